Source: an optimization exercise on an open RTL-to-GDS flow (aim: small area and a short achievable clock period). Production flows keep margins and buffers that such runs may drop. Where RTL was checked, it was by simulation tests only, not by an equivalence proof against the original. Order is by start time. A run may have started before the one above it ended, and the first run may already hold edits. The series may have gaps, and a smaller design here may also do less where the tests do not look. Function not checked in runs 1 and 2: the RTL went through the layout flow alone. Power and IR drop assume default switching activity.

### design/flow/run.sh
#!/bin/bash
# synth_recipe.tcl (not shown) runs the flow's synth.tcl, then flattens the netlist and writes it again
# the make line also repeats each setting of config.mk as NAME=value (left out here)
make -C /OpenROAD-flow-scripts/flow DESIGN_CONFIG=/design/flow/config.mk WORK_HOME=/design/flow/orfs CLKGATE_MAP_FILE= SYNTH_SCRIPT=/design/flow/synth_recipe.tcl finish
### design/flow/config.mk
export PLATFORM = sky130hd
export DESIGN_NAME = pixel_compositor
export DESIGN_NICKNAME = pixel_compositor
export VERILOG_FILES = /design/flow/design.v
export SDC_FILE = /design/flow/constraint.sdc
export NUM_CORES = 4
export LEC_CHECK = 0
export CAP_MARGIN = 20
export CORE_MARGIN = 2
export CORE_UTILIZATION = 40
export SLEW_MARGIN = 20
### design/flow/constraint.sdc
create_clock -name core_clock -period 10.0 [get_ports {Clk}]
set_input_delay 2.0000 -clock core_clock [delete_from_list [all_inputs] [get_ports {Clk}]]
set_output_delay 2.0000 -clock core_clock [all_outputs]
set_load 0.01 [all_outputs]
### design/flow/design.v
module pixel_compositor #(
  parameter int          N_SPRITES  = 4,
  parameter int          TILE_SHIFT = 4,
  parameter int          TILE_ROWS  = 30,
  parameter int          TILE_COLS  = 40,
  parameter logic [23:0] TILE_RGB   = 24'h555500
) (
  input  logic                            Clk,
  input  logic                            Reset,
  input  logic                            frame_start,
  input  logic                            pix_valid,
  input  logic [9:0]                      DrawX,
  input  logic [9:0]                      DrawY,
  input  logic [N_SPRITES-1:0]            spr_en,
  input  logic [10*N_SPRITES-1:0]         spr_x,
  input  logic [10*N_SPRITES-1:0]         spr_y,
  input  logic [10*N_SPRITES-1:0]         spr_w,
  input  logic [10*N_SPRITES-1:0]         spr_h,
  input  logic [24*N_SPRITES-1:0]         spr_rgb,
  input  logic                            tile_we,
  input  logic [$clog2(TILE_ROWS)-1:0]    tile_row,
  input  logic [$clog2(TILE_COLS)-1:0]    tile_col,
  input  logic                            tile_din,
  output logic                            out_valid,
  output logic [7:0]                      Red,
  output logic [7:0]                      Green,
  output logic [7:0]                      Blue,
  output logic [$clog2(N_SPRITES):0]      hit_idx
);
  localparam int RW = $clog2(TILE_ROWS);
  localparam int CW = $clog2(TILE_COLS);
  function automatic logic [10:0] addsub11(input logic [9:0] a, input logic [9:0] b,
                                           input logic sub);
    logic [10:0] x, y, g, p, gg, pp, c;
    x = {1'b0, a};
    y = sub ? {1'b1, ~b} : {1'b0, b};
    g = x & y;
    p = x ^ y;
    gg = g;
    pp = p;
    gg[0] = g[0] | (p[0] & sub);
    for (int d = 1; d < 11; d = d * 2) begin
      for (int i = 10; i >= d; i--) begin
        gg[i] = gg[i] | (pp[i] & gg[i-d]);
        pp[i] = pp[i] & pp[i-d];
      end
    end
    c = {gg[9:0], sub};
    addsub11 = p ^ c;
  endfunction
  function automatic logic ge10(input logic [9:0] a, input logic [9:0] b);
    logic [9:0] gt, eq;
    logic       r_gt, r_eq;
    gt = a & ~b;
    eq = ~(a ^ b);
    r_gt = 1'b0;
    r_eq = 1'b1;
    for (int i = 9; i >= 0; i--) begin
      r_gt = r_gt | (r_eq & gt[i]);
      r_eq = r_eq & eq[i];
    end
    ge10 = r_gt | r_eq;
  endfunction
  logic [N_SPRITES-1:0]    act_en_q;
  logic [10:0]             lox_q [N_SPRITES];
  logic [10:0]             hix_q [N_SPRITES];
  logic [10:0]             loy_q [N_SPRITES];
  logic [10:0]             hiy_q [N_SPRITES];
  logic [24*N_SPRITES-1:0] act_rgb_q;
  always_ff @(posedge Clk) begin
    if (Reset)            act_en_q <= '0;
    else if (frame_start) act_en_q <= spr_en;
    if (frame_start) act_rgb_q <= spr_rgb;
  end
  for (genvar i = 0; i < N_SPRITES; i++) begin : g_spr
    always_ff @(posedge Clk) begin
      if (frame_start) begin
        lox_q[i] <= addsub11(spr_x[10*i +: 10], spr_w[10*i +: 10], 1'b1);
        hix_q[i] <= addsub11(spr_x[10*i +: 10], spr_w[10*i +: 10], 1'b0);
        loy_q[i] <= addsub11(spr_y[10*i +: 10], spr_h[10*i +: 10], 1'b1);
        hiy_q[i] <= addsub11(spr_y[10*i +: 10], spr_h[10*i +: 10], 1'b0);
      end
    end
  end
  logic [TILE_COLS-1:0] tile_q [TILE_ROWS];
  logic [TILE_ROWS-1:0] row_sel;
  logic [TILE_COLS-1:0] col_sel;
  logic                 wdat;
  always_comb begin
    for (int r = 0; r < TILE_ROWS; r++) row_sel[r] = Reset || (tile_we && (tile_row == RW'(r)));
    for (int c = 0; c < TILE_COLS; c++) col_sel[c] = Reset || (tile_col == CW'(c));
    wdat = tile_din && !Reset;
  end
  for (genvar r = 0; r < TILE_ROWS; r++) begin : g_row
    for (genvar c = 0; c < TILE_COLS; c++) begin : g_col
      always_ff @(posedge Clk) begin
        if (row_sel[r] && col_sel[c]) tile_q[r][c] <= wdat;
      end
    end
  end
  logic [N_SPRITES-1:0] hit, first;
  logic                 any_hit, prior;
  logic [1:0]           idx_d;
  logic [23:0]          rgb_d;
  logic [TILE_ROWS-1:0] rsel;
  logic [TILE_COLS-1:0] csel;
  logic [TILE_COLS-1:0] row_bits;
  logic                 tile_d;
  always_comb begin
    for (int i = 0; i < N_SPRITES; i++) begin
      hit[i] = act_en_q[i] &&
               (lox_q[i][10] || ge10(DrawX, lox_q[i][9:0])) &&
               (hix_q[i][10] || ge10(hix_q[i][9:0], DrawX)) &&
               (loy_q[i][10] || ge10(DrawY, loy_q[i][9:0])) &&
               (hiy_q[i][10] || ge10(hiy_q[i][9:0], DrawY));
    end
    any_hit = |hit;
    idx_d = hit[0] ? 2'd0 : hit[1] ? 2'd1 : hit[2] ? 2'd2 : 2'd3;
    prior = 1'b0;
    for (int i = 0; i < N_SPRITES; i++) begin
      first[i] = hit[i] & ~prior;
      prior    = prior | hit[i];
    end
    rgb_d = '0;
    for (int i = 0; i < N_SPRITES; i++) rgb_d = rgb_d | (act_rgb_q[24*i +: 24] & {24{first[i]}});
    for (int r = 0; r < TILE_ROWS; r++) rsel[r] = (DrawY[9:4] == 6'(r));
    for (int c = 0; c < TILE_COLS; c++) csel[c] = (DrawX[9:4] == 6'(c));
    row_bits = '0;
    for (int r = 0; r < TILE_ROWS; r++) row_bits = row_bits | (tile_q[r] & {TILE_COLS{rsel[r]}});
    tile_d = |(row_bits & csel);
  end
  logic        v1_q, hit1_q, tile1_q;
  logic [1:0]  idx1_q;
  logic [23:0] rgb1_q;
  logic [6:0]  bx1_q;
  always_ff @(posedge Clk) begin
    v1_q    <= pix_valid & ~Reset;
    hit1_q  <= any_hit;
    idx1_q  <= idx_d;
    rgb1_q  <= rgb_d;
    tile1_q <= tile_d;
    bx1_q   <= DrawX[9:3];
  end
  logic        v2_q, hit2_q, tile2_q;
  logic [1:0]  idx2_q;
  logic [23:0] rgb2_q;
  logic [6:0]  bx2_q;
  always_ff @(posedge Clk) begin
    v2_q    <= v1_q & ~Reset;
    hit2_q  <= hit1_q;
    idx2_q  <= idx1_q;
    rgb2_q  <= rgb1_q;
    tile2_q <= tile1_q;
    bx2_q   <= bx1_q;
  end
  logic        v3_q;
  logic [2:0]  idx3_q;
  logic [23:0] rgb3_q;
  always_ff @(posedge Clk) begin
    if (Reset || !v2_q) begin
      v3_q   <= 1'b0;
      idx3_q <= 3'd4;
      rgb3_q <= 24'h000000;
    end else begin
      v3_q   <= 1'b1;
      idx3_q <= hit2_q ? {1'b0, idx2_q} : 3'd4;
      rgb3_q <= hit2_q ? rgb2_q : tile2_q ? TILE_RGB : {16'h0000, 1'b0, ~bx2_q};
    end
  end
  assign out_valid = v3_q;
  assign Red       = rgb3_q[23:16];
  assign Green     = rgb3_q[15:8];
  assign Blue      = rgb3_q[7:0];
  assign hit_idx   = idx3_q;
endmodule
==> impl_metrics.json, run 1 <==
{
  "outcome": "timing/DRC/antenna clean",
  "holdPathStages": 0,
  "viasPerCell": 5.90,
  "floorplan.rows": 153,
  "nFillCells": 15700,
  "startpoint": "DrawY[8]",
  "pin_count_of_the_biggest_net_entering_global_routing": 278,
  "postLayoutCoreUtil": 0.471,
  "hpwl_after_dpl_mm": 134,
  "post-synth-top-count-cell": "edfxtp_1",
  "share_clk_of_total_power": 0.385,
  "effective_utilization_at_floorplan": 0.403,
  "p_int_mw": 11.7,
  "postSynth.asyncResetShare": 0,
  "muxShareOfSynthArea": 0.00171,
  "finalClockSkew_ps": 22.7,
  "worst_setup_timing_slack_at_the_placement_stage_ps": 3240,
  "r2r_cells": 13,
  "initial_antenna_violation_count": 21,
  "cp_data_required_time_ps": 10710,
  "switching_share": 0.245,
  "globalRouteOverflowTotal": 0,
  "leakagePower_nw": 29.5,
  "die_w_um": 423,
  "drcViolationCount": 0,
  "yosys.area_share.xor_xnor": 0.00898,
  "setup.worst_path.end_class": "flip-flop",
  "hold_path.class": "flip-flop to flip-flop",
  "cp_data_arrival_time_ps": 6790,
  "worstMarginPinSlew_ps": 1310,
  "main_combinational_cell_family_by_area_after_synthesis": "simple AND/OR/NAND/NOR gates",
  "postSynthNetCount": 6387,
  "synthDominantAreaCellType": "edfxtp_1",
  "hold_path_startpoint": "rgb1_q[21]",
  "cts.reportedPaths.clkPinSlew_ps": 60,
  "num_vias": 50000,
  "whs_endpoint": "rgb2_q[21]",
  "final-hold-violation-count": 0,
  "detail_route.iter0.violations": 7595,
  "flop2flop_setup_slack_ps": 6230,
  "syn-mean-instance-area_sq_um": 12.2,
  "timing.max_slew.rel_slack": 0.124,
  "synth-compound-area-share": 0.114,
  "number_of_register_bits_inferred_by_synthesis": 1568,
  "floorplan.die.height_um": 423,
  "finalMaxSlewViolations": 0,
  "postCtsSetupBuffers": 0,
  "yosys.area_share.simple": 0.117,
  "clk_latency_ps": 810,
  "grt_pass1_wl_mm": 335,
  "drt.antenna.violating_nets": 0,
  "yosys-top-cells-area": "edfxtp_1, nor2_1, ha_1",
  "number_of_global_route_vias_before_repair": 48400,
  "number_of_flops_mapped_to_enable_cells_by_yosys": 1464,
  "grt.total_usage": 0.257,
  "dominant_synthesized_flop_cell": "edfxtp_1",
  "ys_seq_area_frac": 0.656,
  "critical_path_fanout_max": 23,
  "synthAdderAreaFrac": 0.0616,
  "cts_max_path_buffers": 3,
  "final_layout_size_suffix_gt1_frac": 0.0827,
  "count_of_cells_resized_by_post_cts_repair": 0,
  "tritoncts_num_sinks": 1568,
  "layout_min_cycle_time_ps": 6080,
  "crit_type": "input pin to flip-flop",
  "netlist_area_sq_um": 70200,
  "numCtsBuffers": 164,
  "postRouteWirelength_mm": 236,
  "dr.pass1.iters": 6,
  "highest_ir_drop_seen_on_vdd_mv": 0.188,
  "power.share.sequential": 0.512,
  "core_region_area_sq_um": 174000,
  "area_taken_by_multi_input_logic_gates_sq_um": 22100,
  "worstReg2RegStart": "hiy_q[0][0]",
  "clock.fmax_mhz": 165,
  "synth_cell_types": 71,
  "synth_top_area_share": 0.626,
  "setup-tns-final_ps": 0,
  "finalSetupViolations": 0,
  "hold_slack_ps": 321,
  "power.combinational.fraction": 0.102,
  "cts-hold-fix-buffers": 0,
  "timing.max_cap.violations": 0,
  "setup.worst_path.start_class": "input pin",
  "setup_ws_ps": 3920,
  "clock_tree.root_cell": "clkbuf_16",
  "grt_setup_unrepaired": "no",
  "routedWlPerCell_um": 27.9,
  "p_switching_mw": 3.80,
  "h-tree-depth": 4,
  "netlist_instances": 5754,
  "pwr_density_cell_nw_per_um2": 189,
  "post_synthesis_to_final_layout_area_growth_pct": 16.8,
  "timing.final.crit_share": 0.608,
  "io_buffer_count": 324,
  "seqCellArea_sq_um": 46000,
  "io-pin-count": 325,
  "die_area_sq_um": 179000,
  "clock_tree_from_tritoncts": "done",
  "design.final.nets": 6632,
  "yosys-top-cells-count": "edfxtp_1, nor2_1, a22oi_1",
  "rr_endpoint": "rgb1_q[1]",
  "synth_warnings": 6,
  "globalplace.congestion": 0.877
}
==> power by group through the flow <==
| stage | clock (mW) | sequential, mW | combinational, mW |
|---|---|---|---|
| 6_report | 5.99 | 7.96 | 1.59 |
| 5_1_grt | 6.27 | 8.00 | 1.74 |
| 4_1_cts | 6.03 | 7.96 | 1.58 |
| 3_5_place_dp | 0 | 8.10 | 1.58 |
| 3_3_place_gp | 0 | 8.08 | 1.54 |
| 2_1_floorplan | 0 | 8.06 | 0.904 |
==> per-stage QoR <==
stage	total power, mW	area (sq um)	std cells
2_1_floorplan	8.96	70300	5754
3_3_place_gp	9.62	76800	8158
3_5_place_dp	9.67	76800	8158
4_1_cts	15.6	82000	8457
5_1_grt	16.0	82100	8464
6_report	15.5	82100	8469
==> area by class of cell <==
type | instances | area share
sequential | 1568 | 0.561
multi-input combinational | 3449 | 0.270
clock inverter | 84 | 0.00839
timing repair buffer | 487 | 0.0552
inverter | 329 | 0.0150
tap | 2325 | 0.0354
clock buffer | 215 | 0.0549
antenna | 12 | 0.000366
==> cell families after synthesis <==
kind of cell	after synthesis
AND/OR/NAND/NOR	1914
buffers and inverters	737
flip-flops	1568
multiplexers	12
XOR/XNOR	72
AO/OA/AOI/OAI	1115
adder cells (fa/ha/maj)	336
==> critical path: stages <==
cell             delay [ps]
clkdlybuf4s50_1         820
or4b_2                  970
nor2_4                  600
buf_4                   630
a22oi_1                 140
nand4_1                 130
nor3_1                   60
a31oi_1                 450
a2111oi_0               230
buf_4                   200
a41o_1                  270
a221oi_1                250
==> state kept, by name (all words and copies together) (netlist names) <==
name and count:
hit1_q 1, bx2_q 7, rgb3_q 24, rgb2_q 24
v1_q 1, idx1_q 2, rgb1_q 24, act_rgb_q 96
loy_q 41, v3_q 1, tile1_q 1, lox_q 40
idx2_q 2, hix_q 44, act_en_q 4, tile_q 1200
v2_q 1, hit2_q 1, tile2_q 1, bx1_q 7
idx3_q 3, hiy_q 43
==> cells in the final DEF, fill, tap and decap left out, types with 24 or more instances in the layout <==
cell type,Yosys,final
clkdlybuf4s50_1,0,322
a21oi_2,0,31
a21o_1,29,29
nand3_1,58,58
xnor2_1,56,56
clkbuf_1,331,39
o21bai_1,49,49
nor2_4,1,30
a2111oi_0,25,24
a221oi_1,107,107
o21a_1,37,37
nand4_1,78,78
a22oi_1,412,412
o2bb2ai_1,24,24
nand2_1,93,93
a21oi_1,186,120
inv_1,328,328
edfxtp_1,1464,1464
nor3_1,61,61
nor2_1,1389,1365
and3_1,105,105
clkbuf_16,0,172
clkinv_1,1,37
a22o_1,68,68
o21ai_0,85,85
ha_1,320,320
dfxtp_1,104,104
nor2b_1,31,28
buf_4,10,157
a21oi_4,0,35
nand2b_1,24,24
==> worst max-delay path by stage <==
stage | slack, ps | to
6_report | 3920 | tile1_q
2_1_floorplan | -3950 | tile_q[0][0]
5_1_grt | 3810 | tile1_q
4_1_cts | 4080 | tile1_q
3_5_place_dp | 3240 | tile1_q
3_3_place_gp | 3230 | tile1_q
==> layer usage <==
metal / vias to the layer above / part of all wire / track usage
met5: - / 0.00040 / 0
met4: 14 / 0.039 / 0.102
met3: 516 / 0.10 / 0.0434
met2: 2894 / 0.48 / 0.425
met1: 25100 / 0.38 / 0.337
li1: 21500 / - / -
==> run 2, diff against run 1 <==
--- a/design/flow/config.mk
+++ b/design/flow/config.mk
@@ -10,2 +10,3 @@
 export CORE_UTILIZATION = 40
+export SETUP_SLACK_MARGIN = 5
 export SLEW_MARGIN = 20
==> run 2 against run 1 <==
  * Still clean on timing, DRC and antenna
  * Combinational power is essentially flat
  * Sequential power hardly changed
  * Total power rose by 0.22%
  * Maximum frequency increased by 21%
  * First-iteration DRC count is 2.5% lower
  * Critical path type unchanged
  * Critical endpoint unchanged
==> impl_metrics.json, run 2 <==
{
  "outcome": "timing/DRC/antenna clean",
  "placed_cells_incl_taps": 8158,
  "synth_cell_types": 71,
  "netlist_area_sq_um": 70200,
  "clock_tree_from_tritoncts": "done",
  "timing.max_slew.rel_slack": 0.150,
  "finalClockSkew_ps": 21.3,
  "dominant_synthesized_flop_cell": "edfxtp_1",
  "die_area_sq_um": 179000,
  "main_combinational_cell_family_by_area_after_synthesis": "simple AND/OR/NAND/NOR gates",
  "synth_top_area_share": 0.626,
  "postSynth.asyncResetShare": 0,
  "routedWlPerCell_um": 28.1,
  "h-tree-depth": 4,
  "worstMarginPinSlew_ps": 1280,
  "largest_reg_flops": 1200,
  "effective_utilization_at_floorplan": 0.403,
  "setup_ws_ps": 4980,
  "synthDominantAreaCellType": "edfxtp_1",
  "setup.worst_path.start_class": "input pin",
  "die_w_um": 423,
  "io-pin-count": 325,
  "regMostFlops": "tile_q",
  "drcViolationCount": 0,
  "cp_data_arrival_time_ps": 5700,
  "clock.fmax_mhz": 199,
  "num_vias": 50500,
  "numCtsBuffers": 164,
  "number_of_flops_mapped_to_enable_cells_by_yosys": 1464,
  "postLayoutCoreUtil": 0.475,
  "clock_tree.root_cell": "clkbuf_16",
  "tritoncts_num_sinks": 1568,
  "grt_setup_unrepaired": "yes",
  "setup-tns-final_ps": 0,
  "leakagePower_nw": 29.8,
  "hpwl_after_dpl_mm": 134,
  "design.final.nets": 6673,
  "hold_slack_ps": 321,
  "grt_pass1_wl_mm": 338,
  "muxShareOfSynthArea": 0.00171,
  "critical_path_fanout_max": 19,
  "instances_no_fill": 8508,
  "dr.pass1.iters": 6,
  "post-synth-top-count-cell": "edfxtp_1",
  "synth-compound-area-share": 0.114,
  "core_region_area_sq_um": 174000,
  "finalSetupViolations": 0,
  "io_buffer_count": 324,
  "cts-hold-fix-buffers": 0,
  "hold_path.class": "flip-flop to flip-flop",
  "worst_path_largest_cell_delay_ps": 670,
  "final-hold-violation-count": 0,
  "globalplace.congestion": 0.877,
  "finalMaxSlewViolations": 0,
  "yosys-top-cells-count": "edfxtp_1, nor2_1, a22oi_1",
  "post_synthesis_to_final_layout_area_growth_pct": 17.9,
  "detail_route.iter0.violations": 7402,
  "drt.antenna.violating_nets": 0,
  "initial_antenna_violation_count": 20,
  "pin_count_of_the_biggest_net_entering_global_routing": 278,
  "post-layout-total-power_mw": 15.6,
  "ys_seq_area_frac": 0.656,
  "worstPathCellList": "clkdlybuf4s50_1 > buf_6 > nand4bb_2 > nor2_4 > buf_12 > buf_4 > a22oi_1 > nand2_1 > a221oi_1 > nand4_1 > a2111oi_1 > buf_4 > a41o_1 > a221oi_1",
  "yosys.area_share.simple": 0.117,
  "globalRouteOverflowTotal": 0,
  "setup.worst_path.end_class": "flip-flop",
  "viasPerCell": 5.93,
  "postRouteWirelength_mm": 239,
  "synth_warnings": 6,
  "cts_max_path_buffers": 3,
  "layout_min_cycle_time_ps": 5020,
  "final_layout_size_suffix_gt1_frac": 0.0933,
  "most_used_cells_in_the_layout_excluding_fill_and_tap_cells": "edfxtp_1, nor2_1, a22oi_1, inv_1, ha_1",
  "synthAdderAreaFrac": 0.0616,
  "syn-mean-instance-area_sq_um": 12.2,
  "number_of_global_route_vias_before_repair": 48600,
  "pwr_density_cell_nw_per_um2": 188,
  "yosys-top-cells-area": "edfxtp_1, nor2_1, ha_1",
  "grt.total_usage": 0.260,
  "cts.reportedPaths.clkPinSlew_ps": 60,
  "post_layout_inst_area_sq_um": 82800,
  "crit_type": "input pin to flip-flop",
  "cp_data_required_time_ps": 10680,
  "floorplan.rows": 153,
  "netlist_instances": 5754,
  "clk_latency_ps": 800,
  "highest_ir_drop_seen_on_vdd_mv": 0.188,
  "timing.final.crit_share": 0.502,
  "timing.max_cap.violations": 0,
  "post_dp_cell_area_sq_um": 76800,
  "number_of_register_bits_inferred_by_synthesis": 1568,
  "worst_setup_timing_slack_at_the_placement_stage_ps": 3240,
  "top_regs": "tile_q (1200), act_rgb_q (96), hix_q (44)",
  "floorplan.die.height_um": 423,
  "postSynthNetCount": 6387,
  "crit_path_top_delay_cell": "a2111oi_1",
  "yosys.area_share.xor_xnor": 0.00898,
  "mostFrequentLayoutCell": "edfxtp_1"
}
-- run 2: cell counts after synthesis --
Identical to the previous run, type by type.
-- run 2: area by class of cell --
| class | count | area, sq um |
|---|---|---|
| Fill cell | 15600 | 91400 |
| Sequential cell | 1568 | 46000 |
| Multi-Input combinational cell | 3449 | 22400 |
| Timing Repair Buffer | 528 | 5020 |
| Clock buffer | 215 | 4510 |
| Tap cell | 2325 | 2910 |
| Inverter | 329 | 1240 |
| Clock inverter | 84 | 688 |
| Antenna cell | 10 | 25.0 |
-- run 2: worst paths after layout --
kind	from	end	slack, ps	cells after the start
setup / recovery	DrawY[9]	tile1_q	4980	14
hold / removal	bx1_q[1]	bx2_q[1]	320	0
setup reg to reg	hiy_q[3][0]	rgb1_q[1]	6710	12
hold reg to reg	bx1_q[1]	bx2_q[1]	320	0
-- run 2: worst max-delay path, delay by kind of cell --
kind / cells / cell delay [ps]
compound gates: 5 / 1550
buf+inv: 5 / 1360
simple gates: 4 / 760
-- run 2: what timing repair did --
item,CTS,global route
resized for setup,47,31
cloned,0,1
setup buffers,37,2
pin swaps,15,2
setup endpoints to repair,26,25
-- run 2: layer usage --
metal	routed length (um)	GRT usage
met5	93	0
met4	9950	0.102
met3	25300	0.0471
met2	114000	0.427
met1	90200	0.341
-- run 2: cell families (layout without fill, tap and decap cells) --
logic type / count (synthesis) / after routing
AOI/OAI and AO/OA: 1115 / 1115
xor gates and xnor gates: 72 / 72
adders and majority gates: 336 / 336
buffers and inverters: 737 / 1156
DFF: 1568 / 1568
muxes: 12 / 12
other: 0 / 10
and+or+nand+nor: 1914 / 1914
-- run 2: power by group --
part	switching, mW	total (mW)	internal [mW]
sequential	0.168	7.96	7.80
combinational	1.06	1.62	0.558
clock	2.59	6.00	3.41
total	3.82	15.6	11.8
==> run 3, diff against run 2 <==
==> design/flow/design.v (replaced) <==
module pixel_compositor #(
  parameter int          N_SPRITES  = 4,
  parameter int          TILE_SHIFT = 4,
  parameter int          TILE_ROWS  = 30,
  parameter int          TILE_COLS  = 40,
  parameter logic [23:0] TILE_RGB   = 24'h555500
) (
  input  logic                            Clk,
  input  logic                            Reset,
  input  logic                            frame_start,
  input  logic                            pix_valid,
  input  logic [9:0]                      DrawX,
  input  logic [9:0]                      DrawY,
  input  logic [N_SPRITES-1:0]            spr_en,
  input  logic [10*N_SPRITES-1:0]         spr_x,
  input  logic [10*N_SPRITES-1:0]         spr_y,
  input  logic [10*N_SPRITES-1:0]         spr_w,
  input  logic [10*N_SPRITES-1:0]         spr_h,
  input  logic [24*N_SPRITES-1:0]         spr_rgb,
  input  logic                            tile_we,
  input  logic [$clog2(TILE_ROWS)-1:0]    tile_row,
  input  logic [$clog2(TILE_COLS)-1:0]    tile_col,
  input  logic                            tile_din,
  output logic                            out_valid,
  output logic [7:0]                      Red,
  output logic [7:0]                      Green,
  output logic [7:0]                      Blue,
  output logic [$clog2(N_SPRITES):0]      hit_idx
);
  localparam int RW = $clog2(TILE_ROWS);
  localparam int CW = $clog2(TILE_COLS);
  logic [N_SPRITES-1:0]    act_en_q;
  logic [10:0]             lox_q [N_SPRITES];
  logic [10:0]             hix_q [N_SPRITES];
  logic [10:0]             loy_q [N_SPRITES];
  logic [10:0]             hiy_q [N_SPRITES];
  logic [24*N_SPRITES-1:0] act_rgb_q;
  logic [24*N_SPRITES-1:0] prev_rgb_q;
  always_ff @(posedge Clk) begin
    if (Reset)            act_en_q <= '0;
    else if (frame_start) act_en_q <= spr_en;
    if (frame_start) act_rgb_q <= spr_rgb;
    prev_rgb_q <= act_rgb_q;
  end
  for (genvar i = 0; i < N_SPRITES; i++) begin : g_spr
    always_ff @(posedge Clk) begin
      if (frame_start) begin
        lox_q[i] <= {1'b0, spr_x[10*i +: 10]} - {1'b0, spr_w[10*i +: 10]};
        hix_q[i] <= {1'b0, spr_x[10*i +: 10]} + {1'b0, spr_w[10*i +: 10]};
        loy_q[i] <= {1'b0, spr_y[10*i +: 10]} - {1'b0, spr_h[10*i +: 10]};
        hiy_q[i] <= {1'b0, spr_y[10*i +: 10]} + {1'b0, spr_h[10*i +: 10]};
      end
    end
  end
  logic [TILE_COLS-1:0] tile_q [TILE_ROWS];
  logic [TILE_ROWS-1:0] row_sel;
  logic [TILE_COLS-1:0] col_sel;
  logic                 wdat;
  always_comb begin
    for (int r = 0; r < TILE_ROWS; r++) row_sel[r] = Reset || (tile_we && (tile_row == RW'(r)));
    for (int c = 0; c < TILE_COLS; c++) col_sel[c] = Reset || (tile_col == CW'(c));
    wdat = tile_din && !Reset;
  end
  for (genvar r = 0; r < TILE_ROWS; r++) begin : g_row
    for (genvar c = 0; c < TILE_COLS; c++) begin : g_col
      always_ff @(posedge Clk) begin
        if (row_sel[r] && col_sel[c]) tile_q[r][c] <= wdat;
      end
    end
  end
  logic [N_SPRITES-1:0] hit;
  logic [TILE_COLS-1:0] csel;
  logic [TILE_ROWS-1:0] col_bits;
  always_comb begin
    for (int c = 0; c < TILE_COLS; c++) csel[c] = (DrawX[9:4] == 6'(c));
    for (int r = 0; r < TILE_ROWS; r++) col_bits[r] = |(tile_q[r] & csel);
    for (int i = 0; i < N_SPRITES; i++) begin
      hit[i] = act_en_q[i] &&
               (lox_q[i][10] || (DrawX >= lox_q[i][9:0])) &&
               (hix_q[i][10] || (DrawX <= hix_q[i][9:0])) &&
               (loy_q[i][10] || (DrawY >= loy_q[i][9:0])) &&
               (hiy_q[i][10] || (DrawY <= hiy_q[i][9:0]));
    end
  end
  logic                 v1_q;
  logic [N_SPRITES-1:0] hit1_q;
  logic [9:3]           px1_q;
  logic [9:4]           py1_q;
  logic [TILE_ROWS-1:0] cb1_q;
  always_ff @(posedge Clk) begin
    v1_q   <= pix_valid & ~Reset;
    hit1_q <= hit;
    px1_q  <= DrawX[9:3];
    py1_q  <= DrawY[9:4];
    cb1_q  <= col_bits;
  end
  logic [N_SPRITES-1:0] first;
  logic                 prior;
  logic [23:0]          spr_c;
  logic [TILE_ROWS-1:0] rsel;
  logic                 tile_c;
  logic [2:0]           idx_c;
  logic [23:0]          rgb_c;
  always_comb begin
    prior = 1'b0;
    for (int i = 0; i < N_SPRITES; i++) begin
      first[i] = hit1_q[i] & ~prior;
      prior    = prior | hit1_q[i];
    end
    spr_c = '0;
    for (int i = 0; i < N_SPRITES; i++) spr_c = spr_c | (prev_rgb_q[24*i +: 24] & {24{first[i]}});
    idx_c = hit1_q[0] ? 3'd0 : hit1_q[1] ? 3'd1 : hit1_q[2] ? 3'd2 : hit1_q[3] ? 3'd3 : 3'd4;
    for (int r = 0; r < TILE_ROWS; r++) rsel[r] = (py1_q == 6'(r));
    tile_c = |(cb1_q & rsel);
    rgb_c = prior ? spr_c : tile_c ? TILE_RGB : {16'h0000, 1'b0, ~px1_q[9:3]};
  end
  logic        v2_q;
  logic [2:0]  idx2_q;
  logic [23:0] rgb2_q;
  always_ff @(posedge Clk) begin
    v2_q   <= v1_q & ~Reset;
    idx2_q <= idx_c;
    rgb2_q <= rgb_c;
  end
  logic        v3_q;
  logic [2:0]  idx3_q;
  logic [23:0] rgb3_q;
  always_ff @(posedge Clk) begin
    if (Reset || !v2_q) begin
      v3_q   <= 1'b0;
      idx3_q <= 3'd4;
      rgb3_q <= 24'h000000;
    end else begin
      v3_q   <= 1'b1;
      idx3_q <= idx2_q;
      rgb3_q <= rgb2_q;
    end
  end
  assign out_valid = v3_q;
  assign Red       = rgb3_q[23:16];
  assign Green     = rgb3_q[15:8];
  assign Blue      = rgb3_q[7:0];
  assign hit_idx   = idx3_q;
endmodule
==> design/flow/flow/run.sh (new file) <==
#!/bin/bash
# Standard synthesis, then the standard layout with timing repair aimed at a larger setup margin
# (the design is still laid out and signed off at the design's clock period and constraints).
set -euo pipefail
bash standard.sh synth > synth.log 2>&1
bash standard.sh SETUP_SLACK_MARGIN=6.5 finish > layout.log 2>&1
==> design/flow/standard.sh (new file) <==
#!/bin/bash
# synth_recipe.tcl (not shown) runs the flow's synth.tcl, then flattens the netlist and writes it again
# the make line also repeats each setting of config.mk as NAME=value (left out here)
make -C /OpenROAD-flow-scripts/flow DESIGN_CONFIG=/design/flow/config.mk WORK_HOME=/design/flow/orfs CLKGATE_MAP_FILE= SYNTH_SCRIPT=/design/flow/synth_recipe.tcl "${@:-finish}"
--- a/design/flow/config.mk
+++ b/design/flow/config.mk
@@ -10,3 +10,2 @@
 export CORE_UTILIZATION = 40
-export SETUP_SLACK_MARGIN = 5
 export SLEW_MARGIN = 20
removed: design/flow/run.sh
==> run 3 against run 2 <==
  * Count of clock-buffer cells in the layout grew 7
  * Worst hold slack gained 16 ps
  * Area after synthesis is 3.2% higher
  * Utilization up 1.1 points
  * Largest power group unchanged
==> impl_metrics.json, run 3 <==
{
  "setup.worst_path.start_class": "input pin",
  "critical_path_fanout_max": 39,
  "netlist_instances": 5931,
  "power.share.sequential": 0.510,
  "cp_data_arrival_time_ps": 4040,
  "pin_count_of_the_biggest_net_entering_global_routing": 243,
  "clock_tree.root_cell": "clkbuf_16",
  "viasPerCell": 6.01,
  "core_region_area_sq_um": 180000,
  "post-synth-top-count-cell": "edfxtp_1",
  "holdPathStages": 0,
  "regMostFlops": "tile_q",
  "worstReg2RegStart": "py1_q[4]",
  "post-layout-total-power_mw": 16.6,
  "effective_utilization_at_floorplan": 0.402,
  "floorplan.rows": 156,
  "number_of_register_bits_inferred_by_synthesis": 1668,
  "yosys-top-cells-count": "edfxtp_1, nor2_1, a22oi_1",
  "postSynth.asyncResetShare": 0,
  "numCtsBuffers": 169,
  "timing.max_cap.violations": 0,
  "syn-mean-instance-area_sq_um": 12.2,
  "outcome": "timing/DRC/antenna clean",
  "p_int_mw": 12.4,
  "detail_route.iter0.violations": 8311,
  "clk_latency_ps": 830,
  "p_switching_mw": 4.16,
  "postSynthNetCount": 6556,
  "r2r_cells": 5,
  "h-tree-depth": 4,
  "mostFrequentLayoutCell": "edfxtp_1",
  "final-hold-violation-count": 0,
  "nFillCells": 15900,
  "synth_cell_types": 67,
  "floorplan.die.height_um": 430,
  "cts-hold-fix-buffers": 0,
  "synthDominantAreaCellType": "edfxtp_1",
  "io-pin-count": 325,
  "grt_pass1_wl_mm": 361,
  "worst_setup_timing_slack_at_the_placement_stage_ps": 4140,
  "grt_setup_unrepaired": "yes",
  "power.combinational.fraction": 0.113,
  "num_vias": 52900,
  "worstMarginPinSlew_ps": 1020,
  "tritoncts_num_sinks": 1668,
  "postRouteWirelength_mm": 258,
  "finalSetupViolations": 0,
  "pwr_density_cell_nw_per_um2": 189,
  "setup-tns-final_ps": 0,
  "dr.pass1.iters": 8,
  "yosys-top-cells-area": "edfxtp_1, nor2_1, a22oi_1",
  "top_regs": "tile_q (1200), act_rgb_q (96), prev_rgb_q (96)",
  "cts_max_path_buffers": 3,
  "final_layout_size_suffix_gt1_frac": 0.132,
  "globalRouteOverflowTotal": 0,
  "whs_endpoint": "prev_rgb_q[1]",
  "ys_seq_area_frac": 0.663,
  "routedWlPerCell_um": 29.4,
  "hold_path_startpoint": "act_rgb_q[1]",
  "switching_share": 0.251,
  "leakagePower_nw": 31.4,
  "dominant_synthesized_flop_cell": "edfxtp_1",
  "layout_min_cycle_time_ps": 3560,
  "initial_antenna_violation_count": 13,
  "clock_tree_from_tritoncts": "done",
  "grt.total_usage": 0.271,
  "flop2flop_setup_slack_ps": 6830,
  "cp_data_required_time_ps": 10490,
  "rr_endpoint": "rgb2_q[8]",
  "share_clk_of_total_power": 0.376,
  "drcViolationCount": 0,
  "synth_top_area_share": 0.606,
  "number_of_flops_mapped_to_enable_cells_by_yosys": 1464,
  "globalplace.congestion": 0.831,
  "die_w_um": 430,
  "post_synthesis_to_final_layout_area_growth_pct": 21.0,
  "timing.final.crit_share": 0.356,
  "finalClockSkew_ps": 44.3,
  "setup.worst_path.end_class": "flip-flop",
  "timing.max_slew.rel_slack": 0.322,
  "drt.antenna.violating_nets": 0,
  "design.final.nets": 6902,
  "number_of_global_route_vias_before_repair": 49900,
  "synth_warnings": 6,
  "hold_path.class": "flip-flop to flip-flop",
  "largest_reg_flops": 1200,
  "io_buffer_count": 324,
  "crit_type": "input pin to flip-flop",
  "hold_slack_ps": 337,
  "clock.fmax_mhz": 281,
  "setup_ws_ps": 6440,
  "cts.reportedPaths.clkPinSlew_ps": 60,
  "finalMaxSlewViolations": 0,
  "most_used_cells_in_the_layout_excluding_fill_and_tap_cells": "edfxtp_1, nor2_1, a22oi_1, inv_1, ha_1",
  "highest_ir_drop_seen_on_vdd_mv": 0.167,
  "netlist_area_sq_um": 72500,
  "die_area_sq_um": 185000,
  "hpwl_after_dpl_mm": 131
}
run 3: changes by cell type in the layout (fill, tap and decap cells not counted), sizes merged, moves of 30 or more:
cell,previous run,this run
a221oi,107,21
a22o,68,0
a22oi,412,641
and2,3,33
and3,105,6
buf,205,259
clkdlybuf4s50,318,246
dfxtp,104,204
dlygate4sd2,0,35
nand3,58,21
nand4,78,143
nor2b,31,69
o21bai,49,16
run 3: power groups by stage:
| stage | Clock (mW) | Sequential (mW) | Combinational (mW) |
|---|---|---|---|
| detailed placement | 0 | 8.59 | 1.71 |
| finish | 6.23 | 8.45 | 1.88 |
| global route | 6.53 | 8.49 | 2.03 |
| global placement | 0 | 8.58 | 1.66 |
| CTS | 6.28 | 8.45 | 1.81 |
| floorplan | 0 | 8.53 | 0.997 |
run 3: cells by family (layout without fill, tap and decap cells):
logic type	Yosys count	after routing	synth area share
compound gates	1113	1123	0.109
xor+xnor	106	106	0.0128
fa+ha+maj	328	328	0.0583
buf+inv	758	1234	0.0394
flops	1668	1668	0.663
mux	16	16	0.00245
other cells	0	9	0
simple gates	1942	1943	0.116
run 3: area by class of cell:
class                           instances  area [sq um]  area share
Timing Repair Buffer                  584          6310      0.0720
Sequential cell                      1668         48000       0.548
Inverter                              338          1270      0.0145
Antenna cell                            9          22.5    0.000257
Clock inverter                         90           763     0.00870
Clock buffer                          222          4650      0.0530
Tap cell                             2370          2970      0.0338
Multi-Input combinational cell       3516         23700       0.270
run 3: repair_timing:
action / CTS / global route
cloned: 11 / 4
pin swaps: 68 / 47
endpoints found under the setup margin: 1567 / 1305
setup buffers: 103 / 23
resized for setup: 386 / 142
run 3: routing by layer:
metal | global-route usage | share of wire | up-vias | routed length, um
li1 | - | - | 22300 | -
met1 | 0.346 | 0.36 | 26200 | 92800
met2 | 0.442 | 0.47 | 3589 | 121000
met3 | 0.0558 | 0.12 | 739 | 30300
met4 | 0.127 | 0.053 | 20 | 13600
met5 | 0.00494 | 0.00095 | - | 245
run 3: how the worst max path moves through the flow:
| stage | from | to | slack, ps | depth (start not counted) |
|---|---|---|---|---|
| floorplan | Reset | tile_q[0][0] | -3920 | 4 |
| global placement | DrawX[3] | hit1_q[0] | 3950 | 8 |
| detailed placement | DrawX[4] | cb1_q[14] | 4140 | 8 |
| CTS | tile_col[3] | tile_q[25][23] | 6460 | 6 |
| global route | spr_y[30] | hiy_q[3][10] | 6430 | 10 |
| finish | Reset | tile_q[18][32] | 6440 | 6 |
run 3: metrics by stage:
step	instance area, sq um	cells	util
final	87700	8797	0.486
after global routing	87700	8791	0.486
after CTS	86900	8761	0.482
after detailed placement	79100	8335	0.439
after global placement	79100	8335	0.439
after floorplan	72500	5931	-
run 3: critical path, cell delays in order:
cell     delay [ps]
buf_12          330
buf_12          380
buf_6           420
a21oi_4          40
buf_4           440
nor2_1          260
==> run 4, diff against run 3 <==
==> design/flow/flow/run.sh (replaced) <==
#!/bin/bash
# Standard synthesis, then the standard layout with: timing repair aimed at a larger setup margin,
# buf_2 as the port buffer, and clock-tree sink clusters of up to 25 flip-flops. The design is
# still laid out and signed off at the design's clock period and constraints.
set -euo pipefail
bash standard.sh synth > synth.log 2>&1
bash standard.sh SETUP_SLACK_MARGIN=6.8 \
  "BUFFER_PORTS_ARGS=-buffer_cell sky130_fd_sc_hd__buf_2" \
  CTS_CLUSTER_SIZE=25 CTS_CLUSTER_DIAMETER=100 \
  finish > layout.log 2>&1
==> run 4 against run 3 <==
  * Maximum frequency grew 9.0%
  * Count of clock-buffer cells in the layout shrank 95
  * Worst setup slack improved by 290 ps
  * Largest cell class unchanged
  * Final cell count is 2.1% lower
  * Critical path depth stayed put
  * Flip-flop and latch count unchanged
  * Via count is 1.7% lower
  * Critical path type unchanged
  * Combinational power is essentially flat
  * First-iteration DRC count is 3.5% higher
==> impl_metrics.json, run 4 <==
{
  "dominant_synthesized_flop_cell": "edfxtp_1",
  "yosys-top-cells-count": "edfxtp_1, nor2_1, a22oi_1",
  "yosys-top-cells-area": "edfxtp_1, nor2_1, a22oi_1",
  "pwr_density_cell_nw_per_um2": 169,
  "finalMaxSlewViolations": 0,
  "effective_utilization_at_floorplan": 0.402,
  "critical_path.endpoint": "tile_q[10][31]",
  "globalRouteOverflowTotal": 0,
  "leakagePower_nw": 29.7,
  "layout_min_cycle_time_ps": 3260,
  "r2r_cells": 5,
  "die_w_um": 430,
  "synth_warnings": 6,
  "number_of_flops_mapped_to_enable_cells_by_yosys": 1464,
  "clk_latency_ps": 740,
  "synth_cell_types": 67,
  "globalplace.congestion": 0.829,
  "cts.reportedPaths.clkPinSlew_ps": 100,
  "syn-mean-instance-area_sq_um": 12.2,
  "synthDominantAreaCellType": "edfxtp_1",
  "num_vias": 51900,
  "synth_top_area_share": 0.606,
  "detail_route.iter0.violations": 8602,
  "number_of_global_route_vias_before_repair": 49300,
  "drcViolationCount": 0,
  "hold_path.class": "flip-flop to flip-flop",
  "pin_count_of_the_biggest_net_entering_global_routing": 265,
  "timing.max_slew.rel_slack": 0.185,
  "flop2flop_setup_slack_ps": 6840,
  "crit_type": "input pin to flip-flop",
  "top_regs": "tile_q (1200), act_rgb_q (96), prev_rgb_q (96)",
  "cp_data_required_time_ps": 10450,
  "mostFrequentLayoutCell": "edfxtp_1",
  "critical_path_fanout_max": 30,
  "dr.pass1.iters": 6,
  "critical-path-top-cell-by-count": "buf_6",
  "h-tree-depth": 3,
  "netlist_area_sq_um": 72500,
  "viasPerCell": 6.03,
  "routedWlPerCell_um": 29.9,
  "setup.worst_path.start_class": "input pin",
  "hpwl_after_dpl_mm": 133,
  "worst_path_largest_cell_delay_ps": 550,
  "crit_path_top_delay_cell": "buf_6",
  "hold_slack_ps": 345,
  "postSynth.asyncResetShare": 0,
  "outcome": "timing/DRC/antenna clean",
  "final_layout_size_suffix_gt1_frac": 0.168,
  "die_area_sq_um": 185000,
  "final-hold-violation-count": 0,
  "postRouteWirelength_mm": 258,
  "setup.worst_path.end_class": "flip-flop",
  "worstPathCellList": "buf_6 > buf_16 > bufbuf_16 > a31oi_4 > buf_6 > nor2_1",
  "initial_antenna_violation_count": 18,
  "worstMarginPinSlew_ps": 1220,
  "cts_max_path_buffers": 3,
  "cp_data_arrival_time_ps": 3720,
  "clock_tree.root_cell": "clkbuf_16",
  "clock.fmax_mhz": 306,
  "netlist_instances": 5931,
  "postSynthNetCount": 6556,
  "core_region_area_sq_um": 180000,
  "most_used_cells_in_the_layout_excluding_fill_and_tap_cells": "edfxtp_1, nor2_1, a22oi_1, inv_1, ha_1",
  "grt.total_usage": 0.269,
  "startpoint": "Reset",
  "regMostFlops": "tile_q",
  "finalSetupViolations": 0,
  "finalClockSkew_ps": 54.2,
  "numCtsBuffers": 79,
  "number_of_register_bits_inferred_by_synthesis": 1668,
  "post_synthesis_to_final_layout_area_growth_pct": 15.2,
  "highest_ir_drop_seen_on_vdd_mv": 0.119,
  "timing.final.crit_share": 0.326,
  "io-pin-count": 325,
  "largest_reg_flops": 1200,
  "grt_pass1_wl_mm": 356,
  "grt_setup_unrepaired": "yes",
  "clock_tree_from_tritoncts": "done",
  "drt.antenna.violating_nets": 0,
  "post-synth-top-count-cell": "edfxtp_1",
  "ys_seq_area_frac": 0.663,
  "tritoncts_num_sinks": 1668,
  "floorplan.die.height_um": 430,
  "timing.max_cap.violations": 0,
  "post-layout-total-power_mw": 14.1,
  "floorplan.rows": 156,
  "io_buffer_count": 324,
  "design.final.nets": 6798,
  "worstReg2RegStart": "py1_q[4]",
  "rr_endpoint": "rgb2_q[22]"
}
[run 4: cell counts after synthesis]
No cell type changed its count.
[run 4: cell families after synthesis]
logic type               count (synthesis)  share of synthesized area
AND/OR/NAND/NOR                       1942                      0.116
adder cells (fa/ha/maj)                328                     0.0583
buffers and inverters                  758                     0.0394
AO/OA/AOI/OAI                         1113                      0.109
XOR/XNOR                               106                     0.0128
flip-flops                            1668                      0.663
multiplexers                            16                    0.00245
[run 4: per-stage QoR]
stage / cell area (sq um) / instances / util / setup TNS [ps] / worst slack (ps)
after detailed placement: 77600 / 8345 / 0.431 / 0 / 5020
after global routing: 83500 / 8603 / 0.463 / 0 / 6730
after global placement: 77500 / 8340 / 0.430 / 0 / 4330
after floorplan: 72500 / 5931 / - / -4703380 / -3920
final: 83500 / 8611 / 0.463 / 0 / 6740
after CTS: 82200 / 8554 / 0.456 / 0 / 6720
[run 4: power by group]
| group | switching, mW | total, mW | leakage [nW] | internal (mW) |
|---|---|---|---|---|
| clock | 2.25 | 3.84 | 1.14 | 1.58 |
| combinational | 1.22 | 1.88 | 13.8 | 0.656 |
| sequential | 0.199 | 8.43 | 14.8 | 8.24 |
[run 4: final cells by class]
cell class,count,area (sq um)
Fill cell,16100,96800
Tap cell,2370,2970
Clock inverter,9,133
Inverter,338,1270
Clock buffer,127,2240
Multi-Input combinational cell,3507,23800
Sequential cell,1668,48100
Antenna cell,13,32.5
Timing Repair Buffer,579,5060
[run 4: timing repair]
item                       in CTS  in global routing
hold buffers                    0                  0
gates resized for setup       356                205
setup buffers                  63                 41
pin swaps                      63                 98
setup endpoints to repair    2272                617
cloned                         10                  1
[run 4: worst max-delay path: cells and delay by family]
| kind | cells | cell delay, ps |
|---|---|---|
| and+or+nand+nor | 1 | 140 |
| AOI/OAI and AO/OA | 1 | 160 |
| buffers and inverters | 4 | 1290 |
[run 4: layer usage]
layer,up-vias,part of all wire,track usage,routed length [um]
met5,-,0.00048,0,125
li1,21900,-,-,-
met4,22,0.054,0.132,14000
met2,3308,0.47,0.439,121000
met1,26000,0.36,0.342,92900
met3,717,0.12,0.0531,29900
[run 4: worst min path at each step]
stage,start,to,slack [ps],cells after the start
3_3_place_gp,act_rgb_q[16],prev_rgb_q[16],320,0
3_5_place_dp,act_rgb_q[1],prev_rgb_q[1],330,0
5_1_grt,act_rgb_q[1],prev_rgb_q[1],350,0
4_1_cts,act_rgb_q[28],prev_rgb_q[28],340,0
2_1_floorplan,act_rgb_q[0],prev_rgb_q[0],320,0
6_report,act_rgb_q[2],prev_rgb_q[2],350,0
==> run 5, diff against run 4 <==
--- a/design/flow/design.v
+++ b/design/flow/design.v
@@ -54,2 +54,12 @@
   end
+  logic          trst_q, twe_q, tdin_q;
+  logic [RW-1:0] trow_q;
+  logic [CW-1:0] tcol_q;
+  always_ff @(posedge Clk) begin
+    trst_q <= Reset;
+    twe_q  <= tile_we;
+    tdin_q <= tile_din;
+    trow_q <= tile_row;
+    tcol_q <= tile_col;
+  end
   logic [TILE_COLS-1:0] tile_q [TILE_ROWS];
@@ -59,5 +69,5 @@
   always_comb begin
-    for (int r = 0; r < TILE_ROWS; r++) row_sel[r] = Reset || (tile_we && (tile_row == RW'(r)));
-    for (int c = 0; c < TILE_COLS; c++) col_sel[c] = Reset || (tile_col == CW'(c));
-    wdat = tile_din && !Reset;
+    for (int r = 0; r < TILE_ROWS; r++) row_sel[r] = trst_q || (twe_q && (trow_q == RW'(r)));
+    for (int c = 0; c < TILE_COLS; c++) col_sel[c] = trst_q || (tcol_q == CW'(c));
+    wdat = tdin_q && !trst_q;
   end
@@ -89,2 +99,4 @@
   logic [TILE_ROWS-1:0] cb1_q;
+  logic                 pw1_q, pdin1_q, pclr1_q;
+  logic [RW-1:0]        prow1_q;
   always_ff @(posedge Clk) begin
@@ -95,2 +107,6 @@
     cb1_q  <= col_bits;
+    pw1_q   <= twe_q && (tcol_q == DrawX[9:4]) && (int'(tcol_q) < TILE_COLS);
+    pdin1_q <= tdin_q;
+    prow1_q <= trow_q;
+    pclr1_q <= trst_q;
   end
@@ -114,2 +130,4 @@
     tile_c = |(cb1_q & rsel);
+    if (pw1_q && ({1'b0, prow1_q} == py1_q) && (int'(prow1_q) < TILE_ROWS)) tile_c = pdin1_q;
+    if (pclr1_q) tile_c = 1'b0;
     rgb_c = prior ? spr_c : tile_c ? TILE_RGB : {16'h0000, 1'b0, ~px1_q[9:3]};
==> run 5 against run 4 <==
  * Clock power grew 2%
  * Combinational power fell by 6%
  * Synthesized cell count up 1.3%
  * Final area decreased by 1.2%
  * Worst setup slack worse by 29 ps
  * Flip-flop and latch count is 22 higher
  * Non-clock buffer count shrank 60
  * Final cell count grew 1.2%
  * Via count is 0.57% higher
  * Sequential share of layout area up 1.2 points
  * Total power grew 0.71%
==> impl_metrics.json, run 5 <==
{
  "post-layout-total-power_mw": 14.2,
  "finalClockSkew_ps": 83.7,
  "effective_utilization_at_floorplan": 0.402,
  "postSynth.asyncResetShare": 0,
  "nFillCells": 16700,
  "yosys.area_share.simple": 0.117,
  "finalMaxSlewViolations": 0,
  "cts-hold-fix-buffers": 0,
  "post_layout_inst_area_sq_um": 82500,
  "yosys.area_share.xor_xnor": 0.0133,
  "muxShareOfSynthArea": 0.00182,
  "grt_setup_unrepaired": "yes",
  "numCtsBuffers": 79,
  "viasPerCell": 6.00,
  "grt_pass1_wl_mm": 351,
  "final_layout_size_suffix_gt1_frac": 0.141,
  "most_used_cells_in_the_layout_excluding_fill_and_tap_cells": "edfxtp_1, nor2_1, a22oi_1, inv_1, ha_1",
  "synth_top_area_share": 0.597,
  "main_combinational_cell_family_by_area_after_synthesis": "simple AND/OR/NAND/NOR gates",
  "largest_reg_flops": 1200,
  "crit_path_top_delay_cell": "nor4_1",
  "cp_data_required_time_ps": 10650,
  "die_area_sq_um": 187000,
  "worstMarginPinSlew_ps": 1200,
  "timing.final.crit_share": 0.329,
  "die_w_um": 433,
  "clock.fmax_mhz": 304,
  "worst_path_dominant_cell_family": "buffers and inverters",
  "area_taken_by_multi_input_logic_gates_sq_um": 23400,
  "setup-tns-final_ps": 0,
  "pin_count_of_the_biggest_net_entering_global_routing": 264,
  "number_of_global_route_vias_before_repair": 48900,
  "crit_type": "input pin to flip-flop",
  "grt.total_usage": 0.262,
  "syn-mean-instance-area_sq_um": 12.3,
  "postRouteWirelength_mm": 253,
  "clock_tree.root_cell": "clkbuf_16",
  "num_vias": 52200,
  "dr.pass1.iters": 7,
  "synth_warnings": 6,
  "hold_path.class": "flip-flop to flip-flop",
  "netlist_area_sq_um": 73600,
  "globalplace.congestion": 0.871,
  "seqCellArea_sq_um": 48500,
  "globalRouteOverflowTotal": 0,
  "dr_wl_met2_mm": 113,
  "timing.max_slew.rel_slack": 0.200,
  "core_region_area_sq_um": 183000,
  "worst_path_largest_cell_delay_ps": 330,
  "h-tree-depth": 3,
  "number_of_flops_mapped_to_enable_cells_by_yosys": 1464,
  "cp_data_arrival_time_ps": 3940,
  "yosys-top-cells-area": "edfxtp_1, nor2_1, a22oi_1",
  "post-synth-top-count-cell": "edfxtp_1",
  "cts_max_path_buffers": 3,
  "number_of_register_bits_inferred_by_synthesis": 1690,
  "cts.reportedPaths.clkPinSlew_ps": 100,
  "floorplan.die.height_um": 433,
  "setup.worst_path.start_class": "input pin",
  "tritoncts_num_sinks": 1690,
  "leakagePower_nw": 29.4,
  "netlist_instances": 6006,
  "timing.max_cap.violations": 0,
  "detail_route.iter0.violations": 8814,
  "worstPathCellList": "buf_8 > nand4b_1 > buf_4 > buf_4 > nor2_4 > buf_4 > buf_6 > a22oi_1 > nand4_1 > nor4_1 > nand4_1",
  "top_regs": "tile_q (1200), act_rgb_q (96), prev_rgb_q (96)",
  "ys_seq_area_frac": 0.659,
  "synthAdderAreaFrac": 0.0574,
  "postLayoutCoreUtil": 0.451,
  "floorplan.rows": 157,
  "finalSetupViolations": 0,
  "initial_antenna_violation_count": 24,
  "layout_min_cycle_time_ps": 3290,
  "critical_path_buf_inv_count": 5,
  "hpwl_after_dpl_mm": 144,
  "postSynthNetCount": 6631,
  "dominant_synthesized_flop_cell": "edfxtp_1",
  "post_synthesis_to_final_layout_area_growth_pct": 12.1,
  "drcViolationCount": 0,
  "io_buffer_count": 324,
  "routedWlPerCell_um": 29.1,
  "critical_path_fanout_max": 22,
  "drt.antenna.violating_nets": 0,
  "clock_tree_from_tritoncts": "done",
  "synth-compound-area-share": 0.109,
  "setup.worst_path.end_class": "flip-flop",
  "mostFrequentLayoutCell": "edfxtp_1",
  "outcome": "timing/DRC/antenna clean",
  "regMostFlops": "tile_q",
  "clk_latency_ps": 780,
  "dr_wl_met3_mm": 32.3,
  "highest-signal-layer": "met5",
  "highest_ir_drop_seen_on_vdd_mv": 0.127,
  "pwr_density_cell_nw_per_um2": 173,
  "final-hold-violation-count": 0,
  "critical-path-top-cell-by-count": "buf_4",
  "io-pin-count": 325,
  "synth_cell_types": 81,
  "routedLengthMet1_mm": 96.6,
  "design.final.nets": 6801,
  "synthDominantAreaCellType": "edfxtp_1",
  "yosys-top-cells-count": "edfxtp_1, nor2_1, a22oi_1",
  "post_dp_cell_area_sq_um": 78400
}
-- run 5: final cells by class --
cell class	count	share of cell area
timing repair buffer	519	0.0454
tap	2464	0.0374
multi-input combinational	3536	0.284
clock inverter	11	0.00209
sequential	1690	0.588
inverter	350	0.0160
clock buffer	134	0.0274
antenna	7	0.000212
-- run 5: logic make-up after synthesis --
logic type	after synthesis
compound gates	1132
xor+xnor	112
fa+ha+maj	328
buf+inv	781
flops	1690
mux	12
simple gates	1951
-- run 5: timing repair --
item | 4_1_cts | 5_1_grt
pin swaps | 34 | 65
resized for setup | 162 | 146
gates cloned | 1 | 0
setup buffers | 45 | 15
endpoints found under the setup margin | 422 | 405
endpoints found under the hold margin | 0 | 0
-- run 5: report_power, final --
| part | internal (mW) | switching, mW | leakage [nW] |
|---|---|---|---|
| logic | 0.581 | 1.18 | 13.3 |
| registers | 8.33 | 0.233 | 15.0 |
| clock network | 1.61 | 2.31 | 1.16 |
-- run 5: per-stage QoR --
stage	cells	hold slack (ps)	setup WS, ps
floorplan	6006	323	-2120
global placement	8497	324	5010
detailed placement	8498	327	4880
CTS	8689	341	6740
global route	8708	348	6610
finish	8711	343	6710
-- run 5: worst reg2reg max path: cells and delay by family, from the launching register on --
kind             cells  cell delay (ps)
flip-flops           1             1060
AND/OR/NAND/NOR      2              920
AO/OA/AOI/OAI        3              810
XOR/XNOR             1              220
-- run 5: worst paths after layout --
kind                          to  slack [ps]  cells past startpoint           from
hold / removal    prev_rgb_q[53]         340                      0  act_rgb_q[53]
setup reg to reg      rgb2_q[20]        6810                      6       py1_q[5]
setup / recovery       cb1_q[27]        6710                     11       DrawX[9]
hold reg to reg   prev_rgb_q[53]         340                      0  act_rgb_q[53]
-- run 5: per-layer routing --
metal  vias to the layer above  track usage
li1                      22000            -
met1                     26000        0.356
met2                      3493        0.404
met3                       647       0.0604
met4                        10        0.103
met5                         -            0
==> run 6, diff against run 5 <==
--- a/design/flow/design.v
+++ b/design/flow/design.v
@@ -31,7 +31,9 @@
   localparam int CW = $clog2(TILE_COLS);
+  function automatic logic nonneg3(input logic [9:0] a, input logic [9:0] b, input logic [9:0] m);
+    logic [11:0] t;
+    t = {2'b00, a} + {2'b00, b} + {2'b11, ~m} + 12'd1;
+    nonneg3 = ~t[11];
+  endfunction
   logic [N_SPRITES-1:0]    act_en_q;
-  logic [10:0]             lox_q [N_SPRITES];
-  logic [10:0]             hix_q [N_SPRITES];
-  logic [10:0]             loy_q [N_SPRITES];
-  logic [10:0]             hiy_q [N_SPRITES];
+  logic [10*N_SPRITES-1:0] act_x_q, act_y_q, act_w_q, act_h_q;
   logic [24*N_SPRITES-1:0] act_rgb_q;
@@ -41,14 +43,10 @@
     else if (frame_start) act_en_q <= spr_en;
-    if (frame_start) act_rgb_q <= spr_rgb;
+    if (frame_start) begin
+      act_x_q   <= spr_x;
+      act_y_q   <= spr_y;
+      act_w_q   <= spr_w;
+      act_h_q   <= spr_h;
+      act_rgb_q <= spr_rgb;
+    end
     prev_rgb_q <= act_rgb_q;
-  end
-  for (genvar i = 0; i < N_SPRITES; i++) begin : g_spr
-    always_ff @(posedge Clk) begin
-      if (frame_start) begin
-        lox_q[i] <= {1'b0, spr_x[10*i +: 10]} - {1'b0, spr_w[10*i +: 10]};
-        hix_q[i] <= {1'b0, spr_x[10*i +: 10]} + {1'b0, spr_w[10*i +: 10]};
-        loy_q[i] <= {1'b0, spr_y[10*i +: 10]} - {1'b0, spr_h[10*i +: 10]};
-        hiy_q[i] <= {1'b0, spr_y[10*i +: 10]} + {1'b0, spr_h[10*i +: 10]};
-      end
-    end
   end
@@ -80,3 +78,3 @@
   end
-  logic [N_SPRITES-1:0] hit;
+  logic [3:0]           cond [N_SPRITES];
   logic [TILE_COLS-1:0] csel;
@@ -87,7 +85,6 @@
     for (int i = 0; i < N_SPRITES; i++) begin
-      hit[i] = act_en_q[i] &&
-               (lox_q[i][10] || (DrawX >= lox_q[i][9:0])) &&
-               (hix_q[i][10] || (DrawX <= hix_q[i][9:0])) &&
-               (loy_q[i][10] || (DrawY >= loy_q[i][9:0])) &&
-               (hiy_q[i][10] || (DrawY <= hiy_q[i][9:0]));
+      cond[i][0] = nonneg3(DrawX, act_w_q[10*i +: 10], act_x_q[10*i +: 10]);
+      cond[i][1] = nonneg3(act_x_q[10*i +: 10], act_w_q[10*i +: 10], DrawX);
+      cond[i][2] = nonneg3(DrawY, act_h_q[10*i +: 10], act_y_q[10*i +: 10]);
+      cond[i][3] = nonneg3(act_y_q[10*i +: 10], act_h_q[10*i +: 10], DrawY);
     end
@@ -95,3 +92,4 @@
   logic                 v1_q;
-  logic [N_SPRITES-1:0] hit1_q;
+  logic [N_SPRITES-1:0] en1_q;
+  logic [3:0]           cond1_q [N_SPRITES];
   logic [9:3]           px1_q;
@@ -103,3 +101,4 @@
     v1_q   <= pix_valid & ~Reset;
-    hit1_q <= hit;
+    en1_q  <= act_en_q;
+    for (int i = 0; i < N_SPRITES; i++) cond1_q[i] <= cond[i];
     px1_q  <= DrawX[9:3];
@@ -112,2 +111,3 @@
   end
+  logic [N_SPRITES-1:0] hit_c;
   logic [N_SPRITES-1:0] first;
@@ -120,6 +120,7 @@
   always_comb begin
+    for (int i = 0; i < N_SPRITES; i++) hit_c[i] = en1_q[i] && (&cond1_q[i]);
     prior = 1'b0;
     for (int i = 0; i < N_SPRITES; i++) begin
-      first[i] = hit1_q[i] & ~prior;
-      prior    = prior | hit1_q[i];
+      first[i] = hit_c[i] & ~prior;
+      prior    = prior | hit_c[i];
     end
@@ -127,3 +128,3 @@
     for (int i = 0; i < N_SPRITES; i++) spr_c = spr_c | (prev_rgb_q[24*i +: 24] & {24{first[i]}});
-    idx_c = hit1_q[0] ? 3'd0 : hit1_q[1] ? 3'd1 : hit1_q[2] ? 3'd2 : hit1_q[3] ? 3'd3 : 3'd4;
+    idx_c = hit_c[0] ? 3'd0 : hit_c[1] ? 3'd1 : hit_c[2] ? 3'd2 : hit_c[3] ? 3'd3 : 3'd4;
     for (int r = 0; r < TILE_ROWS; r++) rsel[r] = (py1_q == 6'(r));
--- a/design/flow/flow/run.sh
+++ b/design/flow/flow/run.sh
@@ -6,3 +6,3 @@
 bash standard.sh synth > synth.log 2>&1
-bash standard.sh SETUP_SLACK_MARGIN=6.8 \
+bash standard.sh SETUP_SLACK_MARGIN=6.65 \
   "BUFFER_PORTS_ARGS=-buffer_cell sky130_fd_sc_hd__buf_2" \
==> run 6 against run 5 <==
  * Die area down 4.1%
  * Flip-flop and latch count rose by 8
  * Largest cell class unchanged
  * Maximum frequency fell by 4.6%
  * Critical path depth stayed put
==> impl_metrics.json, run 6 <==
{
  "worst_setup_timing_slack_at_the_placement_stage_ps": 5110,
  "syn-mean-instance-area_sq_um": 13.2,
  "post_layout_inst_area_sq_um": 79300,
  "globalplace.congestion": 0.870,
  "timing.max_cap.violations": 0,
  "cp_data_required_time_ps": 10630,
  "highest_ir_drop_seen_on_vdd_mv": 0.136,
  "pwr_density_cell_nw_per_um2": 178,
  "floorplan.die.height_um": 424,
  "share_clk_of_total_power": 0.284,
  "routedWlPerCell_um": 30.6,
  "instances_no_fill": 7937,
  "initial_antenna_violation_count": 29,
  "die_w_um": 424,
  "cts.reportedPaths.clkPinSlew_ps": 100,
  "post_dp_cell_area_sq_um": 75500,
  "timing.final.crit_share": 0.345,
  "setup.worst_path.start_class": "input pin",
  "p_switching_mw": 3.63,
  "die_area_sq_um": 180000,
  "num_vias": 47400,
  "seqCellArea_sq_um": 48600,
  "viasPerCell": 5.97,
  "timing.max_slew.rel_slack": 0.181,
  "nFillCells": 15800,
  "drcViolationCount": 0,
  "io_buffer_count": 324,
  "finalSetupViolations": 0,
  "hold_path.class": "flip-flop to flip-flop",
  "setup.worst_path.end_class": "flip-flop",
  "setup_ws_ps": 6550,
  "hpwl_after_dpl_mm": 132,
  "crit_type": "input pin to flip-flop",
  "area_taken_by_multi_input_logic_gates_sq_um": 20500,
  "globalRouteOverflowTotal": 0,
  "power.combinational.fraction": 0.111,
  "dominant_synthesized_flop_cell": "edfxtp_1",
  "synth_warnings": 4,
  "synth_top_area_share": 0.619,
  "finalMaxSlewViolations": 0,
  "synth_cell_types": 59,
  "cts_max_path_buffers": 3,
  "largest_reg_flops": 1200,
  "drt.antenna.violating_nets": 0,
  "switching_share": 0.258,
  "cp_data_arrival_time_ps": 4080,
  "final-hold-violation-count": 0,
  "top_regs": "tile_q (1200), act_rgb_q (96), prev_rgb_q (96)",
  "pin_count_of_the_biggest_net_entering_global_routing": 297,
  "leakagePower_nw": 28.4,
  "clock_tree.root_cell": "clkbuf_16",
  "clk_latency_ps": 770,
  "mostFrequentLayoutCell": "edfxtp_1",
  "placed_cells_incl_taps": 7711,
  "floorplan.rows": 154,
  "critical_path_fanout_max": 6,
  "post_synthesis_to_final_layout_area_growth_pct": 12.4,
  "numCtsBuffers": 81,
  "number_of_global_route_vias_before_repair": 44900,
  "outcome": "timing/DRC/antenna clean",
  "layout_min_cycle_time_ps": 3450,
  "p_int_mw": 10.5,
  "dr.pass1.iters": 6,
  "core_region_area_sq_um": 176000,
  "worstMarginPinSlew_ps": 1230,
  "grt_setup_unrepaired": "yes",
  "postRouteWirelength_mm": 243,
  "post-synth-top-count-cell": "edfxtp_1",
  "number_of_flops_mapped_to_enable_cells_by_yosys": 1456,
  "clock_tree_from_tritoncts": "done",
  "detail_route.iter0.violations": 7979,
  "effective_utilization_at_floorplan": 0.402,
  "design.final.nets": 6149,
  "post-layout-total-power_mw": 14.1,
  "synthDominantAreaCellType": "edfxtp_1",
  "h-tree-depth": 3,
  "grt.total_usage": 0.263,
  "postSynthNetCount": 5957,
  "netlist_area_sq_um": 70600,
  "netlist_instances": 5328,
  "postSynth.asyncResetShare": 0,
  "io-pin-count": 325,
  "regMostFlops": "tile_q",
  "final_layout_size_suffix_gt1_frac": 0.144,
  "yosys-top-cells-count": "edfxtp_1, nor2_1, a22oi_1",
  "yosys-top-cells-area": "edfxtp_1, dfxtp_1, a22oi_1",
  "grt_pass1_wl_mm": 337,
  "clock.fmax_mhz": 290,
  "ys_seq_area_frac": 0.688,
  "number_of_register_bits_inferred_by_synthesis": 1698,
  "tritoncts_num_sinks": 1698,
  "finalClockSkew_ps": 58.2,
  "most_used_cells_in_the_layout_excluding_fill_and_tap_cells": "edfxtp_1, nor2_1, a22oi_1, buf_2, inv_1",
  "power.share.sequential": 0.605
}
## run 6: kinds of logic after synthesis
kind of cell	count (synthesis)	share of synthesized area
compound gates	909	0.0935
xor+xnor	9	0.00112
fa+ha+maj	332	0.0772
buf+inv	672	0.0374
flops	1698	0.688
mux	8	0.00113
simple gates	1700	0.102
## run 6: path summary, 6_finish.rpt
check,slack [ps],start,cells after the start,to
hold reg to reg,320,act_rgb_q[95],0,prev_rgb_q[95]
setup reg to reg,6710,tcol_q[1],5,tile_q[20][19]
setup / recovery,6550,DrawX[1],11,cond1_q[0][0]
hold / removal,320,act_rgb_q[95],0,prev_rgb_q[95]
## run 6: stage by stage
step | hold slack [ps] | util | TNS, ps
5_1_grt | 343 | 0.451 | 0
3_5_place_dp | 327 | 0.429 | 0
2_1_floorplan | 323 | - | -2541930
3_3_place_gp | 324 | 0.429 | 0
6_report | 325 | 0.451 | 0
4_1_cts | 327 | 0.450 | 0
## run 6: area by class of cell
| type | count | area share |
|---|---|---|
| Sequential cell | 1698 | 0.612 |
| Multi-Input combinational cell | 2960 | 0.259 |
| Timing Repair Buffer | 518 | 0.0469 |
| Tap cell | 2340 | 0.0369 |
| Clock buffer | 135 | 0.0286 |
| Inverter | 261 | 0.0129 |
| Clock inverter | 17 | 0.00345 |
| Antenna cell | 8 | 0.000252 |
## run 6: repair_timing
item / in CTS / in global routing
cloned: 3 / 0
hold buffers: 0 / 0
endpoints found under the hold margin: 0 / 0
setup endpoints to repair: 128 / 50
gates resized for setup: 143 / 35
pin swaps: 39 / 18
setup buffers: 55 / 6
## run 6: critical path, stage by stage
cell,delay (ps)
buf_12,80
clkinvlp_4,160
buf_4,180
fa_1,480
inv_1,50
ha_1,260
a21o_1,170
a21o_1,200
a21oi_2,210
o21ai_2,90
a41o_1,200
## run 6: per-layer routing
metal | up-vias | wire (um) | GRT usage
li1 | 19500 | - | -
met1 | 24000 | 90700 | 0.356
met2 | 3293 | 110000 | 0.410
met3 | 570 | 30900 | 0.0612
met4 | 26 | 11600 | 0.106
met5 | - | 172 | 0
## run 6: power by group through the flow
stage / registers [mW] / clock network (mW) / logic [mW]
3_5_place_dp: 8.68 / 0 / 1.47
2_1_floorplan: 8.60 / 0 / 0.877
6_report: 8.52 / 3.99 / 1.57
3_3_place_gp: 8.67 / 0 / 1.42
5_1_grt: 8.57 / 4.25 / 1.72
4_1_cts: 8.52 / 4.03 / 1.54
==> run 7, diff against run 6 <==
--- a/design/flow/design.v
+++ b/design/flow/design.v
@@ -31,7 +31,2 @@
   localparam int CW = $clog2(TILE_COLS);
-  function automatic logic nonneg3(input logic [9:0] a, input logic [9:0] b, input logic [9:0] m);
-    logic [11:0] t;
-    t = {2'b00, a} + {2'b00, b} + {2'b11, ~m} + 12'd1;
-    nonneg3 = ~t[11];
-  endfunction
   logic [N_SPRITES-1:0]    act_en_q;
@@ -79,2 +74,6 @@
   logic [3:0]           cond [N_SPRITES];
+  logic [10:0]          lox [N_SPRITES];
+  logic [10:0]          hix [N_SPRITES];
+  logic [10:0]          loy [N_SPRITES];
+  logic [10:0]          hiy [N_SPRITES];
   logic [TILE_COLS-1:0] csel;
@@ -85,6 +84,10 @@
     for (int i = 0; i < N_SPRITES; i++) begin
-      cond[i][0] = nonneg3(DrawX, act_w_q[10*i +: 10], act_x_q[10*i +: 10]);
-      cond[i][1] = nonneg3(act_x_q[10*i +: 10], act_w_q[10*i +: 10], DrawX);
-      cond[i][2] = nonneg3(DrawY, act_h_q[10*i +: 10], act_y_q[10*i +: 10]);
-      cond[i][3] = nonneg3(act_y_q[10*i +: 10], act_h_q[10*i +: 10], DrawY);
+      lox[i] = {1'b0, act_x_q[10*i +: 10]} - {1'b0, act_w_q[10*i +: 10]};
+      hix[i] = {1'b0, act_x_q[10*i +: 10]} + {1'b0, act_w_q[10*i +: 10]};
+      loy[i] = {1'b0, act_y_q[10*i +: 10]} - {1'b0, act_h_q[10*i +: 10]};
+      hiy[i] = {1'b0, act_y_q[10*i +: 10]} + {1'b0, act_h_q[10*i +: 10]};
+      cond[i][0] = lox[i][10] || (DrawX >= lox[i][9:0]);
+      cond[i][1] = hix[i][10] || (DrawX <= hix[i][9:0]);
+      cond[i][2] = loy[i][10] || (DrawY >= loy[i][9:0]);
+      cond[i][3] = hiy[i][10] || (DrawY <= hiy[i][9:0]);
     end
--- a/design/flow/flow/run.sh
+++ b/design/flow/flow/run.sh
@@ -6,3 +6,3 @@
 bash standard.sh synth > synth.log 2>&1
-bash standard.sh SETUP_SLACK_MARGIN=6.65 \
+bash standard.sh SETUP_SLACK_MARGIN=6.8 \
   "BUFFER_PORTS_ARGS=-buffer_cell sky130_fd_sc_hd__buf_2" \
==> run 7 against run 6 <==
  * Critical endpoint is now cb1_q[25]
  * Critical path depth unchanged
  * Sequential power increased by 1%
  * Routed wire length increased by 8.1%
  * Largest power group unchanged
  * Still clean
  * Synthesized cell count increased by 6.6%
==> impl_metrics.json, run 7 <==
{
  "regMostFlops": "tile_q",
  "highest_ir_drop_seen_on_vdd_mv": 0.120,
  "finalClockSkew_ps": 59.1,
  "die_area_sq_um": 184000,
  "netlist_area_sq_um": 72400,
  "detail_route.iter0.violations": 8789,
  "synth_warnings": 8,
  "drt.antenna.violating_nets": 0,
  "viasPerCell": 6.19,
  "clock_tree_from_tritoncts": "done",
  "timing.max_slew.rel_slack": 0.147,
  "seqCellArea_sq_um": 48600,
  "globalRouteOverflowTotal": 0,
  "setup.worst_path.start_class": "input pin",
  "floorplan.die.height_um": 429,
  "number_of_global_route_vias_before_repair": 48900,
  "yosys-top-cells-count": "edfxtp_1, nor2_1, a22oi_1",
  "ys_seq_area_frac": 0.671,
  "worst_setup_timing_slack_at_the_placement_stage_ps": 4760,
  "effective_utilization_at_floorplan": 0.401,
  "netlist_instances": 5677,
  "postRouteWirelength_mm": 263,
  "io_buffer_count": 324,
  "worst_path_dominant_cell_family": "simple AND/OR/NAND/NOR gates",
  "largest_reg_flops": 1200,
  "syn-mean-instance-area_sq_um": 12.7,
  "synth_top_area_share": 0.604,
  "nFillCells": 16200,
  "clock.fmax_mhz": 305,
  "final_layout_size_suffix_gt1_frac": 0.173,
  "clk_latency_ps": 770,
  "setup.worst_path.end_class": "flip-flop",
  "io-pin-count": 325,
  "hold_path.class": "flip-flop to flip-flop",
  "number_of_flops_mapped_to_enable_cells_by_yosys": 1456,
  "h-tree-depth": 3,
  "pwr_density_cell_nw_per_um2": 177,
  "finalSetupViolations": 0,
  "hpwl_after_dpl_mm": 150,
  "timing.max_cap.violations": 0,
  "numCtsBuffers": 80,
  "synthDominantAreaCellType": "edfxtp_1",
  "design.final.nets": 6598,
  "cts.reportedPaths.clkPinSlew_ps": 100,
  "cp_data_required_time_ps": 10700,
  "crit_path_top_delay_cell": "or4b_4",
  "number_of_register_bits_inferred_by_synthesis": 1698,
  "floorplan.rows": 156,
  "grt_pass1_wl_mm": 355,
  "mostFrequentLayoutCell": "edfxtp_1",
  "postLayoutCoreUtil": 0.460,
  "finalMaxSlewViolations": 0,
  "cts-hold-fix-buffers": 0,
  "post_synthesis_to_final_layout_area_growth_pct": 14.6,
  "die_w_um": 429,
  "worstPathCellList": "buf_12 > buf_12 > or4b_4 > buf_12 > nor2_4 > buf_12 > buf_16 > a22oi_2 > nand4_1 > nor4_2 > nand4_1",
  "worst_path_largest_cell_delay_ps": 570,
  "pin_count_of_the_biggest_net_entering_global_routing": 247,
  "num_vias": 52100,
  "grt_setup_unrepaired": "yes",
  "area_taken_by_multi_input_logic_gates_sq_um": 23100,
  "leakagePower_nw": 29.0,
  "critical_path_fanout_max": 6,
  "drcViolationCount": 0,
  "cts_max_path_buffers": 3,
  "postSynth.asyncResetShare": 0,
  "top_regs": "tile_q (1200), act_rgb_q (96), prev_rgb_q (96)",
  "postSynthNetCount": 6310,
  "layout_min_cycle_time_ps": 3270,
  "synth_cell_types": 74,
  "crit_type": "input pin to flip-flop",
  "timing.final.crit_share": 0.327,
  "tritoncts_num_sinks": 1698,
  "clock_tree.root_cell": "clkbuf_16",
  "yosys-top-cells-area": "edfxtp_1, nor2_1, dfxtp_1",
  "final-hold-violation-count": 0,
  "grt.total_usage": 0.269,
  "most_used_cells_in_the_layout_excluding_fill_and_tap_cells": "edfxtp_1, nor2_1, a22oi_1, ha_1, buf_2",
  "dr.pass1.iters": 9,
  "worstMarginPinSlew_ps": 1280,
  "dominant_synthesized_flop_cell": "edfxtp_1",
  "core_region_area_sq_um": 180000,
  "routedWlPerCell_um": 31.2,
  "initial_antenna_violation_count": 22,
  "globalplace.congestion": 0.923,
  "setup_ws_ps": 6730,
  "critical_path_buf_inv_count": 5,
  "post-synth-top-count-cell": "edfxtp_1",
  "critical-path-top-cell-by-count": "buf_12",
  "outcome": "timing/DRC/antenna clean",
  "cp_data_arrival_time_ps": 3970
}
-- run 7: cells by family (layout without fill, tap and decap cells) --
group | after synthesis | after routing | share of synthesized area
DFF | 1698 | 1698 | 0.671
AOI/OAI and AO/OA | 1111 | 1111 | 0.111
adders and majority gates | 336 | 336 | 0.0598
muxes | 7 | 7 | 0.00100
and+or+nand+nor | 1787 | 1790 | 0.108
other | 0 | 9 | 0
xor gates and xnor gates | 134 | 134 | 0.0162
buffers and inverters | 604 | 953 | 0.0333
-- run 7: layer usage --
metal,part of all wire,global-route usage
met1,0.37,0.359
met2,0.44,0.414
met3,0.13,0.0689
met4,0.056,0.118
met5,0.00055,0
-- run 7: worst paths after layout --
check | slack, ps | cells past startpoint | end | startpoint
min reg2reg | 350 | 0 | prev_rgb_q[68] | act_rgb_q[68]
max reg2reg | 6780 | 4 | tile_q[6][35] | tcol_q[2]
min | 350 | 0 | prev_rgb_q[68] | act_rgb_q[68]
max | 6730 | 11 | cb1_q[25] | DrawX[7]
-- run 7: repair_timing --
action,CTS,global route
gates cloned,3,13
endpoints found under the setup margin,1349,943
setup buffers,89,58
gates resized for setup,182,193
pin swaps,49,108
-- run 7: power by group --
part	total (mW)	internal, mW	switching [mW]
Sequential	8.62	8.31	0.305
Combinational	2.16	0.807	1.36
Clock	3.91	1.62	2.29
-- run 7: per-stage QoR --
stage / cells / area [sq um] / hold WS [ps] / power (mW) / setup TNS, ps
floorplan: 5677 / 72400 / 323 / 9.90 / -2541930
global placement: 8088 / 77200 / 324 / 10.7 / 0
detailed placement: 8089 / 77200 / 327 / 10.7 / 0
CTS: 8327 / 81200 / 341 / 14.6 / 0
global route: 8405 / 82900 / 350 / 15.2 / 0
finish: 8408 / 82900 / 347 / 14.7 / 0
-- run 7: layout make-up --
cell class	count	area share
Sequential cell	1698	0.586
Multi-Input combinational cell	3378	0.278
Timing Repair Buffer	620	0.0616
Tap cell	2370	0.0358
Clock buffer	134	0.0274
Inverter	187	0.00865
Clock inverter	12	0.00178
Antenna cell	9	0.000272
-- run 7: worst reg2reg max path, cell delays in order (launching register included) --
cell     delay (ps)
dfxtp_1         900
nor3_1          390
a21oi_4         940
buf_4           560
nor2_1          160
==> run 8, diff against run 7 <==
--- a/design/flow/flow/run.sh
+++ b/design/flow/flow/run.sh
@@ -8,3 +8,3 @@
   "BUFFER_PORTS_ARGS=-buffer_cell sky130_fd_sc_hd__buf_2" \
-  CTS_CLUSTER_SIZE=25 CTS_CLUSTER_DIAMETER=100 \
+  CTS_CLUSTER_SIZE=25 CTS_CLUSTER_DIAMETER=100 PLACE_DENSITY=0.5 \
   finish > layout.log 2>&1
==> run 8 against run 7 <==
  * Still clean
  * Clock power increased by 4%
  * Global-route usage grew 1.9 points
  * Total power rose by 1.6%
  * Final cell count is 1.2% higher
  * Sequential share of layout area fell by 2.0 points
  * Non-clock buffer count grew 99
  * Final area is 3.4% higher
  * Flip-flop and latch count did not move
  * Clock skew about the same
  * Utilization rose by 1.6 points
  * Area after synthesis unchanged
  * Synthesized cell count unchanged
  * Highest routed layer unchanged
==> impl_metrics.json, run 8 <==
{
  "layout_min_cycle_time_ps": 3350,
  "synthDominantAreaCellType": "edfxtp_1",
  "postLayoutCoreUtil": 0.476,
  "worstMarginPinSlew_ps": 1160,
  "worstPathCellList": "buf_12 > clkbuf_16 > nand4bb_4 > buf_4 > nor2_4 > buf_12 > a22oi_1 > nand4_1 > nor4_1 > nand4_1",
  "final_layout_size_suffix_gt1_frac": 0.205,
  "setup.worst_path.start_class": "input pin",
  "setup.worst_path.end_class": "flip-flop",
  "globalplace.congestion": 0.840,
  "placed_cells_incl_taps": 8088,
  "final-hold-violation-count": 0,
  "most_used_cells_in_the_layout_excluding_fill_and_tap_cells": "edfxtp_1, nor2_1, a22oi_1, ha_1, buf_2",
  "die_w_um": 429,
  "netlist_instances": 5677,
  "grt_busiest_layer": "met2",
  "crit_type": "input pin to flip-flop",
  "r2r_cells": 5,
  "core_region_area_sq_um": 180000,
  "setup-tns-final_ps": 0,
  "drt.antenna.violating_nets": 0,
  "finalClockSkew_ps": 59.6,
  "startpoint": "DrawX[8]",
  "io_buffer_count": 324,
  "routedWlPerCell_um": 33.6,
  "ys_seq_area_frac": 0.671,
  "finalSetupViolations": 0,
  "dr.pass1.iters": 6,
  "netlist_area_sq_um": 72400,
  "timing.final.crit_share": 0.335,
  "numCtsBuffers": 83,
  "use_met2": 0.452,
  "pwr_density_cell_nw_per_um2": 174,
  "crit_path_top_delay_cell": "nor2_4",
  "area_taken_by_multi_input_logic_gates_sq_um": 23700,
  "io-pin-count": 325,
  "design.final.nets": 6699,
  "groute.layer.met1.usage": 0.399,
  "timing.max_cap.violations": 0,
  "floorplan.die.height_um": 429,
  "globalRouteOverflowTotal": 0,
  "grt_pass1_wl_mm": 375,
  "detail_route.iter0.violations": 8839,
  "clk_latency_ps": 790,
  "cts.reportedPaths.clkPinSlew_ps": 110,
  "whs_endpoint": "prev_rgb_q[58]",
  "outcome": "timing/DRC/antenna clean",
  "flop2flop_setup_slack_ps": 6710,
  "nFillCells": 16200,
  "syn-mean-instance-area_sq_um": 12.7,
  "postRouteWirelength_mm": 286,
  "cp_data_arrival_time_ps": 4060,
  "postSynthNetCount": 6310,
  "floorplan.rows": 156,
  "worst_path_largest_cell_delay_ps": 400,
  "clock_tree_from_tritoncts": "done",
  "finalMaxSlewViolations": 0,
  "largest_reg_flops": 1200,
  "regMostFlops": "tile_q",
  "effective_utilization_at_floorplan": 0.401,
  "worstReg2RegStart": "tcol_q[2]",
  "mostFrequentLayoutCell": "edfxtp_1",
  "clock_tree.root_cell": "clkbuf_16",
  "number_of_register_bits_inferred_by_synthesis": 1698,
  "die_area_sq_um": 184000,
  "hold_path_startpoint": "act_rgb_q[58]",
  "cp_data_required_time_ps": 10710,
  "synth_cell_types": 74,
  "rr_endpoint": "tile_q[6][4]",
  "yosys-top-cells-count": "edfxtp_1, nor2_1, a22oi_1",
  "number_of_global_route_vias_before_repair": 48300,
  "postSynth.asyncResetShare": 0,
  "synth_top_area_share": 0.604,
  "hpwl_after_dpl_mm": 150,
  "holdPathStages": 0,
  "drcViolationCount": 0,
  "synth_warnings": 8,
  "post-synth-top-count-cell": "edfxtp_1",
  "grt_setup_unrepaired": "yes",
  "initial_antenna_violation_count": 23,
  "dominant_synthesized_flop_cell": "edfxtp_1",
  "gr-usage-met3": 0.0459,
  "seqCellArea_sq_um": 48600,
  "post_synthesis_to_final_layout_area_growth_pct": 18.5,
  "top_regs": "tile_q (1200), act_rgb_q (96), prev_rgb_q (96)",
  "viasPerCell": 6.10,
  "cts_max_path_buffers": 3,
  "timing.max_slew.rel_slack": 0.222,
  "critical_path_fanout_max": 11,
  "pin_count_of_the_biggest_net_entering_global_routing": 289,
  "clock.fmax_mhz": 298,
  "yosys-top-cells-area": "edfxtp_1, nor2_1, dfxtp_1",
  "number_of_flops_mapped_to_enable_cells_by_yosys": 1456,
  "h-tree-depth": 3,
  "grt.total_usage": 0.288,
  "hold_path.class": "flip-flop to flip-flop",
  "leakagePower_nw": 30.1,
  "highest_ir_drop_seen_on_vdd_mv": 0.161,
  "num_vias": 51900,
  "instances_no_fill": 8509,
  "post-layout-total-power_mw": 14.9,
  "tritoncts_num_sinks": 1698
}
[run 8: logic make-up (layout without fill, tap and decap cells)]
| group | after synthesis | after routing | share of synthesized area |
|---|---|---|---|
| flip-flops | 1698 | 1698 | 0.671 |
| AO/OA/AOI/OAI | 1111 | 1111 | 0.111 |
| buffers and inverters | 604 | 1055 | 0.0333 |
| XOR/XNOR | 134 | 134 | 0.0162 |
| multiplexers | 7 | 7 | 0.00100 |
| other | 0 | 9 | 0 |
| AND/OR/NAND/NOR | 1787 | 1789 | 0.108 |
| adder cells (fa/ha/maj) | 336 | 336 | 0.0598 |
[run 8: through the flow]
stage | cell area (sq um) | setup WS (ps) | hold WS (ps)
finish | 85800 | 6650 | 341
global route | 85800 | 6670 | 354
CTS | 82800 | 6680 | 337
detailed placement | 77400 | 4690 | 327
global placement | 77200 | 4720 | 324
floorplan | 72400 | -2120 | 323
[run 8: final cells by class]
cell class / instances / area share
timing repair buffer: 719 / 0.0841
antenna: 9 / 0.000263
sequential: 1698 / 0.567
inverter: 187 / 0.00836
multi-input combinational: 3377 / 0.276
clock buffer: 129 / 0.0272
tap: 2370 / 0.0346
clock inverter: 20 / 0.00273
[run 8: timing repair]
action                     CTS  global route
setup endpoints to repair  362           347
gates resized for setup    317           247
hold buffers                 0             0
cloned                      21            25
pin swaps                  102           203
setup buffers              104           109
[run 8: worst max-delay path: cells and delay by family]
kind	cells	cell delay, ps
compound gates	1	100
buf+inv	4	730
simple gates	5	1140
[run 8: how the worst max path moves through the flow]
stage / to / slack (ps)
2_1_floorplan: tile_q[0][0] / -2120
3_3_place_gp: cb1_q[4] / 4720
3_5_place_dp: cb1_q[4] / 4690
4_1_cts: cb1_q[4] / 6680
5_1_grt: cond1_q[3][1] / 6670
6_report: cb1_q[15] / 6650
[run 8: routing by layer]
metal | wire length, um | vias to the layer above
met5 | 78 | -
met4 | 15100 | 14
met3 | 31900 | 657
met2 | 129000 | 3251
met1 | 110000 | 26300
li1 | - | 21700
[run 8: power breakdown]
group | internal [mW] | switching, mW
Combinational | 0.852 | 1.40
Sequential | 8.31 | 0.278
Clock | 1.67 | 2.41
==> run 9, diff against run 8 <==
--- a/design/flow/design.v
+++ b/design/flow/design.v
@@ -31,2 +31,7 @@
   localparam int CW = $clog2(TILE_COLS);
+  function automatic logic nonneg3(input logic [9:0] a, input logic [9:0] b, input logic [9:0] m);
+    logic [11:0] t;
+    t = {2'b00, a} + {2'b00, b} + {2'b11, ~m} + 12'd1;
+    nonneg3 = ~t[11];
+  endfunction
   logic [N_SPRITES-1:0]    act_en_q;
@@ -74,6 +79,2 @@
   logic [3:0]           cond [N_SPRITES];
-  logic [10:0]          lox [N_SPRITES];
-  logic [10:0]          hix [N_SPRITES];
-  logic [10:0]          loy [N_SPRITES];
-  logic [10:0]          hiy [N_SPRITES];
   logic [TILE_COLS-1:0] csel;
@@ -84,10 +85,6 @@
     for (int i = 0; i < N_SPRITES; i++) begin
-      lox[i] = {1'b0, act_x_q[10*i +: 10]} - {1'b0, act_w_q[10*i +: 10]};
-      hix[i] = {1'b0, act_x_q[10*i +: 10]} + {1'b0, act_w_q[10*i +: 10]};
-      loy[i] = {1'b0, act_y_q[10*i +: 10]} - {1'b0, act_h_q[10*i +: 10]};
-      hiy[i] = {1'b0, act_y_q[10*i +: 10]} + {1'b0, act_h_q[10*i +: 10]};
-      cond[i][0] = lox[i][10] || (DrawX >= lox[i][9:0]);
-      cond[i][1] = hix[i][10] || (DrawX <= hix[i][9:0]);
-      cond[i][2] = loy[i][10] || (DrawY >= loy[i][9:0]);
-      cond[i][3] = hiy[i][10] || (DrawY <= hiy[i][9:0]);
+      cond[i][0] = nonneg3(DrawX, act_w_q[10*i +: 10], act_x_q[10*i +: 10]);
+      cond[i][1] = nonneg3(act_x_q[10*i +: 10], act_w_q[10*i +: 10], DrawX);
+      cond[i][2] = nonneg3(DrawY, act_h_q[10*i +: 10], act_y_q[10*i +: 10]);
+      cond[i][3] = nonneg3(act_y_q[10*i +: 10], act_h_q[10*i +: 10], DrawY);
     end
--- a/design/flow/flow/run.sh
+++ b/design/flow/flow/run.sh
@@ -6,5 +6,5 @@
 bash standard.sh synth > synth.log 2>&1
-bash standard.sh SETUP_SLACK_MARGIN=6.8 \
+bash standard.sh SETUP_SLACK_MARGIN=6.5 \
   "BUFFER_PORTS_ARGS=-buffer_cell sky130_fd_sc_hd__buf_2" \
-  CTS_CLUSTER_SIZE=25 CTS_CLUSTER_DIAMETER=100 PLACE_DENSITY=0.5 \
+  CTS_CLUSTER_SIZE=25 CTS_CLUSTER_DIAMETER=100 \
   finish > layout.log 2>&1
==> run 9 against run 8 <==
  * Die area is 2.5% lower
  * Sequential power down 0.6%
  * Still clean
  * Register-to-register slack got worse by 60 ps
  * Sequential share of layout area rose by 4.9 points
==> impl_metrics.json, run 9 <==
{
  "highest_ir_drop_seen_on_vdd_mv": 0.135,
  "setup.worst_path.end_class": "flip-flop",
  "flop2flop_setup_slack_ps": 6650,
  "cp_data_arrival_time_ps": 4270,
  "hpwl_after_dpl_mm": 132,
  "globalplace.congestion": 0.870,
  "setup.worst_path.start_class": "input pin",
  "effective_utilization_at_floorplan": 0.402,
  "drcViolationCount": 0,
  "ys_seq_area_frac": 0.688,
  "synthDominantAreaCellType": "edfxtp_1",
  "worstPathCellList": "buf_6 > or4b_2 > nor2_4 > buf_8 > a22oi_1 > nand4_1 > nor4_2 > nand2_1",
  "post_dp_cell_area_sq_um": 75500,
  "instances_no_fill": 7919,
  "io-pin-count": 325,
  "number_of_register_bits_inferred_by_synthesis": 1698,
  "worst_path_dominant_cell_family": "simple AND/OR/NAND/NOR gates",
  "grt_pass1_wl_mm": 335,
  "timing.max_cap.violations": 0,
  "cts_max_path_buffers": 3,
  "viasPerCell": 6.00,
  "clock_tree_from_tritoncts": "done",
  "cts.reportedPaths.clkPinSlew_ps": 100,
  "post-synth-top-count-cell": "edfxtp_1",
  "detail_route.iter0.violations": 8198,
  "numCtsBuffers": 81,
  "yosys-top-cells-count": "edfxtp_1, nor2_1, a22oi_1",
  "routedWlPerCell_um": 30.5,
  "holdPathStages": 0,
  "leakagePower_nw": 28.3,
  "globalRouteOverflowTotal": 0,
  "regMostFlops": "tile_q",
  "rr_endpoint": "tile_q[13][3]",
  "worstReg2RegStart": "trst_q",
  "hold_path_startpoint": "act_rgb_q[95]",
  "placed_cells_incl_taps": 7711,
  "cts-hold-fix-buffers": 0,
  "setup-tns-final_ps": 0,
  "layout_min_cycle_time_ps": 3570,
  "critical_path_fanout_max": 23,
  "grt.total_usage": 0.261,
  "number_of_global_route_vias_before_repair": 44800,
  "crit_type": "input pin to flip-flop",
  "finalSetupViolations": 0,
  "top_regs": "tile_q (1200), act_rgb_q (96), prev_rgb_q (96)",
  "h-tree-depth": 3,
  "worst_path_largest_cell_delay_ps": 780,
  "floorplan.rows": 154,
  "worst_setup_timing_slack_at_the_placement_stage_ps": 5110,
  "postLayoutCoreUtil": 0.449,
  "yosys-top-cells-area": "edfxtp_1, dfxtp_1, a22oi_1",
  "netlist_area_sq_um": 70600,
  "finalMaxSlewViolations": 0,
  "dr.pass1.iters": 6,
  "most_used_cells_in_the_layout_excluding_fill_and_tap_cells": "edfxtp_1, nor2_1, a22oi_1, buf_2, inv_1",
  "synth_top_area_share": 0.619,
  "synth_warnings": 4,
  "post_synthesis_to_final_layout_area_growth_pct": 11.9,
  "postRouteWirelength_mm": 241,
  "number_of_flops_mapped_to_enable_cells_by_yosys": 1456,
  "drt.antenna.violating_nets": 0,
  "setup_ws_ps": 6430,
  "pin_count_of_the_biggest_net_entering_global_routing": 297,
  "final-hold-violation-count": 0,
  "syn-mean-instance-area_sq_um": 13.2,
  "tritoncts_num_sinks": 1698,
  "whs_endpoint": "prev_rgb_q[95]",
  "cp_data_required_time_ps": 10690,
  "hold_path.class": "flip-flop to flip-flop",
  "final_layout_size_suffix_gt1_frac": 0.138,
  "dr_wl_met2_mm": 108,
  "routedLengthMet1_mm": 90.2,
  "core_region_area_sq_um": 176000,
  "design.final.nets": 6131,
  "crit_path_top_delay_cell": "or4b_2",
  "dominant_synthesized_flop_cell": "edfxtp_1",
  "highest-signal-layer": "met5",
  "worstMarginPinSlew_ps": 1210,
  "netlist_instances": 5328,
  "die_w_um": 424,
  "clock_tree.root_cell": "clkbuf_16",
  "num_vias": 47500,
  "critical_path_buf_inv_count": 2,
  "io_buffer_count": 324,
  "floorplan.die.height_um": 424,
  "largest_reg_flops": 1200,
  "clock.fmax_mhz": 280,
  "post_layout_inst_area_sq_um": 79000,
  "grt_setup_unrepaired": "yes",
  "die_area_sq_um": 180000,
  "initial_antenna_violation_count": 29,
  "postSynthNetCount": 5957,
  "dr_wl_met3_mm": 30.5,
  "pwr_density_cell_nw_per_um2": 178,
  "timing.final.crit_share": 0.357,
  "outcome": "timing/DRC/antenna clean",
  "synth_cell_types": 59,
  "mostFrequentLayoutCell": "edfxtp_1",
  "r2r_cells": 5,
  "postSynth.asyncResetShare": 0,
  "finalClockSkew_ps": 55.7,
  "clk_latency_ps": 760,
  "timing.max_slew.rel_slack": 0.190
}
## run 9: cell types whose count changed in the layout (fill, tap and decap cells not counted), sizes merged, moves of 68 or more
| cell | before | now |
|---|---|---|
| a21oi | 173 | 105 |
| buf | 694 | 496 |
| fa | 16 | 172 |
| ha | 320 | 160 |
| nand2 | 41 | 128 |
| xnor2 | 100 | 3 |
## run 9: power by group
group          leakage (nW)  switching [mW]  internal (mW)  total, mW
Combinational          12.0            1.03          0.511       1.54
Sequential             15.0           0.237           8.29       8.53
Clock                  1.20            2.35           1.65       3.99
Total                  28.3            3.62           10.4       14.1
## run 9: area by class of cell
class	count	area (sq um)
fillers	15800	96800
flip-flops and latches	1698	48600
multi-input cells	2960	20500
repair buffers	500	3410
well taps	2340	2930
clock buffers	135	2270
inverters	261	1010
clock inverters	17	274
diodes	8	20.0
## run 9: how the worst max path moves through the flow
stage	endpoint	slack, ps	cells after the start	from
after floorplan	tile_q[0][0]	-2120	3	trst_q
after global placement	cb1_q[27]	5110	8	DrawX[4]
final	cb1_q[27]	6430	8	DrawX[6]
after CTS	cb1_q[27]	6460	9	DrawX[6]
after global routing	cb1_q[27]	6430	9	DrawX[6]
after detailed placement	cb1_q[27]	5110	8	DrawX[4]
## run 9: what timing repair did
item | CTS | global route
endpoints found under the setup margin | 43 | 42
cloned | 1 | 1
setup buffers | 25 | 19
gates resized for setup | 88 | 40
pin swaps | 11 | 32
## run 9: kinds of logic (layout without fill, tap and decap cells)
logic type,after synthesis,count (layout),share of synthesized area
buf+inv,672,913,0.0374
flops,1698,1698,0.688
mux,8,8,0.00113
compound gates,909,909,0.0935
other cells,0,8,0
simple gates,1700,1702,0.102
xor+xnor,9,9,0.00112
fa+ha+maj,332,332,0.0772
## run 9: routing by layer
metal  up-vias  global-route usage
met3       603              0.0583
met1     24100               0.353
li1      19400                   -
met5         -                   0
met4        28               0.111
met2      3321               0.406
## run 9: worst register-to-register path, stage by stage, from the launching register on
cell and delay (ps):
dfxtp_4 680, buf_4 650, buf_4 750, a21oi_4 300, buf_4 450, nor2_1 240
## run 9: per-stage QoR
stage | power (mW) | hold slack [ps]
3_3_place_gp | 10.1 | 324
5_1_grt | 14.5 | 343
2_1_floorplan | 9.48 | 323
3_5_place_dp | 10.2 | 327
6_report | 14.1 | 323
4_1_cts | 14.1 | 327
==> run 10, diff against run 9 <==
--- a/design/flow/design.v
+++ b/design/flow/design.v
@@ -31,7 +31,2 @@
   localparam int CW = $clog2(TILE_COLS);
-  function automatic logic nonneg3(input logic [9:0] a, input logic [9:0] b, input logic [9:0] m);
-    logic [11:0] t;
-    t = {2'b00, a} + {2'b00, b} + {2'b11, ~m} + 12'd1;
-    nonneg3 = ~t[11];
-  endfunction
   logic [N_SPRITES-1:0]    act_en_q;
@@ -79,2 +74,6 @@
   logic [3:0]           cond [N_SPRITES];
+  logic [10:0]          lox [N_SPRITES];
+  logic [10:0]          hix [N_SPRITES];
+  logic [10:0]          loy [N_SPRITES];
+  logic [10:0]          hiy [N_SPRITES];
   logic [TILE_COLS-1:0] csel;
@@ -85,6 +84,10 @@
     for (int i = 0; i < N_SPRITES; i++) begin
-      cond[i][0] = nonneg3(DrawX, act_w_q[10*i +: 10], act_x_q[10*i +: 10]);
-      cond[i][1] = nonneg3(act_x_q[10*i +: 10], act_w_q[10*i +: 10], DrawX);
-      cond[i][2] = nonneg3(DrawY, act_h_q[10*i +: 10], act_y_q[10*i +: 10]);
-      cond[i][3] = nonneg3(act_y_q[10*i +: 10], act_h_q[10*i +: 10], DrawY);
+      lox[i] = {1'b0, act_x_q[10*i +: 10]} - {1'b0, act_w_q[10*i +: 10]};
+      hix[i] = {1'b0, act_x_q[10*i +: 10]} + {1'b0, act_w_q[10*i +: 10]};
+      loy[i] = {1'b0, act_y_q[10*i +: 10]} - {1'b0, act_h_q[10*i +: 10]};
+      hiy[i] = {1'b0, act_y_q[10*i +: 10]} + {1'b0, act_h_q[10*i +: 10]};
+      cond[i][0] = lox[i][10] || (DrawX >= lox[i][9:0]);
+      cond[i][1] = hix[i][10] || (DrawX <= hix[i][9:0]);
+      cond[i][2] = loy[i][10] || (DrawY >= loy[i][9:0]);
+      cond[i][3] = hiy[i][10] || (DrawY <= hiy[i][9:0]);
     end
--- a/design/flow/flow/run.sh
+++ b/design/flow/flow/run.sh
@@ -6,3 +6,3 @@
 bash standard.sh synth > synth.log 2>&1
-bash standard.sh SETUP_SLACK_MARGIN=6.5 \
+bash standard.sh SETUP_SLACK_MARGIN=6.7 \
   "BUFFER_PORTS_ARGS=-buffer_cell sky130_fd_sc_hd__buf_2" \
==> run 10 against run 9 <==
  * Via count is 8.4% higher
  * Maximum frequency increased by 5.3%
  * Flip-flop and latch count unchanged
  * Final cell count is 5.5% higher
  * Largest power group unchanged
==> impl_metrics.json, run 10 <==
{
  "worst_setup_timing_slack_at_the_placement_stage_ps": 4760,
  "synth_warnings": 8,
  "io-pin-count": 325,
  "regMostFlops": "tile_q",
  "synth_top_area_share": 0.604,
  "effective_utilization_at_floorplan": 0.401,
  "floorplan.die.height_um": 429,
  "final-hold-violation-count": 0,
  "nFillCells": 16400,
  "layout_min_cycle_time_ps": 3390,
  "grt.total_usage": 0.268,
  "cp_data_arrival_time_ps": 4080,
  "initial_antenna_violation_count": 21,
  "synthDominantAreaCellType": "edfxtp_1",
  "netlist_area_sq_um": 72400,
  "outcome": "timing/DRC/antenna clean",
  "finalMaxSlewViolations": 0,
  "io_buffer_count": 324,
  "mostFrequentLayoutCell": "edfxtp_1",
  "netlist_instances": 5677,
  "critical_path_fanout_max": 22,
  "synth_cell_types": 74,
  "drcViolationCount": 0,
  "finalSetupViolations": 0,
  "cp_data_required_time_ps": 10680,
  "die_area_sq_um": 184000,
  "timing.max_slew.rel_slack": 0.193,
  "drt.antenna.violating_nets": 0,
  "number_of_flops_mapped_to_enable_cells_by_yosys": 1456,
  "tritoncts_num_sinks": 1698,
  "hold_path.class": "flip-flop to flip-flop",
  "die_w_um": 429,
  "design.final.nets": 6542,
  "postSynthNetCount": 6310,
  "syn-mean-instance-area_sq_um": 12.7,
  "detail_route.iter0.violations": 8859,
  "holdPathStages": 0,
  "num_vias": 51500,
  "instances_no_fill": 8353,
  "top_regs": "tile_q (1200), act_rgb_q (96), prev_rgb_q (96)",
  "pin_count_of_the_biggest_net_entering_global_routing": 247,
  "postRouteWirelength_mm": 258,
  "finalClockSkew_ps": 52.3,
  "post_synthesis_to_final_layout_area_growth_pct": 12.6,
  "clock_tree.root_cell": "clkbuf_16",
  "most_used_cells_in_the_layout_excluding_fill_and_tap_cells": "edfxtp_1, nor2_1, a22oi_1, ha_1, buf_2",
  "leakagePower_nw": 28.6,
  "cts.reportedPaths.clkPinSlew_ps": 100,
  "clock_tree_from_tritoncts": "done",
  "seqCellArea_sq_um": 48600,
  "crit_type": "input pin to flip-flop",
  "largest_reg_flops": 1200,
  "setup.worst_path.start_class": "input pin",
  "pwr_density_cell_nw_per_um2": 179,
  "ys_seq_area_frac": 0.671,
  "placed_cells_incl_taps": 8089,
  "floorplan.rows": 156,
  "globalplace.congestion": 0.923,
  "area_taken_by_multi_input_logic_gates_sq_um": 22800,
  "grt_pass1_wl_mm": 354,
  "clk_latency_ps": 760,
  "postLayoutCoreUtil": 0.452,
  "hpwl_after_dpl_mm": 150,
  "dominant_synthesized_flop_cell": "edfxtp_1",
  "setup.worst_path.end_class": "flip-flop",
  "number_of_global_route_vias_before_repair": 48700,
  "dr.pass1.iters": 8,
  "globalRouteOverflowTotal": 0,
  "timing.max_cap.violations": 0,
  "grt_setup_unrepaired": "yes",
  "viasPerCell": 6.16,
  "cts_max_path_buffers": 3,
  "number_of_register_bits_inferred_by_synthesis": 1698,
  "timing.final.crit_share": 0.339,
  "final_layout_size_suffix_gt1_frac": 0.149,
  "clock.fmax_mhz": 295,
  "h-tree-depth": 3,
  "postSynth.asyncResetShare": 0,
  "r2r_cells": 5,
  "core_region_area_sq_um": 180000,
  "highest_ir_drop_seen_on_vdd_mv": 0.121,
  "worstMarginPinSlew_ps": 1210,
  "setup_ws_ps": 6610,
  "numCtsBuffers": 80,
  "post-layout-total-power_mw": 14.6,
  "yosys-top-cells-count": "edfxtp_1, nor2_1, a22oi_1",
  "yosys-top-cells-area": "edfxtp_1, nor2_1, dfxtp_1",
  "routedWlPerCell_um": 30.9,
  "post-synth-top-count-cell": "edfxtp_1"
}
## run 10: cell count changes in the layout (fill, tap and decap cells not counted), moves of 38 or more
cell     previous run  this run
fa_1              172        12
nor2_1           1228      1282
ha_1              160       319
xnor2_1             3       100
inv_1             252       184
nand2_1           127        38
nand4_1           107       163
a22o_1              1        39
buf_4             130       178
a22oi_1           632       561
a21oi_1            28        97
## run 10: what timing repair did
item,in CTS,in global routing
hold buffers,0,0
pin swaps,35,34
gates cloned,2,5
gates resized for setup,76,108
endpoints found under the hold margin,0,0
setup endpoints to repair,1121,657
setup buffers,64,36
## run 10: logic make-up after synthesis
group	Yosys count	synth area share
and+or+nand+nor	1787	0.108
DFF	1698	0.671
AOI/OAI and AO/OA	1111	0.111
buffers and inverters	604	0.0333
adders and majority gates	336	0.0598
xor gates and xnor gates	134	0.0162
muxes	7	0.00100
## run 10: stage by stage
step | TNS, ps | hold WS (ps) | area [sq um]
finish | 0 | 342 | 81500
global route | 0 | 350 | 81500
CTS | 0 | 341 | 80500
detailed placement | 0 | 327 | 77200
global placement | 0 | 324 | 77200
floorplan | -2541930 | 323 | 72400
## run 10: path summary, 6_finish.rpt
kind,end,slack [ps],startpoint
setup / recovery,cb1_q[17],6610,DrawX[7]
hold reg to reg,prev_rgb_q[68],340,act_rgb_q[68]
setup reg to reg,tile_q[17][31],6700,trst_q
hold / removal,prev_rgb_q[68],340,act_rgb_q[68]
## run 10: where the power goes
part	internal, mW	switching [mW]
Sequential	8.31	0.303
Clock	1.62	2.29
Combinational	0.757	1.32
Total	10.7	3.91
## run 10: critical path, cell delays in order
cell	delay (ps)
buf_2	150
buf_12	170
or4_4	610
nor2_4	170
buf_8	330
a22oi_1	150
nand4_1	290
nor4_2	90
nand4_1	100
## run 10: cell type report
cell class / instances / share of cell area
tap: 2370 / 0.0364
multi-input combinational: 3378 / 0.279
timing repair buffer: 564 / 0.0494
inverter: 187 / 0.00875
sequential: 1698 / 0.596
antenna: 10 / 0.000307
clock inverter: 12 / 0.00181
clock buffer: 134 / 0.0278
## run 10: layer usage
metal / vias up / GRT usage / share of wire / wire length [um]
li1: 21300 / - / - / -
met1: 25500 / 0.358 / 0.37 / 95300
met2: 3790 / 0.414 / 0.44 / 114000
met3: 839 / 0.0676 / 0.13 / 33900
met4: 18 / 0.116 / 0.055 / 14100
met5: - / 0 / 0.00044 / 114
==> run 11, diff against run 10 <==
--- a/design/flow/design.v
+++ b/design/flow/design.v
@@ -31,2 +31,7 @@
   localparam int CW = $clog2(TILE_COLS);
+  function automatic logic nonneg3(input logic [9:0] a, input logic [9:0] b, input logic [9:0] m);
+    logic [11:0] t;
+    t = {2'b00, a} + {2'b00, b} + {2'b11, ~m} + 12'd1;
+    nonneg3 = ~t[11];
+  endfunction
   logic [N_SPRITES-1:0]    act_en_q;
@@ -74,6 +79,2 @@
   logic [3:0]           cond [N_SPRITES];
-  logic [10:0]          lox [N_SPRITES];
-  logic [10:0]          hix [N_SPRITES];
-  logic [10:0]          loy [N_SPRITES];
-  logic [10:0]          hiy [N_SPRITES];
   logic [TILE_COLS-1:0] csel;
@@ -84,10 +85,6 @@
     for (int i = 0; i < N_SPRITES; i++) begin
-      lox[i] = {1'b0, act_x_q[10*i +: 10]} - {1'b0, act_w_q[10*i +: 10]};
-      hix[i] = {1'b0, act_x_q[10*i +: 10]} + {1'b0, act_w_q[10*i +: 10]};
-      loy[i] = {1'b0, act_y_q[10*i +: 10]} - {1'b0, act_h_q[10*i +: 10]};
-      hiy[i] = {1'b0, act_y_q[10*i +: 10]} + {1'b0, act_h_q[10*i +: 10]};
-      cond[i][0] = lox[i][10] || (DrawX >= lox[i][9:0]);
-      cond[i][1] = hix[i][10] || (DrawX <= hix[i][9:0]);
-      cond[i][2] = loy[i][10] || (DrawY >= loy[i][9:0]);
-      cond[i][3] = hiy[i][10] || (DrawY <= hiy[i][9:0]);
+      cond[i][0] = nonneg3(DrawX, act_w_q[10*i +: 10], act_x_q[10*i +: 10]);
+      cond[i][1] = nonneg3(act_x_q[10*i +: 10], act_w_q[10*i +: 10], DrawX);
+      cond[i][2] = nonneg3(DrawY, act_h_q[10*i +: 10], act_y_q[10*i +: 10]);
+      cond[i][3] = nonneg3(act_y_q[10*i +: 10], act_h_q[10*i +: 10], DrawY);
     end
--- a/design/flow/flow/run.sh
+++ b/design/flow/flow/run.sh
@@ -6,3 +6,3 @@
 bash standard.sh synth > synth.log 2>&1
-bash standard.sh SETUP_SLACK_MARGIN=6.7 \
+bash standard.sh SETUP_SLACK_MARGIN=6.8 \
   "BUFFER_PORTS_ARGS=-buffer_cell sky130_fd_sc_hd__buf_2" \
==> run 11 against run 10 <==
  * Non-clock buffer count is 29 lower
  * Register-to-register slack better by 100 ps
  * Sequential share of layout area is 1.1 points higher
  * Flip-flop and latch count stayed put
  * Clock power is 2% higher
  * Area after synthesis is 2.5% lower
  * Combinational power is 23% lower
  * Critical endpoint is now cond1_q[0][0]
  * Largest cell class unchanged
  * Largest power group unchanged
  * Highest routed layer unchanged
==> impl_metrics.json, run 11 <==
{
  "clock_tree_from_tritoncts": "done",
  "initial_antenna_violation_count": 29,
  "post-layout-total-power_mw": 14.1,
  "clk_latency_ps": 770,
  "post_dp_cell_area_sq_um": 75500,
  "dr.pass1.iters": 6,
  "ys_seq_area_frac": 0.688,
  "worstMarginPinSlew_ps": 1240,
  "p_switching_mw": 3.65,
  "syn-mean-instance-area_sq_um": 13.2,
  "cp_data_required_time_ps": 10630,
  "final-hold-violation-count": 0,
  "netlist_instances": 5328,
  "effective_utilization_at_floorplan": 0.402,
  "setup.worst_path.start_class": "input pin",
  "number_of_flops_mapped_to_enable_cells_by_yosys": 1456,
  "globalplace.congestion": 0.870,
  "timing.max_cap.violations": 0,
  "power.combinational.fraction": 0.113,
  "critical_path.endpoint": "cond1_q[0][0]",
  "postRouteWirelength_mm": 246,
  "mostFrequentLayoutCell": "edfxtp_1",
  "clock_tree.root_cell": "clkbuf_16",
  "pwr_density_cell_nw_per_um2": 176,
  "worst_path_largest_cell_delay_ps": 480,
  "floorplan.die.height_um": 424,
  "critical-path-top-cell-by-count": "a21o_1",
  "drcViolationCount": 0,
  "nFillCells": 15700,
  "outcome": "timing/DRC/antenna clean",
  "most_used_cells_in_the_layout_excluding_fill_and_tap_cells": "edfxtp_1, nor2_1, a22oi_1, buf_2, inv_1",
  "h-tree-depth": 3,
  "synth_cell_types": 59,
  "p_int_mw": 10.5,
  "worstPathCellList": "buf_12 > clkinvlp_4 > buf_4 > fa_1 > inv_1 > ha_1 > a21o_1 > a21o_1 > a21oi_2 > o21ai_2 > a41o_1",
  "setup-tns-final_ps": 0,
  "instances_no_fill": 7956,
  "postSynthNetCount": 5957,
  "netlist_area_sq_um": 70600,
  "yosys-top-cells-count": "edfxtp_1, nor2_1, a22oi_1",
  "io-pin-count": 325,
  "core_region_area_sq_um": 176000,
  "grt_pass1_wl_mm": 340,
  "number_of_global_route_vias_before_repair": 45200,
  "design.final.nets": 6166,
  "cts_max_path_buffers": 3,
  "num_vias": 47800,
  "flop2flop_setup_slack_ps": 6800,
  "post_layout_inst_area_sq_um": 80100,
  "startpoint": "DrawX[1]",
  "yosys-top-cells-area": "edfxtp_1, dfxtp_1, a22oi_1",
  "largest_reg_flops": 1200,
  "synth_warnings": 4,
  "seqCellArea_sq_um": 48600,
  "highest_ir_drop_seen_on_vdd_mv": 0.136,
  "drt.antenna.violating_nets": 0,
  "regMostFlops": "tile_q",
  "finalMaxSlewViolations": 0,
  "worst_setup_timing_slack_at_the_placement_stage_ps": 5110,
  "numCtsBuffers": 81,
  "routedWlPerCell_um": 30.9,
  "timing.final.crit_share": 0.346,
  "area_taken_by_multi_input_logic_gates_sq_um": 20700,
  "cts.reportedPaths.clkPinSlew_ps": 100,
  "post-synth-top-count-cell": "edfxtp_1",
  "critical_path_fanout_max": 6,
  "holdPathStages": 0,
  "power.share.sequential": 0.604,
  "hold_path_startpoint": "act_rgb_q[95]",
  "tritoncts_num_sinks": 1698,
  "pin_count_of_the_biggest_net_entering_global_routing": 297,
  "clock.fmax_mhz": 289,
  "post_synthesis_to_final_layout_area_growth_pct": 13.5,
  "die_w_um": 424,
  "crit_type": "input pin to flip-flop",
  "top_regs": "tile_q (1200), act_rgb_q (96), prev_rgb_q (96)",
  "crit_path_top_delay_cell": "fa_1",
  "grt_setup_unrepaired": "yes",
  "leakagePower_nw": 28.6,
  "synth_top_area_share": 0.619,
  "floorplan.rows": 154,
  "die_area_sq_um": 180000,
  "dominant_synthesized_flop_cell": "edfxtp_1",
  "setup_ws_ps": 6540,
  "r2r_cells": 4,
  "hpwl_after_dpl_mm": 132,
  "timing.max_slew.rel_slack": 0.173,
  "detail_route.iter0.violations": 8493,
  "globalRouteOverflowTotal": 0,
  "rr_endpoint": "tile_q[10][29]",
  "share_clk_of_total_power": 0.284,
  "hold_path.class": "flip-flop to flip-flop",
  "number_of_register_bits_inferred_by_synthesis": 1698,
  "setup.worst_path.end_class": "flip-flop",
  "finalSetupViolations": 0,
  "grt.total_usage": 0.266,
  "cp_data_arrival_time_ps": 4080,
  "placed_cells_incl_taps": 7711,
  "final_layout_size_suffix_gt1_frac": 0.154,
  "postSynth.asyncResetShare": 0,
  "worstReg2RegStart": "tcol_q[1]",
  "switching_share": 0.258,
  "layout_min_cycle_time_ps": 3460,
  "synthDominantAreaCellType": "edfxtp_1",
  "finalClockSkew_ps": 56.4,
  "io_buffer_count": 324,
  "viasPerCell": 6.00
}
-- run 11: cell count changes after synthesis, moves of 68 or more --
| cell | previous run | this run |
|---|---|---|
| nand2_1 | 40 | 128 |
| a21oi_1 | 173 | 105 |
| ha_1 | 320 | 160 |
| fa_1 | 16 | 172 |
| inv_1 | 187 | 261 |
| xnor2_1 | 100 | 3 |
-- run 11: power groups by stage --
stage          clock, mW  sequential (mW)  combinational [mW]
6_report            4.00             8.53                1.59
5_1_grt             4.26             8.57                1.75
4_1_cts             4.03             8.52                1.56
3_5_place_dp           0             8.68                1.47
3_3_place_gp           0             8.67                1.42
2_1_floorplan          0             8.60               0.877
-- run 11: through the flow --
stage / util / hold slack, ps
floorplan: - / 323
global placement: 0.429 / 324
detailed placement: 0.429 / 327
CTS: 0.454 / 327
global route: 0.456 / 343
finish: 0.456 / 327
-- run 11: layout make-up --
| cell class | count | share of cell area |
|---|---|---|
| multi-input combinational | 2960 | 0.258 |
| clock inverter | 17 | 0.00342 |
| inverter | 261 | 0.0129 |
| clock buffer | 135 | 0.0284 |
| timing repair buffer | 535 | 0.0535 |
| antenna | 10 | 0.000313 |
| tap | 2340 | 0.0366 |
| sequential | 1698 | 0.607 |
-- run 11: kinds of logic (layout without fill, tap and decap cells) --
family                   count (synthesis)  after routing  share of synthesized area
XOR/XNOR                                 9              9                    0.00112
flip-flops                            1698           1698                      0.688
AND/OR/NAND/NOR                       1700           1702                      0.102
other                                    0             10                          0
buffers and inverters                  672            948                     0.0374
AO/OA/AOI/OAI                          909            909                     0.0935
multiplexers                             8              8                    0.00113
adder cells (fa/ha/maj)                332            332                     0.0772
-- run 11: layer usage --
layer	global-route usage	wire (um)	up-vias
li1	-	-	19500
met1	0.362	91800	24300
met2	0.411	110000	3332
met3	0.0597	31400	587
met4	0.115	12700	20
met5	0	127	-
-- run 11: worst max-delay path, delay by kind of cell --
family / cells / cell delay, ps
buffers and inverters: 4 / 480
adders and majority gates: 2 / 740
AOI/OAI and AO/OA: 5 / 860
-- run 11: how the worst min path moves through the flow --
stage	slack, ps	to
floorplan	320	prev_rgb_q[0]
global placement	320	prev_rgb_q[17]
detailed placement	330	prev_rgb_q[10]
CTS	330	prev_rgb_q[95]
global route	340	prev_rgb_q[74]
finish	330	prev_rgb_q[95]
-- run 11: repair_timing --
item	4_1_cts	5_1_grt
setup buffers	64	11
gates resized for setup	247	49
hold buffers	0	0
gates cloned	7	0
setup endpoints to repair	345	172
pin swaps	79	41
==> run 12, diff against run 11 <==
--- a/design/flow/design.v
+++ b/design/flow/design.v
@@ -31,7 +31,2 @@
   localparam int CW = $clog2(TILE_COLS);
-  function automatic logic nonneg3(input logic [9:0] a, input logic [9:0] b, input logic [9:0] m);
-    logic [11:0] t;
-    t = {2'b00, a} + {2'b00, b} + {2'b11, ~m} + 12'd1;
-    nonneg3 = ~t[11];
-  endfunction
   logic [N_SPRITES-1:0]    act_en_q;
@@ -79,2 +74,6 @@
   logic [3:0]           cond [N_SPRITES];
+  logic [10:0]          lox [N_SPRITES];
+  logic [10:0]          hix [N_SPRITES];
+  logic [10:0]          loy [N_SPRITES];
+  logic [10:0]          hiy [N_SPRITES];
   logic [TILE_COLS-1:0] csel;
@@ -85,6 +84,10 @@
     for (int i = 0; i < N_SPRITES; i++) begin
-      cond[i][0] = nonneg3(DrawX, act_w_q[10*i +: 10], act_x_q[10*i +: 10]);
-      cond[i][1] = nonneg3(act_x_q[10*i +: 10], act_w_q[10*i +: 10], DrawX);
-      cond[i][2] = nonneg3(DrawY, act_h_q[10*i +: 10], act_y_q[10*i +: 10]);
-      cond[i][3] = nonneg3(act_y_q[10*i +: 10], act_h_q[10*i +: 10], DrawY);
+      lox[i] = {1'b0, act_x_q[10*i +: 10]} - {1'b0, act_w_q[10*i +: 10]};
+      hix[i] = {1'b0, act_x_q[10*i +: 10]} + {1'b0, act_w_q[10*i +: 10]};
+      loy[i] = {1'b0, act_y_q[10*i +: 10]} - {1'b0, act_h_q[10*i +: 10]};
+      hiy[i] = {1'b0, act_y_q[10*i +: 10]} + {1'b0, act_h_q[10*i +: 10]};
+      cond[i][0] = lox[i][10] || (DrawX >= lox[i][9:0]);
+      cond[i][1] = hix[i][10] || (DrawX <= hix[i][9:0]);
+      cond[i][2] = loy[i][10] || (DrawY >= loy[i][9:0]);
+      cond[i][3] = hiy[i][10] || (DrawY <= hiy[i][9:0]);
     end
==> design/flow/flow/run.sh (replaced) <==
#!/bin/bash
set -euo pipefail
bash standard.sh synth > synth.log 2>&1
bash standard.sh SETUP_SLACK_MARGIN=6.8 \
  "BUFFER_PORTS_ARGS=-buffer_cell sky130_fd_sc_hd__buf_2" \
  CTS_CLUSTER_SIZE=25 CTS_CLUSTER_DIAMETER=100 SKIP_INCREMENTAL_REPAIR=1 \
  finish > layout.log 2>&1
==> run 12 against run 11 <==
  * Critical path type unchanged
  * Flip-flop and latch count unchanged
  * Synthesized cell count increased by 6.6%
  * Die area increased by 2.5%
  * Sequential share of layout area decreased by 0.84 points
  * Critical path depth decreased by 2
  * Still clean on timing, DRC and antenna
  * Largest power group unchanged
==> impl_metrics.json, run 12 <==
{
  "top_regs": "tile_q (1200), act_rgb_q (96), prev_rgb_q (96)",
  "startpoint": "DrawX[9]",
  "r2r_cells": 3,
  "largest_reg_flops": 1200,
  "cts-hold-fix-buffers": 0,
  "area_taken_by_multi_input_logic_gates_sq_um": 22600,
  "synth_warnings": 8,
  "synth_top_area_share": 0.604,
  "critical_path.endpoint": "cb1_q[19]",
  "num_vias": 51400,
  "power.combinational.fraction": 0.141,
  "postCtsSetupBuffers": 89,
  "clock_tree_from_tritoncts": "done",
  "setup.worst_path.start_class": "input pin",
  "leakagePower_nw": 28.4,
  "final_layout_size_suffix_gt1_frac": 0.144,
  "h-tree-depth": 3,
  "numCtsBuffers": 80,
  "setup.worst_path.end_class": "flip-flop",
  "number_of_register_bits_inferred_by_synthesis": 1698,
  "pin_count_of_the_biggest_net_entering_global_routing": 247,
  "die_w_um": 429,
  "netlist_area_sq_um": 72400,
  "post-synth-top-count-cell": "edfxtp_1",
  "power.share.sequential": 0.591,
  "io_buffer_count": 324,
  "grt_pass1_wl_mm": 355,
  "core_region_area_sq_um": 180000,
  "clock_tree.root_cell": "clkbuf_16",
  "postRouteWirelength_mm": 256,
  "floorplan.die.height_um": 429,
  "floorplan.rows": 156,
  "rr_endpoint": "tile_q[21][30]",
  "netlist_instances": 5677,
  "cts.reportedPaths.clkPinSlew_ps": 100,
  "globalplace.congestion": 0.923,
  "regMostFlops": "tile_q",
  "timing.final.crit_share": 0.341,
  "drt.antenna.violating_nets": 0,
  "postSynthNetCount": 6310,
  "timing.max_slew.rel_slack": 0.173,
  "die_area_sq_um": 184000,
  "share_clk_of_total_power": 0.268,
  "effective_utilization_at_floorplan": 0.401,
  "grt.total_usage": 0.269,
  "worst_setup_timing_slack_at_the_placement_stage_ps": 4760,
  "p_switching_mw": 3.90,
  "hpwl_after_dpl_mm": 150,
  "yosys-top-cells-count": "edfxtp_1, nor2_1, a22oi_1",
  "globalRouteOverflowTotal": 0,
  "switching_share": 0.268,
  "number_of_flops_mapped_to_enable_cells_by_yosys": 1456,
  "outcome": "timing/DRC/antenna clean",
  "setup_ws_ps": 6590,
  "critical_path_fanout_max": 21,
  "viasPerCell": 6.17,
  "drcViolationCount": 0,
  "synthDominantAreaCellType": "edfxtp_1",
  "flop2flop_setup_slack_ps": 6650,
  "dominant_synthesized_flop_cell": "edfxtp_1",
  "hold_path.class": "flip-flop to flip-flop",
  "io-pin-count": 325,
  "ys_seq_area_frac": 0.671,
  "p_int_mw": 10.7,
  "worstMarginPinSlew_ps": 1240,
  "finalMaxSlewViolations": 0,
  "crit_type": "input pin to flip-flop",
  "synth_cell_types": 74,
  "routedWlPerCell_um": 30.7,
  "yosys-top-cells-area": "edfxtp_1, nor2_1, dfxtp_1",
  "most_used_cells_in_the_layout_excluding_fill_and_tap_cells": "edfxtp_1, nor2_1, a22oi_1, ha_1, buf_2",
  "initial_antenna_violation_count": 22,
  "seqCellArea_sq_um": 48600,
  "syn-mean-instance-area_sq_um": 12.7,
  "highest_ir_drop_seen_on_vdd_mv": 0.120,
  "finalClockSkew_ps": 53.3,
  "clk_latency_ps": 760,
  "mostFrequentLayoutCell": "edfxtp_1",
  "tritoncts_num_sinks": 1698,
  "clock.fmax_mhz": 293,
  "cp_data_arrival_time_ps": 4030,
  "timing.max_cap.violations": 0,
  "detail_route.iter0.violations": 8650,
  "dr.pass1.iters": 6,
  "finalSetupViolations": 0,
  "count_of_cells_resized_by_post_cts_repair": 182,
  "nFillCells": 16400,
  "cts_max_path_buffers": 3,
  "pwr_density_cell_nw_per_um2": 179,
  "number_of_global_route_vias_before_repair": 48900,
  "worstReg2RegStart": "trst_q",
  "layout_min_cycle_time_ps": 3410,
  "cp_data_required_time_ps": 10620,
  "postLayoutCoreUtil": 0.450,
  "design.final.nets": 6526,
  "post_synthesis_to_final_layout_area_growth_pct": 12.2,
  "postSynth.asyncResetShare": 0,
  "final-hold-violation-count": 0
}
==> run 12: cell types whose count changed in the layout (fill, tap and decap cells not counted), sizes merged, moves of 61 or more <==
cell	change
ha	+160
fa	-156
xnor2	+97
nand2	-87
a21oi	+68
nor2	+68
a22oi	-65
inv	-61
==> run 12: final cells by class <==
class / instances / share of cell area
Antenna cell: 8 / 0.000247
Multi-Input combinational cell: 3378 / 0.278
Timing Repair Buffer: 548 / 0.0483
Clock buffer: 134 / 0.0279
Clock inverter: 12 / 0.00182
Tap cell: 2370 / 0.0365
Sequential cell: 1698 / 0.598
Inverter: 187 / 0.00874
==> run 12: how the worst min path moves through the flow <==
stage                  start        endpoint  slack (ps)  cells past startpoint
2_1_floorplan   act_rgb_q[0]   prev_rgb_q[0]         320                      0
3_3_place_gp   act_rgb_q[70]  prev_rgb_q[70]         320                      0
3_5_place_dp   act_rgb_q[58]  prev_rgb_q[58]         330                      0
4_1_cts         act_rgb_q[2]   prev_rgb_q[2]         340                      0
5_1_grt        act_rgb_q[80]  prev_rgb_q[80]         350                      0
6_report       act_rgb_q[60]  prev_rgb_q[60]         340                      0
==> run 12: kinds of logic after synthesis <==
kind of cell,Yosys count,share of synthesized area
AOI/OAI and AO/OA,1111,0.111
xor gates and xnor gates,134,0.0162
adders and majority gates,336,0.0598
buffers and inverters,604,0.0333
DFF,1698,0.671
muxes,7,0.00100
and+or+nand+nor,1787,0.108
==> run 12: critical path, cell delays in order <==
cell and delay (ps):
buf_6 250, nand4bb_4 310, nor2_4 70, buf_4 310
a22o_1 250, a221oi_1 200, nand3_1 100, nor4_1 340
nand4_1 150
==> run 12: power groups by stage <==
stage	logic [mW]	clock network (mW)	registers (mW)
2_1_floorplan	1.29	0	8.61
3_5_place_dp	1.97	0	8.75
4_1_cts	2.02	3.95	8.60
3_3_place_gp	1.91	0	8.76
5_1_grt	2.24	4.17	8.64
6_report	2.05	3.91	8.61
==> run 12: metal layers <==
metal,track usage,vias to the layer above,wire length (um)
li1,-,21300,-
met1,0.359,25600,94900
met2,0.414,3694,114000
met3,0.0689,794,33700
met4,0.118,24,13500
met5,0,-,154
==> run 12: per-stage QoR <==
stage	std cells	total power [mW]	hold WS, ps	cell area (sq um)	TNS, ps
2_1_floorplan	5677	9.90	323	72400	-2541930
3_3_place_gp	8088	10.7	324	77200	0
3_5_place_dp	8089	10.7	327	77200	0
4_1_cts	8327	14.6	341	81200	0
5_1_grt	8332	15.1	350	81200	0
6_report	8335	14.6	343	81200	0
==> run 13, diff against run 12 <==
==> design/flow/flow/run.sh (replaced) <==
#!/bin/bash
# Standard synthesis, then the standard layout with: timing repair aimed at a larger setup margin,
# buf_2 as the port buffer, and clock-tree sink clusters of up to 25 flip-flops. The design is
# still laid out and signed off at the design's clock period and constraints.
set -euo pipefail
bash standard.sh synth > synth.log 2>&1
bash standard.sh SETUP_SLACK_MARGIN=6.9 \
  "BUFFER_PORTS_ARGS=-buffer_cell sky130_fd_sc_hd__buf_2" \
  CTS_CLUSTER_SIZE=25 CTS_CLUSTER_DIAMETER=100 \
  finish > layout.log 2>&1
==> run 13 against run 12 <==
  * Still clean on timing, DRC and antenna
  * Count of clock-buffer cells in the layout is the same
  * Combinational power rose by 9.8%
  * Critical path depth increased by 3
  * Worst hold slack improved by 2.0 ps
  * Total power up 1.5%
  * Register-to-register slack improved by 190 ps
  * Sequential power barely moved
  * First-iteration DRC count increased by 7.1%
  * Area after synthesis unchanged
  * Sequential share of layout area is 2.4 points lower
  * Clock skew is 7.0 ps higher
  * Die area unchanged
  * Critical path type unchanged
  * Critical endpoint is now cb1_q[3]
  * Highest routed layer unchanged
==> impl_metrics.json, run 13 <==
{
  "outcome": "timing/DRC/antenna clean",
  "numCtsBuffers": 80,
  "synth_warnings": 8,
  "postLayoutCoreUtil": 0.469,
  "globalRouteOverflowTotal": 0,
  "groute.layer.met1.usage": 0.363,
  "grt_busiest_layer": "met2",
  "critical_path_fanout_max": 6,
  "die_area_sq_um": 184000,
  "placed_cells_incl_taps": 8089,
  "detail_route.iter0.violations": 9260,
  "muxShareOfSynthArea": 0.00100,
  "instances_no_fill": 8485,
  "use_met2": 0.422,
  "most_used_cells_in_the_layout_excluding_fill_and_tap_cells": "edfxtp_1, nor2_1, a22oi_1, ha_1, buf_2",
  "critical_path_buf_inv_count": 6,
  "timing.max_cap.violations": 0,
  "die_w_um": 429,
  "postSynth.asyncResetShare": 0,
  "timing.final.crit_share": 0.343,
  "number_of_register_bits_inferred_by_synthesis": 1698,
  "regMostFlops": "tile_q",
  "viasPerCell": 6.22,
  "final_layout_size_suffix_gt1_frac": 0.199,
  "clock_tree.root_cell": "clkbuf_16",
  "initial_antenna_violation_count": 29,
  "top_regs": "tile_q (1200), act_rgb_q (96), prev_rgb_q (96)",
  "number_of_global_route_vias_before_repair": 49700,
  "dr.pass1.iters": 9,
  "cts.reportedPaths.clkPinSlew_ps": 100,
  "highest_ir_drop_seen_on_vdd_mv": 0.121,
  "post_layout_inst_area_sq_um": 84600,
  "power.share.sequential": 0.583,
  "clk_latency_ps": 770,
  "setup.worst_path.end_class": "flip-flop",
  "io_buffer_count": 324,
  "largest_reg_flops": 1200,
  "postSynthNetCount": 6310,
  "finalClockSkew_ps": 60.3,
  "finalMaxSlewViolations": 0,
  "floorplan.die.height_um": 429,
  "grt.total_usage": 0.278,
  "synth_cell_types": 74,
  "io-pin-count": 325,
  "design.final.nets": 6673,
  "grt_setup_unrepaired": "yes",
  "dominant_synthesized_flop_cell": "edfxtp_1",
  "cts-hold-fix-buffers": 0,
  "effective_utilization_at_floorplan": 0.401,
  "ys_seq_area_frac": 0.671,
  "num_vias": 52800,
  "p_int_mw": 10.8,
  "main_combinational_cell_family_by_area_after_synthesis": "compound AO/OA/AOI/OAI gates",
  "seqCellArea_sq_um": 48600,
  "post_synthesis_to_final_layout_area_growth_pct": 16.9,
  "globalplace.congestion": 0.923,
  "setup.worst_path.start_class": "input pin",
  "pwr_density_cell_nw_per_um2": 175,
  "yosys-top-cells-count": "edfxtp_1, nor2_1, a22oi_1",
  "core_region_area_sq_um": 180000,
  "cp_data_arrival_time_ps": 4120,
  "clock.fmax_mhz": 292,
  "floorplan.rows": 156,
  "worstPathCellList": "buf_8 > buf_12 > buf_6 > nand4b_1 > buf_12 > buf_8 > nor2_4 > buf_12 > a22oi_2 > nand4_1 > nor4_4 > nand4_1",
  "netlist_area_sq_um": 72400,
  "yosys-top-cells-area": "edfxtp_1, nor2_1, dfxtp_1",
  "synth-compound-area-share": 0.111,
  "synth_top_area_share": 0.604,
  "grt_pass1_wl_mm": 366,
  "timing.max_slew.rel_slack": 0.138,
  "synthDominantAreaCellType": "edfxtp_1",
  "number_of_flops_mapped_to_enable_cells_by_yosys": 1456,
  "hpwl_after_dpl_mm": 150,
  "finalSetupViolations": 0,
  "worst_path_largest_cell_delay_ps": 530,
  "worstMarginPinSlew_ps": 1290,
  "gr-usage-met3": 0.0807,
  "h-tree-depth": 3,
  "netlist_instances": 5677,
  "mostFrequentLayoutCell": "edfxtp_1",
  "power.combinational.fraction": 0.152,
  "area_taken_by_multi_input_logic_gates_sq_um": 23700,
  "nFillCells": 16100,
  "p_switching_mw": 4.01,
  "worst_setup_timing_slack_at_the_placement_stage_ps": 4760,
  "postRouteWirelength_mm": 269,
  "post-synth-top-count-cell": "edfxtp_1",
  "share_clk_of_total_power": 0.265,
  "worst_path_dominant_cell_family": "simple AND/OR/NAND/NOR gates",
  "cts_max_path_buffers": 3,
  "clock_tree_from_tritoncts": "done",
  "synthAdderAreaFrac": 0.0598,
  "crit_type": "input pin to flip-flop",
  "tritoncts_num_sinks": 1698,
  "critical-path-top-cell-by-count": "buf_12",
  "hold_path.class": "flip-flop to flip-flop",
  "cp_data_required_time_ps": 10700,
  "routedWlPerCell_um": 31.7,
  "syn-mean-instance-area_sq_um": 12.7,
  "switching_share": 0.271,
  "post_dp_cell_area_sq_um": 77200,
  "crit_path_top_delay_cell": "nor2_4",
  "pin_count_of_the_biggest_net_entering_global_routing": 247,
  "drcViolationCount": 0,
  "layout_min_cycle_time_ps": 3430,
  "yosys.area_share.simple": 0.108,
  "final-hold-violation-count": 0,
  "drt.antenna.violating_nets": 0,
  "yosys.area_share.xor_xnor": 0.0162,
  "setup_ws_ps": 6570,
  "leakagePower_nw": 29.7
}
==> run 13: path summary, 6_finish.rpt <==
kind	startpoint	to	slack (ps)	cells past startpoint
worst max-delay path	DrawX[7]	cb1_q[3]	6570	12
worst min-delay path	act_rgb_q[2]	prev_rgb_q[2]	340	0
worst max register to register	trst_q	tile_q[4][3]	6840	3
worst min register to register	act_rgb_q[2]	prev_rgb_q[2]	340	0
==> run 13: power groups by stage <==
| stage | logic, mW | registers, mW | clock network (mW) |
|---|---|---|---|
| after CTS | 2.09 | 8.60 | 3.95 |
| after detailed placement | 1.97 | 8.75 | 0 |
| after global placement | 1.91 | 8.76 | 0 |
| after global routing | 2.44 | 8.65 | 4.18 |
| after floorplan | 1.29 | 8.61 | 0 |
| final | 2.25 | 8.62 | 3.92 |
==> run 13: what timing repair did <==
item	4_1_cts	5_1_grt
pin swaps	135	189
resized for setup	329	216
hold endpoints to repair	0	0
setup endpoints to repair	1517	319
cloned	20	9
setup buffers	157	52
==> run 13: per-layer routing <==
metal	wire length (um)	up-vias
li1	-	21600
met1	96800	26100
met2	118000	4020
met3	37300	981
met4	17400	36
met5	266	-
==> run 13: layout make-up <==
cell class                 count  share of cell area
antenna                       11            0.000325
inverter                     187             0.00847
tap                         2370              0.0351
sequential                  1698               0.575
clock inverter                12             0.00175
multi-input combinational   3379               0.280
timing repair buffer         694              0.0732
clock buffer                 134              0.0268
==> run 13: cell families after synthesis <==
logic type,after synthesis
buffers and inverters,604
muxes,7
DFF,1698
xor gates and xnor gates,134
AOI/OAI and AO/OA,1111
and+or+nand+nor,1787
adders and majority gates,336
==> run 13: metrics by stage <==
stage          total power [mW]  hold slack (ps)  setup TNS (ps)
6_report                   14.8              345               0
4_1_cts                    14.6              341               0
2_1_floorplan              9.90              323        -2541930
5_1_grt                    15.3              350               0
3_5_place_dp               10.7              327               0
3_3_place_gp               10.7              324               0

[separate check: timing with driven ports]
In the flow no input, the clock included, has a driving cell. The finished layouts below were timed again as built, in two steps.
Step 1: set_driving_cell puts a clkbuf_16 on Clk and a buf_2 on each other input, an assumption about the parent block.
Step 2 also shifts input and output timing later by t, the mid clock arrival at the registers, as if the neighbouring blocks saw the same clock.
Slacks: ideal ports / drivers / drivers and shift; pairs: ideal ports / drivers.
run | t (ns) | slack for setup (ns) | hold slack, ns | worst slew at a driven data input, ns
run 1 | 0.882 | 3.921 / 3.910 / 3.028 | 0.321 / 0.321 / 0.321 | 0.11
run 2 | 0.885 | 4.979 / 4.980 / 4.095 | 0.321 / 0.321 / 0.321 | 0.11
run 3 | 0.903 | 6.443 / 6.396 / 5.493 | 0.337 / 0.337 / 0.337 | 0.14
run 4 | 0.820 | 6.735 / 6.725 / 5.963 | 0.345 / 0.345 / 0.345 | 0.13
run 5 | 0.834 | 6.706 / 6.689 / 5.855 | 0.343 / 0.343 / 0.343 | 0.11
run 6 | 0.826 | 6.547 / 6.565 / 5.739 | 0.325 / 0.325 / 0.325 | 0.13
run 7 | 0.834 | 6.725 / 6.722 / 5.916 | 0.347 / 0.347 / 0.347 | 0.15
run 8 | 0.845 | 6.648 / 6.669 / 5.824 | 0.341 / 0.341 / 0.341 | 0.09
run 9 | 0.821 | 6.425 / 6.464 / 5.643 | 0.323 / 0.323 / 0.323 | 0.12
run 10 | 0.822 | 6.607 / 6.654 / 5.833 | 0.342 / 0.342 / 0.342 | 0.15
run 11 | 0.823 | 6.545 / 6.561 / 5.738 | 0.327 / 0.327 / 0.327 | 0.16
run 12 | 0.827 | 6.587 / 6.619 / 5.792 | 0.343 / 0.343 / 0.343 | 0.15
run 13 | 0.828 | 6.572 / 6.581 / 5.753 | 0.345 / 0.345 / 0.345 | 0.12
After both steps setup and hold are still met in every run listed. The setup slack of run 3, which loses most, moves by -0.047 ns with the drivers and by -0.950 ns with both steps.
